This is an optimization exercise on Yosys and OpenROAD, whose aim is small area and a short achievable clock period, not a production implementation. Only simulation tests tie the RTL to the original design; equivalence was not proved. Order is by start time. A run may have started before the one above it ended, and the first run may already hold edits. Not every run is shown, and edits may drop behaviour that the tests do not exercise.

`design/flow/config.mk`:
```
export PLATFORM = sky130hd
export DESIGN_NAME = data_path
export DESIGN_NICKNAME = data_path
export VERILOG_FILES = /design/flow/design.v
export SDC_FILE = /design/flow/constraint.sdc
export NUM_CORES = 8
export LEC_CHECK = 0
export CAP_MARGIN = 20
export CORE_MARGIN = 2
export CORE_UTILIZATION = 40
export SLEW_MARGIN = 20
```
`design/flow/design.v`:
```
module data_path #(
    parameter int WIDTH = 32
) (
    input  logic             clock,
    input  logic             clear,
    input  logic             PCout,
    input  logic             Zhighout,
    input  logic             Zlowout,
    input  logic             MDRout,
    input  logic             HIout,
    input  logic             LOout,
    input  logic             R0out,
    input  logic             R1out,
    input  logic             R2out,
    input  logic             R3out,
    input  logic             R4out,
    input  logic             R5out,
    input  logic             R6out,
    input  logic             R7out,
    input  logic             R8out,
    input  logic             R9out,
    input  logic             R10out,
    input  logic             R11out,
    input  logic             R12out,
    input  logic             R13out,
    input  logic             R14out,
    input  logic             R15out,
    input  logic             MARin,
    input  logic             PCin,
    input  logic             MDRin,
    input  logic             IRin,
    input  logic             Yin,
    input  logic             HIin,
    input  logic             LOin,
    input  logic             R0in,
    input  logic             R1in,
    input  logic             R2in,
    input  logic             R3in,
    input  logic             R4in,
    input  logic             R5in,
    input  logic             R6in,
    input  logic             R7in,
    input  logic             R8in,
    input  logic             R9in,
    input  logic             R10in,
    input  logic             R11in,
    input  logic             R12in,
    input  logic             R13in,
    input  logic             R14in,
    input  logic             R15in,
    input  logic             ZHighIn,
    input  logic             ZLowIn,
    input  logic             IncPC,
    input  logic             Read,
    input  logic             Cin,
    input  logic [4:0]       opcode,
    input  logic [WIDTH-1:0] Mdatain,
    output logic [WIDTH-1:0] BusMuxOut,
    output logic [WIDTH-1:0] IR_out,
    output logic [WIDTH-1:0] MAR_out,
    output logic [WIDTH-1:0] PC_val
);
    localparam int SW = $clog2(WIDTH);
    localparam logic [WIDTH-1:0] MIN_INT = {1'b1, {(WIDTH-1){1'b0}}};
    localparam logic [WIDTH-1:0] ONE     = {{(WIDTH-1){1'b0}}, 1'b1};
    typedef enum logic [4:0] {
        OP_ADD  = 5'b00011,
        OP_SUB  = 5'b00100,
        OP_AND  = 5'b00101,
        OP_OR   = 5'b00110,
        OP_ROR  = 5'b00111,
        OP_ROL  = 5'b01000,
        OP_SHR  = 5'b01001,
        OP_SHRA = 5'b01010,
        OP_SHL  = 5'b01011,
        OP_MUL  = 5'b10000,
        OP_DIV  = 5'b10001,
        OP_NEG  = 5'b10010,
        OP_NOT  = 5'b10011
    } alu_op_e;
    logic [15:0] r_out_sel;
    logic [15:0] r_in_sel;
    assign r_out_sel = {R15out, R14out, R13out, R12out, R11out, R10out, R9out, R8out,
                        R7out,  R6out,  R5out,  R4out,  R3out,  R2out,  R1out, R0out};
    assign r_in_sel  = {R15in, R14in, R13in, R12in, R11in, R10in, R9in, R8in,
                        R7in,  R6in,  R5in,  R4in,  R3in,  R2in,  R1in, R0in};
    logic [WIDTH-1:0] regs [16];
    logic [WIDTH-1:0] pc, ir, mar, mdr, hi, lo, y, z_hi, z_lo;
    logic [WIDTH-1:0]   bus;
    logic [2*WIDTH-1:0] alu_c;
    always_comb begin
        bus = '0;
        for (int i = 15; i >= 0; i--) begin
            if (r_out_sel[i]) bus = regs[i];
        end
        if (LOout)    bus = lo;
        if (HIout)    bus = hi;
        if (Zlowout)  bus = z_lo;
        if (Zhighout) bus = z_hi;
        if (PCout)    bus = pc;
        if (MDRout)   bus = mdr;
    end
    assign BusMuxOut = bus;
    logic [WIDTH-1:0]   alu_a, alu_b;
    logic [SW-1:0]      sh;
    logic [WIDTH:0]     sum_ext, diff_ext;
    logic [2*WIDTH-1:0] prod;
    logic [WIDTH-1:0]   quo, rem;
    assign alu_a = y;
    assign alu_b = bus;
    assign sh    = alu_b[SW-1:0];
    assign sum_ext  = {1'b0, alu_a} + {1'b0, alu_b} + {{WIDTH{1'b0}}, Cin};
    assign diff_ext = {1'b0, alu_a} - {1'b0, alu_b} - {{WIDTH{1'b0}}, Cin};
    assign prod = {{WIDTH{alu_a[WIDTH-1]}}, alu_a} * {{WIDTH{alu_b[WIDTH-1]}}, alu_b};
    always_comb begin
        quo = '1;
        rem = alu_a;
        if (alu_b == '0) begin
            quo = '1;
            rem = alu_a;
        end else if (alu_a == MIN_INT && alu_b == '1) begin
            quo = MIN_INT;
            rem = '0;
        end else begin
            quo = $signed(alu_a) / $signed(alu_b);
            rem = $signed(alu_a) % $signed(alu_b);
        end
    end
    always_comb begin
        alu_c = '0;
        case (opcode)
            OP_ADD:  alu_c = {{(WIDTH-1){1'b0}}, sum_ext};
            OP_SUB:  alu_c = {{(WIDTH-1){1'b0}}, diff_ext};
            OP_AND:  alu_c = {{WIDTH{1'b0}}, alu_a & alu_b};
            OP_OR:   alu_c = {{WIDTH{1'b0}}, alu_a | alu_b};
            OP_ROR:  alu_c = {{WIDTH{1'b0}}, (alu_a >> sh) | (alu_a << (WIDTH - sh))};
            OP_ROL:  alu_c = {{WIDTH{1'b0}}, (alu_a << sh) | (alu_a >> (WIDTH - sh))};
            OP_SHR:  alu_c = {{WIDTH{1'b0}}, alu_a >> sh};
            OP_SHRA: alu_c = {{WIDTH{1'b0}}, $signed(alu_a) >>> sh};
            OP_SHL:  alu_c = {{WIDTH{1'b0}}, alu_a << sh};
            OP_MUL:  alu_c = prod;
            OP_DIV:  alu_c = {rem, quo};
            OP_NEG:  alu_c = {{WIDTH{1'b0}}, '0 - alu_b};
            OP_NOT:  alu_c = {{WIDTH{1'b0}}, ~alu_b};
            default: alu_c = '0;
        endcase
    end
    always_ff @(posedge clock or negedge clear) begin
        if (!clear) begin
            for (int i = 0; i < 16; i++) begin
                regs[i] <= '0;
            end
            pc   <= '0;
            ir   <= '0;
            mar  <= '0;
            mdr  <= '0;
            hi   <= '0;
            lo   <= '0;
            y    <= '0;
            z_hi <= '0;
            z_lo <= '0;
        end else begin
            for (int i = 0; i < 16; i++) begin
                if (r_in_sel[i]) regs[i] <= bus;
            end
            if (MARin) mar <= bus;
            if (IRin)  ir  <= bus;
            if (Yin)   y   <= bus;
            if (HIin)  hi  <= bus;
            if (LOin)  lo  <= bus;
            if (MDRin) mdr <= Read ? Mdatain : bus;
            if (IncPC)     pc <= pc + ONE;
            else if (PCin) pc <= bus;
            if (ZLowIn)  z_lo <= alu_c[WIDTH-1:0];
            if (ZHighIn) z_hi <= alu_c[2*WIDTH-1:WIDTH];
        end
    end
    assign IR_out  = ir;
    assign MAR_out = mar;
    assign PC_val  = pc;
endmodule
```
`design/flow/constraint.sdc`:
```
create_clock -name core_clock -period 120.0 [get_ports {clock}]
set_input_delay 24.0000 -clock core_clock [delete_from_list [all_inputs] [get_ports {clock}]]
set_output_delay 24.0000 -clock core_clock [all_outputs]
set_load 0.01 [all_outputs]
```
`design/flow/run.sh`:
```
#!/bin/bash
# synth_recipe.tcl (not shown) runs the flow's synth.tcl, then flattens the netlist and writes it again
# the make line also repeats each setting of config.mk as NAME=value (left out here)
make -C /OpenROAD-flow-scripts/flow DESIGN_CONFIG=/design/flow/config.mk WORK_HOME=/design/flow/orfs CLKGATE_MAP_FILE= SYNTH_SCRIPT=/design/flow/synth_recipe.tcl finish
```
==> results of run 1 <==
## cell families after synthesis
| group | count (synthesis) |
|---|---|
| buf+inv | 2358 |
| compound gates | 3732 |
| mux | 380 |
| flops | 800 |
| fa+ha+maj | 1931 |
| xor+xnor | 593 |
| simple gates | 5027 |
## cell type report
class,instances,share of cell area (%)
clock buffer,124,2.023
tap,3900,3.716
clock inverter,49,0.4897
inverter,1445,4.151
antenna,38,0.07241
timing repair buffer,983,6.053
sequential,800,15.26
multi-input combinational,11660,68.23
## sequential cells by signal, indices dropped and copies added, names as in the netlist
register	flops
z_lo	32
lo	32
z_hi	32
pc	32
y	32
ir	32
regs	512
hi	32
mdr	32
mar	32
## synth_stat cells, types with 29 or more instances
cell type and number:
sky130_fd_sc_hd__and2_1 59, sky130_fd_sc_hd__nor2b_1 155, sky130_fd_sc_hd__dfrtp_1 800, sky130_fd_sc_hd__nand2_1 1759
sky130_fd_sc_hd__buf_1 167, sky130_fd_sc_hd__a22oi_1 85, sky130_fd_sc_hd__mux2_2 253, sky130_fd_sc_hd__o21bai_1 51
sky130_fd_sc_hd__a2111oi_0 29, sky130_fd_sc_hd__a21boi_0 41, sky130_fd_sc_hd__nand2b_1 110, sky130_fd_sc_hd__o21a_1 169
sky130_fd_sc_hd__a211o_1 35, sky130_fd_sc_hd__nor2_1 1773, sky130_fd_sc_hd__clkbuf_1 656, sky130_fd_sc_hd__o211ai_1 121
sky130_fd_sc_hd__nor3_1 318, sky130_fd_sc_hd__a21oi_1 1273, sky130_fd_sc_hd__and3_1 62, sky130_fd_sc_hd__buf_2 75
sky130_fd_sc_hd__mux2i_1 126, sky130_fd_sc_hd__o22ai_1 129, sky130_fd_sc_hd__o21ai_0 634, sky130_fd_sc_hd__or2_2 70
sky130_fd_sc_hd__nor4_1 54, sky130_fd_sc_hd__inv_1 1406, sky130_fd_sc_hd__fa_1 1087, sky130_fd_sc_hd__a21o_1 210
sky130_fd_sc_hd__a31oi_1 141, sky130_fd_sc_hd__xnor2_1 420, sky130_fd_sc_hd__xor2_1 173, sky130_fd_sc_hd__a211oi_1 109
sky130_fd_sc_hd__or3_1 96, sky130_fd_sc_hd__nand4_1 110, sky130_fd_sc_hd__o31ai_1 108, sky130_fd_sc_hd__nor3b_1 52
sky130_fd_sc_hd__o2111ai_1 31, sky130_fd_sc_hd__ha_1 844, sky130_fd_sc_hd__a221oi_1 91, sky130_fd_sc_hd__nand3_1 251
sky130_fd_sc_hd__a221o_1 47, sky130_fd_sc_hd__o221ai_1 67
## worst paths after layout
path,startpoint,endpoint,slack (ns),cells after the start
worst max-delay path,R9out,z_lo[28]$_DFFE_PN0P_,4.30,429
worst min-delay path,z_lo[3]$_DFFE_PN0P_,z_lo[3]$_DFFE_PN0P_,0.50,1
worst max register to register,pc[0]$_DFFE_PN0P_,z_lo[28]$_DFFE_PN0P_,27.86,431
worst min register to register,z_lo[3]$_DFFE_PN0P_,z_lo[3]$_DFFE_PN0P_,0.50,1
max in group asynchronous,clear,y[8]$_DFFE_PN0P_,93.70,4
min in group asynchronous,clear,ir[3]$_DFFE_PN0P_,23.32,1
## critical path, delay by kind of cell
kind | cells | cell delay, ns
adders and majority gates | 32 | 9.33
xor gates and xnor gates | 1 | 0.07
buffers and inverters | 36 | 7.27
and+or+nand+nor | 141 | 28.76
AOI/OAI and AO/OA | 214 | 45.27
muxes | 5 | 1.35
## layout by cell type, fill, tap and decap left out, types with 83 or more instances in the layout
master / instances
sky130_fd_sc_hd__a221oi_1: 84
sky130_fd_sc_hd__or3_1: 91
sky130_fd_sc_hd__o31ai_1: 97
sky130_fd_sc_hd__nand2b_1: 105
sky130_fd_sc_hd__buf_4: 738
sky130_fd_sc_hd__clkbuf_16: 95
sky130_fd_sc_hd__o21ai_0: 619
sky130_fd_sc_hd__nand2_1: 1752
sky130_fd_sc_hd__a21oi_1: 1250
sky130_fd_sc_hd__inv_1: 1393
sky130_fd_sc_hd__ha_1: 842
sky130_fd_sc_hd__fa_1: 1086
sky130_fd_sc_hd__mux2_2: 253
sky130_fd_sc_hd__xor2_1: 172
sky130_fd_sc_hd__clkdlybuf4s50_1: 175
sky130_fd_sc_hd__o21a_1: 163
sky130_fd_sc_hd__a22oi_1: 83
sky130_fd_sc_hd__a21o_1: 202
sky130_fd_sc_hd__nor2b_1: 147
sky130_fd_sc_hd__xnor2_1: 401
sky130_fd_sc_hd__nand4_1: 110
sky130_fd_sc_hd__a211oi_1: 99
sky130_fd_sc_hd__dfrtp_1: 782
sky130_fd_sc_hd__nor3_1: 306
sky130_fd_sc_hd__nand3_1: 244
sky130_fd_sc_hd__nor2_1: 1752
sky130_fd_sc_hd__a31oi_1: 132
sky130_fd_sc_hd__mux2i_1: 123
sky130_fd_sc_hd__o211ai_1: 121
sky130_fd_sc_hd__o22ai_1: 123
## stage by stage
stage	utilization (%)	worst slack [ns]	TNS, ns	std cells
finish	45.12	4.304	0	19000
global route	45.09	-0.1095	-0.3913	18970
CTS	44.60	0.001265	0	18930
detailed placement	43.44	-2.046	-56.15	18750
global placement	43.43	-0.9258	-8.667	18750
floorplan	-	0.2281	0	14820
## timing repair
action / CTS / global route
endpoints found under the setup margin: 51 / 64
pin swaps: 2 / 19
setup buffers: 2 / 31
resized for setup: 15 / 255
cloned: 0 / 0
## layer usage
metal	global-route usage [%]	vias up	wire (um)
li1	-	51120	-
met1	54.34	59470	246400
met2	58.73	7637	252900
met3	11.69	1631	74820
met4	24.89	26	45730
met5	0	-	180
==> impl_metrics.py, run 1 <==
metrics = {
    "floorplan": {
        "fp.dieArea_um2": 296900,
        "initial_standard_cell_utilization_of_the_core_pct": 40.21,
        "top_level_i_o_count": 217,
        "die_w_um": 544.9,
        "fp-row-count": 198,
        "floorplan.core_area_um2": 291100,
        "die_height_um": 544.9,
    },
    "synth": {
        "yosys.area.top_type": "sky130_fd_sc_hd__fa_1",
        "syn_area_um2": 117000,
        "dominant_combinational_cell_family_by_area_after_synthesis": "adder cells",
        "synth_ff_type": "sky130_fd_sc_hd__dfrtp_1",
        "synth_compound_gate_area_share_pct": 20.49,
        "yosys_warnings": 2,
        "synth_seq_cells": 800,
        "synthMuxAreaShare_pct": 3.525,
        "synthesis.instances": 14820,
        "post_synth_fa_ha_maj_area_fraction_pct": 27.62,
        "ys_seq_area_share_pct": 17.10,
        "synth_area_per_cell_um2": 7.897,
        "synthXorXnorAreaFrac_pct": 4.438,
        "synth_largest_type_area_fraction_pct": 18.59,
        "simple_gate_portion_of_the_synthesized_area_pct": 19.12,
        "post_synth_edffs": 0,
        "synth-async-reset-ratio_pct": 100.0,
        "synth.distinct_cells": 118,
        "synth_top_cells_by_area": "sky130_fd_sc_hd__fa_1 (19%), sky130_fd_sc_hd__dfrtp_1 (17%), sky130_fd_sc_hd__ha_1 (9.0%)",
    },
    "layout": {
        "area.growth.synth_to_final_pct": 12.21,
        "drive_gt1_share_pct": 11.23,
        "nNetsFinal": 17010,
        "combined_flip_flop_and_latch_cell_area_um2": 20040,
        "filler_cell_count": 29440,
        "fin_area_um2": 131300,
        "multi_input_comb_area_um2": 89610,
    },
    "setup_path": {
        "crit_required_ns": 120.63,
        "critical_path_class": "input port to flip-flop",
        "max_stage_delay_ns": 0.70,
        "path_max_fanout": 33,
        "worstSetupStartpointType": "input port",
        "critPathSlowestCell": "sky130_fd_sc_hd__or4b_2",
        "timing.critical_path.arrival_ns": 116.32,
        "critical_path.endpoint_type": "flip-flop",
        "most_used_cell_cp": "sky130_fd_sc_hd__o21a_1",
    },
    "place": {
        "portBuffers": 216,
        "gp_congestion": 1.099,
        "post_dp_cell_area_um2": 126500,
        "post-dp-hpwl_mm": 481.7,
    },
    "timing": {
        "min_clock_period_post_route_ns": 115.70,
        "holdWs_ns": 0.4999,
        "final_max_slew_viol_count": 0,
        "layout_worst_path_cycle_share_pct": 96.41,
        "worst_slew_margin_relative_to_its_limit_pct": 13.15,
        "timing.fmax_mhz": 8.643,
        "final_hold_viol_count": 0,
        "fin_skew_ns": 0.07267,
        "timing_worst_slew_pin_value_ns": 1.298,
        "setup_viol": 0,
    },
    "detailed_routing": {
        "totalWireLength_mm": 620.1,
        "number_of_nets_with_antenna_violations_after_routing": 0,
        "wire_per_inst_um": 32.63,
        "routed_via_density": 6.309,
        "drtPass1Iterations": 8,
        "drt_first_iter_violations": 16270,
        "num_vias": 119900,
        "detail_route.drc_violations": 0,
    },
    "clock_network": {
        "clock_tree_from_tritoncts": "done",
        "ctsHtreeMaxLevel": 3,
        "count_of_clock_tree_sinks": 800,
        "cts_hold_buf": 0,
        "root_buffer": "sky130_fd_sc_hd__clkbuf_16",
        "clkLatencyLatePin_ns": 0.79,
        "cts_inserted_buffers": 94,
        "cts.clk_slew.worst_paths_ns": 0.06,
        "cts-root-to-sink-buffers": 3,
    },
    "grt": {
        "grt_util_all_layers_pct": 40.98,
        "antenna_violations_before_repair": 70,
        "wire_length_of_the_first_global_routing_pass_mm": 870.9,
        "first_global_vias": 114000,
        "grt_start_max_net_pins": 142,
        "overflow_left_after_global_routing": 0,
    },
    "hold_path": {
        "holdCritPathClass": "flip-flop to flip-flop",
    },
    "run": {
        "cap_violations": 0,
    },
    "run_status": {
        "run_status": "complete, no violations",
    },
}
Power of run 1 is not shown: default switching activity piles up to over one toggle a cycle in this logic, so the estimate is an artifact.
==> inputs of run 2 (changes only) <==
==> design/flow/design.v (replaced) <==
module rca #(
    parameter int N = 32
) (
    input  logic [N-1:0] a,
    input  logic [N-1:0] b,
    input  logic         ci,
    output logic [N-1:0] s,
    output logic         co
);
    logic [N:0] c;
    assign c[0] = ci;
    for (genvar i = 0; i < N; i++) begin : g_bit
        assign s[i]   = a[i] ^ b[i] ^ c[i];
        assign c[i+1] = (a[i] & b[i]) | (a[i] & c[i]) | (b[i] & c[i]);
    end
    assign co = c[N];
endmodule
module csa32 #(
    parameter int N = 24
) (
    input  logic [N-1:0] a,
    input  logic [N-1:0] b,
    input  logic [N-1:0] c,
    output logic [N-1:0] s,
    output logic [N-1:0] co
);
    assign s  = a ^ b ^ c;
    assign co = (a & b) | (a & c) | (b & c);
endmodule
module div_post (
    input  logic [34:0] ps0,
    input  logic [34:0] pc0,
    input  logic [34:0] dn1,
    input  logic        sa,
    input  logic        sb,
    input  logic        bz,
    input  logic [4:0]  s,
    input  logic [31:0] a,
    input  logic [31:0] qpv,
    input  logic [31:0] qnv,
    output logic [31:0] quo,
    output logic [31:0] rem
);
    localparam int W = 35;
    logic [W-1:0] w, wc;
    logic         wneg, wz, need;
    assign w    = ps0 + pc0;
    assign wc   = ps0 + pc0 + (dn1 ^ {W{sb ^ sa}}) + {{(W-1){1'b0}}, sb ^ sa};
    always_comb begin
        logic [W-2:0] g, p;
        g = ps0[W-2:0] & pc0[W-2:0];
        p = ps0[W-2:0] ^ pc0[W-2:0];
        for (int lv = 0; lv < 6; lv++) begin
            for (int i = W - 2; i >= 0; i--) begin
                if (((i >> lv) & 1) == 1) begin
                    g[i] = g[i] | (p[i] & g[((i >> lv) << lv) - 1]);
                    p[i] = p[i] & p[((i >> lv) << lv) - 1];
                end
            end
        end
        wneg = ps0[W-1] ^ pc0[W-1] ^ g[W-2];
    end
    always_comb begin
        logic [W-1:0] hv, ov;
        hv = ps0 ^ pc0;
        ov = {ps0[W-2:0] | pc0[W-2:0], 1'b0};
        wz = (hv == ov);
    end
    assign need = (wneg ^ sa) & ~wz;
    logic signed [32:0] rn;
    logic [32:0]        rsh;
    assign rn  = need ? wc[32:0] : w[32:0];
    assign rsh = rn >>> s;
    logic [31:0] d1, dp1, dp2, dm1;
    assign d1  = qpv + ~qnv;
    assign dp1 = d1 + 32'd1;
    assign dp2 = d1 + 32'd2;
    assign dm1 = d1 - 32'd1;
    assign quo = bz ? 32'hFFFF_FFFF :
                 sb ? (need ? (sa ? ~dp1 : ~dm1) : ~d1) :
                      (need ? (sa ? dp2 : d1) : dp1);
    assign rem = bz ? a : rsh[31:0];
endmodule
module srt_qsl (
    input  logic [6:0] s,
    input  logic [6:0] c,
    input  logic [2:0] dh,
    output logic [3:0] q
);
    function automatic logic [3:0] qsl(input logic [6:0] s, input logic [6:0] c,
                                       input logic [2:0] dh);
        logic [6:0] p, g, cy;
        logic signed [6:0] ys, m2, m1, m0, mm;
        logic ge2, ge1, ge0, gem;
        p = s ^ c;
        g = s & c;
        cy = '0;
        for (int i = 1; i < 7; i++) begin
            for (int j = 0; j < i; j++) begin
                logic t;
                t = g[j];
                for (int k = j + 1; k < i; k++) t = t & p[k];
                cy[i] = cy[i] | t;
            end
        end
        ys = p ^ cy;
        case (dh)
            3'd0:    begin m2 = 7'sd12; m1 = 7'sd4; m0 = -7'sd4; mm = -7'sd13; end
            3'd1:    begin m2 = 7'sd14; m1 = 7'sd4; m0 = -7'sd6; mm = -7'sd15; end
            3'd2:    begin m2 = 7'sd15; m1 = 7'sd4; m0 = -7'sd6; mm = -7'sd16; end
            3'd3:    begin m2 = 7'sd16; m1 = 7'sd4; m0 = -7'sd6; mm = -7'sd18; end
            3'd4:    begin m2 = 7'sd18; m1 = 7'sd6; m0 = -7'sd8; mm = -7'sd20; end
            3'd5:    begin m2 = 7'sd20; m1 = 7'sd6; m0 = -7'sd8; mm = -7'sd20; end
            3'd6:    begin m2 = 7'sd20; m1 = 7'sd8; m0 = -7'sd8; mm = -7'sd22; end
            default: begin m2 = 7'sd24; m1 = 7'sd8; m0 = -7'sd8; mm = -7'sd24; end
        endcase
        ge2 = (ys >= m2);
        ge1 = (ys >= m1);
        ge0 = (ys >= m0);
        gem = (ys >= mm);
        qsl = {ge2, ge1 & ~ge2, gem & ~ge0, ~gem};
    endfunction
    assign q = qsl(s, c, dh);
endmodule
module div_norm (
    input  logic [31:0] b,
    output logic [4:0]  s,
    output logic        tz,
    output logic [31:0] bs,
    output logic [2:0]  dh
);
    logic        sb;
    logic [31:0] t, mg;
    assign sb = b[31];
    assign t  = b ^ {32{sb}};
    always_comb begin
        logic        z1 [16];
        logic [0:0]  p1 [16];
        logic        z2 [8];
        logic [1:0]  p2 [8];
        logic        z3 [4];
        logic [2:0]  p3 [4];
        logic        z4 [2];
        logic [3:0]  p4 [2];
        for (int i = 0; i < 16; i++) begin
            z1[i] = ~t[2*i+1] & ~t[2*i];
            p1[i] = ~t[2*i+1];
        end
        for (int i = 0; i < 8; i++) begin
            z2[i] = z1[2*i+1] & z1[2*i];
            p2[i] = z1[2*i+1] ? {1'b1, p1[2*i]} : {1'b0, p1[2*i+1]};
        end
        for (int i = 0; i < 4; i++) begin
            z3[i] = z2[2*i+1] & z2[2*i];
            p3[i] = z2[2*i+1] ? {1'b1, p2[2*i]} : {1'b0, p2[2*i+1]};
        end
        for (int i = 0; i < 2; i++) begin
            z4[i] = z3[2*i+1] & z3[2*i];
            p4[i] = z3[2*i+1] ? {1'b1, p3[2*i]} : {1'b0, p3[2*i+1]};
        end
        tz = z4[1] & z4[0];
        s  = z4[1] ? {1'b1, p4[0]} : {1'b0, p4[1]};    
    end
    always_comb begin
        logic [31:0] vb;
        vb = b;
        for (int k = 4; k >= 0; k--) begin
            if (s[k]) vb = vb << (1 << k);
        end
        bs = vb;
    end
    assign mg = bs ^ {32{sb}};
    assign dh = mg[30:28] & {3{~tz}};
endmodule
module sdiv32 (
    input  logic [31:0] a,
    input  logic [31:0] b,
    input  logic [31:0] ur,     
    output logic [4:0]  s,      
    output logic [31:0] quo,
    output logic [31:0] rem
);
    localparam int NR = 16;    
    localparam int W  = 35;    
    localparam int LO = 24;    
    logic sa, sb, bz;
    assign sa = a[31];
    assign sb = b[31];
    assign bz = (b == 32'd0);
    logic [31:0] bs, lowm;
    logic [2:0]  dh;
    logic        tz;
    logic [62:0] x;
    div_norm u_norm (.b(b), .s(s), .tz(tz), .bs(bs), .dh(dh));
    always_comb begin
        for (int j = 0; j < 32; j++) lowm[j] = (5'(j) < s);
    end
    assign x = {(ur[30:0] & lowm[30:0]) | ({31{sa}} & ~lowm[30:0]), (ur & ~lowm)};
    logic [W-1:0] dn1, dn2;
    assign dn1 = {{2{sb}}, sb, bs};
    assign dn2 = {sb, sb, bs, 1'b0};
    logic [W-1:0] ps [NR+1];
    logic [W-1:0] pc [NR+1];
    logic [NR-1:0] qp2, qp1, qn1, qn2;
    assign ps[NR] = {{2{x[62]}}, x[62:30]};
    assign pc[NR] = '0;
    for (genvar k = NR - 1; k >= 0; k--) begin : g_row
        logic         sel1, sel2, inv;
        logic [W-1:0] ad, s_o, c_o, c_n;
        srt_qsl u_qsl (.s(ps[k+1][W-1:W-7]), .c(pc[k+1][W-1:W-7]), .dh(dh),
                       .q({qp2[k], qp1[k], qn1[k], qn2[k]}));
        assign sel1 = qp1[k] | qn1[k];
        assign sel2 = qp2[k] | qn2[k];
        assign inv  = sb ? (qn1[k] | qn2[k]) : (qp1[k] | qp2[k]);
        assign ad  = (({W{sel1}} & dn1) | ({W{sel2}} & dn2)) ^ {W{inv}};
        csa32 #(.N(LO)) u_lo (.a(ps[k+1][LO-1:0]), .b(pc[k+1][LO-1:0]), .c(ad[LO-1:0]),
                              .s(s_o[LO-1:0]), .co(c_o[LO-1:0]));
        assign s_o[W-1:LO] = ps[k+1][W-1:LO] ^ pc[k+1][W-1:LO] ^ ad[W-1:LO];
        assign c_o[W-1:LO] = (ps[k+1][W-1:LO] & pc[k+1][W-1:LO]) |
                             (ps[k+1][W-1:LO] & ad[W-1:LO]) |
                             (pc[k+1][W-1:LO] & ad[W-1:LO]);
        assign c_n = {c_o[W-2:0], inv};
        if (k > 0) begin : g_shift
            assign ps[k] = {s_o[W-3:0], x[2*k-1 -: 2]};
            assign pc[k] = {c_n[W-3:0], 2'b00};
        end else begin : g_last
            assign ps[k] = s_o;
            assign pc[k] = c_n;
        end
    end
    logic [31:0] qpv, qnv;
    for (genvar k = 0; k < NR; k++) begin : g_qv
        assign qpv[2*k+1:2*k] = {qp2[k], qp1[k]};
        assign qnv[2*k+1:2*k] = {qn2[k], qn1[k]};
    end
    div_post u_post (.ps0(ps[0]), .pc0(pc[0]), .dn1(dn1), .sa(sa), .sb(sb), .bz(bz),
                     .s(s), .a(a), .qpv(qpv), .qnv(qnv), .quo(quo), .rem(rem));
endmodule
module smul32 (
    input  logic [31:0] a,
    input  logic [31:0] b,
    output logic [63:0] p
);
    logic [32:0] e [16];
    logic [15:0] neg;
    logic [33:0] bx;
    assign bx = {b[31], b, 1'b0};
    for (genvar i = 0; i < 16; i++) begin : g_pp
        logic b0, b1, b2, one, two;
        logic [32:0] x, x2, m;
        assign b0 = bx[2*i];
        assign b1 = bx[2*i+1];
        assign b2 = bx[2*i+2];
        assign one    = b0 ^ b1;
        assign two    = (b2 & ~b1 & ~b0) | (~b2 & b1 & b0);
        assign neg[i] = b2 & ~(b1 & b0);
        assign x  = {a[31], a} ^ {33{neg[i]}};
        assign x2 = {x[31:0], neg[i]};
        assign m  = ({33{one}} & x) | ({33{two}} & x2);
        assign e[i] = {~m[32], m[31:0]};
    end
    localparam logic [63:0] K = 64'd0 - (64'h0000_0001_0000_0000 * 64'h5555_5555);
    logic [63:0] injv;
    always_comb begin
        injv = '0;
        for (int i = 0; i < 16; i++) injv[2*i] = neg[i];
    end
    logic [63:0] ss [17];
    logic [63:0] cc [17];
    assign ss[0] = K;
    assign cc[0] = injv;
    for (genvar i = 0; i < 16; i++) begin : g_csa
        logic [63:0] r, co;
        assign r = {31'd0, e[i]} << (2 * i);
        assign ss[i+1] = ss[i] ^ cc[i] ^ r;
        assign co      = (ss[i] & cc[i]) | (ss[i] & r) | (cc[i] & r);
        assign cc[i+1] = {co[62:0], 1'b0};
    end
    logic co64;
    rca #(.N(64)) u_fin (.a(ss[16]), .b(cc[16]), .ci(1'b0), .s(p), .co(co64));
endmodule
module data_path #(
    parameter int WIDTH = 32
) (
    input  logic             clock,
    input  logic             clear,
    input  logic             PCout,
    input  logic             Zhighout,
    input  logic             Zlowout,
    input  logic             MDRout,
    input  logic             HIout,
    input  logic             LOout,
    input  logic             R0out,
    input  logic             R1out,
    input  logic             R2out,
    input  logic             R3out,
    input  logic             R4out,
    input  logic             R5out,
    input  logic             R6out,
    input  logic             R7out,
    input  logic             R8out,
    input  logic             R9out,
    input  logic             R10out,
    input  logic             R11out,
    input  logic             R12out,
    input  logic             R13out,
    input  logic             R14out,
    input  logic             R15out,
    input  logic             MARin,
    input  logic             PCin,
    input  logic             MDRin,
    input  logic             IRin,
    input  logic             Yin,
    input  logic             HIin,
    input  logic             LOin,
    input  logic             R0in,
    input  logic             R1in,
    input  logic             R2in,
    input  logic             R3in,
    input  logic             R4in,
    input  logic             R5in,
    input  logic             R6in,
    input  logic             R7in,
    input  logic             R8in,
    input  logic             R9in,
    input  logic             R10in,
    input  logic             R11in,
    input  logic             R12in,
    input  logic             R13in,
    input  logic             R14in,
    input  logic             R15in,
    input  logic             ZHighIn,
    input  logic             ZLowIn,
    input  logic             IncPC,
    input  logic             Read,
    input  logic             Cin,
    input  logic [4:0]       opcode,
    input  logic [WIDTH-1:0] Mdatain,
    output logic [WIDTH-1:0] BusMuxOut,
    output logic [WIDTH-1:0] IR_out,
    output logic [WIDTH-1:0] MAR_out,
    output logic [WIDTH-1:0] PC_val
);
    logic [15:0] r_out_sel;
    logic [15:0] r_in_sel;
    assign r_out_sel = {R15out, R14out, R13out, R12out, R11out, R10out, R9out, R8out,
                        R7out,  R6out,  R5out,  R4out,  R3out,  R2out,  R1out, R0out};
    assign r_in_sel  = {R15in, R14in, R13in, R12in, R11in, R10in, R9in, R8in,
                        R7in,  R6in,  R5in,  R4in,  R3in,  R2in,  R1in, R0in};
    logic [31:0] regs [16];
    logic [31:0] pc, ir, mar, mdr, hi, lo, y, z_hi, z_lo;
    logic [21:0] req, hot;
    logic [31:0] src [22];
    assign req = {r_out_sel[15:0], LOout, HIout, Zlowout, Zhighout, PCout, MDRout};
    assign src[0] = mdr;
    assign src[1] = pc;
    assign src[2] = z_hi;
    assign src[3] = z_lo;
    assign src[4] = hi;
    assign src[5] = lo;
    for (genvar i = 0; i < 16; i++) begin : g_src
        assign src[6+i] = regs[i];
    end
    always_comb begin
        logic seen;
        seen = 1'b0;
        for (int i = 0; i < 22; i++) begin
            hot[i] = req[i] & ~seen;
            seen   = seen | req[i];
        end
    end
    logic [31:0] bus;
    always_comb begin
        bus = '0;
        for (int i = 0; i < 22; i++) begin
            bus = bus | ({32{hot[i]}} & src[i]);
        end
    end
    assign BusMuxOut = bus;
    logic [31:0] a, b;
    assign a = y;
    assign b = bus;
    logic op_add, op_sub, op_and, op_or, op_ror, op_rol, op_shr, op_shra, op_shl;
    logic op_mul, op_div, op_neg, op_not;
    assign op_add  = (opcode == 5'b00011);
    assign op_sub  = (opcode == 5'b00100);
    assign op_and  = (opcode == 5'b00101);
    assign op_or   = (opcode == 5'b00110);
    assign op_ror  = (opcode == 5'b00111);
    assign op_rol  = (opcode == 5'b01000);
    assign op_shr  = (opcode == 5'b01001);
    assign op_shra = (opcode == 5'b01010);
    assign op_shl  = (opcode == 5'b01011);
    assign op_mul  = (opcode == 5'b10000);
    assign op_div  = (opcode == 5'b10001);
    assign op_neg  = (opcode == 5'b10010);
    assign op_not  = (opcode == 5'b10011);
    logic [31:0] add_a, add_b, add_s;
    logic        add_ci, add_co;
    assign add_a  = op_neg ? 32'd0 : a;
    assign add_b  = (op_sub | op_neg) ? ~b : b;
    assign add_ci = op_neg | (op_sub ? ~Cin : Cin);
    rca #(.N(32)) u_add (.a(add_a), .b(add_b), .ci(add_ci), .s(add_s), .co(add_co));
    logic add_c32;
    assign add_c32 = add_co ^ op_sub;
    logic [4:0]  sh, rot, dsh;
    logic        left;
    logic [31:0] rot_o, keep, sh_o;
    assign sh    = b[4:0];
    assign left  = op_rol | op_shl;
    assign rot   = op_div ? dsh : (left ? sh : (5'd0 - sh));
    always_comb begin
        logic [31:0] v;
        v = a;
        for (int k = 4; k >= 0; k--) begin
            if (rot[k]) v = (v << (1 << k)) | (v >> (32 - (1 << k)));
        end
        rot_o = v;
    end
    always_comb begin
        for (int j = 0; j < 32; j++) begin
            keep[j] = op_shl ? (5'(j) >= sh) : (op_shr | op_shra) ? (5'(31 - j) >= sh) : 1'b1;
        end
    end
    assign sh_o = (rot_o & keep) | ({32{op_shra & a[31]}} & ~keep);
    logic [63:0] prod;
    smul32 u_mul (.a(a), .b(b), .p(prod));
    logic [31:0] quo, rem;
    sdiv32 u_sdiv (.a(a), .b(b), .ur(rot_o), .s(dsh), .quo(quo), .rem(rem));
    logic [31:0] c_lo, c_hi;
    assign c_lo = ({32{op_add | op_sub | op_neg}} & add_s) |
                  ({32{op_and}} & (a & b)) |
                  ({32{op_or}}  & (a | b)) |
                  ({32{op_ror | op_rol | op_shr | op_shra | op_shl}} & sh_o) |
                  ({32{op_mul}} & prod[31:0]) |
                  ({32{op_div}} & quo) |
                  ({32{op_not}} & ~b);
    assign c_hi = {31'd0, (op_add | op_sub) & add_c32} |
                  ({32{op_mul}} & prod[63:32]) |
                  ({32{op_div}} & rem);
    logic [31:0] pc_inc;
    always_comb begin
        logic cy;
        cy = 1'b1;
        for (int i = 0; i < 32; i++) begin
            pc_inc[i] = pc[i] ^ cy;
            cy        = cy & pc[i];
        end
    end
    always_ff @(posedge clock or negedge clear) begin
        if (!clear) begin
            for (int i = 0; i < 16; i++) begin
                regs[i] <= '0;
            end
            pc   <= '0;
            ir   <= '0;
            mar  <= '0;
            mdr  <= '0;
            hi   <= '0;
            lo   <= '0;
            y    <= '0;
            z_hi <= '0;
            z_lo <= '0;
        end else begin
            for (int i = 0; i < 16; i++) begin
                if (r_in_sel[i]) regs[i] <= bus;
            end
            if (MARin) mar <= bus;
            if (IRin)  ir  <= bus;
            if (Yin)   y   <= bus;
            if (HIin)  hi  <= bus;
            if (LOin)  lo  <= bus;
            if (MDRin) mdr <= Read ? Mdatain : bus;
            if (IncPC)     pc <= pc_inc;
            else if (PCin) pc <= bus;
            if (ZLowIn)  z_lo <= c_lo;
            if (ZHighIn) z_hi <= c_hi;
        end
    end
    assign IR_out  = ir;
    assign MAR_out = mar;
    assign PC_val  = pc;
endmodule
--- a/design/flow/config.mk
+++ b/design/flow/config.mk
@@ -6,6 +6,10 @@
 export NUM_CORES = 8
 export LEC_CHECK = 0
-export CAP_MARGIN = 20
+export CAP_MARGIN = 30
 export CORE_MARGIN = 2
-export CORE_UTILIZATION = 40
-export SLEW_MARGIN = 20
+export CORE_UTILIZATION = 45
+export CTS_BUF_LIST = sky130_fd_sc_hd__clkbuf_4 sky130_fd_sc_hd__clkbuf_8
+export PLACE_DENSITY = 0.72
+export SETUP_SLACK_MARGIN = 5
+export SLEW_MARGIN = 35
+export SYNTH_HIERARCHICAL = 1
==> impl_metrics.py, run 2 <==
metrics = {
    "clock_network": {
        "ctsHtreeMaxLevel": 4,
        "clkLatencyLatePin_ns": 0.86,
        "root_buffer": "sky130_fd_sc_hd__clkbuf_8",
        "cts.clk_slew.worst_paths_ns": 0.06,
        "cts_hold_buf": 0,
        "cts_inserted_buffers": 135,
        "count_of_clock_tree_sinks": 800,
        "post_cts.repair.setup_buffers": 0,
        "clock_tree_from_tritoncts": "done",
        "cts_resized": 0,
        "cts-root-to-sink-buffers": 3,
    },
    "detailed_routing": {
        "number_of_nets_with_antenna_violations_after_routing": 0,
        "drt_first_iter_violations": 13860,
        "num_vias": 100700,
        "routed_via_density": 6.359,
        "detail_route.drc_violations": 0,
        "totalWireLength_mm": 419.4,
        "drtPass1Iterations": 11,
        "wire_per_inst_um": 26.48,
    },
    "floorplan": {
        "top_level_i_o_count": 217,
        "initial_standard_cell_utilization_of_the_core_pct": 45.15,
        "die_w_um": 502.8,
        "fp.dieArea_um2": 252800,
        "floorplan.core_area_um2": 248000,
        "fp-row-count": 183,
        "die_height_um": 502.8,
    },
    "timing": {
        "final_hold_viol_count": 0,
        "setup_viol": 0,
        "grt_setup_unrepaired": "no",
        "fin_setup_tns_ns": 0,
        "fin_skew_ns": 0.06142,
        "timing_worst_slew_pin_value_ns": 1.026,
        "min_clock_period_post_route_ns": 98.61,
        "timing.fmax_mhz": 10.14,
        "worst_slew_margin_relative_to_its_limit_pct": 31.55,
        "final_max_slew_viol_count": 0,
        "layout_worst_path_cycle_share_pct": 82.17,
    },
    "place": {
        "numPlacedInstances": 15580,
        "gp_congestion": 1.048,
        "portBuffers": 216,
        "post_dp_cell_area_um2": 116200,
        "post-dp-hpwl_mm": 309.3,
    },
    "grt": {
        "overflow_left_after_global_routing": 0,
        "antenna_violations_before_repair": 30,
        "grt_start_max_net_pins": 134,
        "first_global_vias": 94870,
        "grt_util_all_layers_pct": 32.45,
        "wire_length_of_the_first_global_routing_pass_mm": 623.1,
    },
    "layout": {
        "drive_gt1_share_pct": 8.164,
        "fin_area_um2": 119200,
        "non_filler_cells_in_the_finished_layout": 15840,
        "layout_common_cells": "sky130_fd_sc_hd__a21oi_1 (1181), sky130_fd_sc_hd__xnor2_1 (1148), sky130_fd_sc_hd__nor2_1 (1135), sky130_fd_sc_hd__a22oi_1 (1096), sky130_fd_sc_hd__fa_1 (1066)",
        "final_common_cell": "sky130_fd_sc_hd__a21oi_1",
        "area.growth.synth_to_final_pct": 6.499,
        "largest-register": "regs",
        "nNetsFinal": 14250,
        "fin_util_pct": 48.09,
        "largest_register_ffs": 512,
    },
    "setup_path": {
        "max_stage_delay_ns": 0.85,
        "timing.critical_path.arrival_ns": 99.29,
        "worstSetupStartpointType": "input port",
        "critical_path.endpoint_type": "flip-flop",
        "most_used_cell_cp": "sky130_fd_sc_hd__ha_1",
        "crit_required_ns": 120.68,
        "path_max_fanout": 61,
        "critical_path_class": "input port to flip-flop",
        "critPathSlowestCell": "sky130_fd_sc_hd__nor4_1",
    },
    "synth": {
        "synth_area_per_cell_um2": 8.761,
        "yosys_warnings": 32,
        "syn_area_um2": 112000,
        "synthesis.instances": 12780,
    },
    "run_status": {
        "run_status": "complete, no violations",
    },
    "hold_path": {
        "holdCritPathClass": "flip-flop to flip-flop",
    },
    "run": {
        "cap_violations": 0,
    },
}
## run 2: final timing paths
| path | startpoint | end | slack (ns) | cells after the start |
|---|---|---|---|---|
| min | mdr[19]$_DFFE_PN0P_ | mdr[19]$_DFFE_PN0P_ | 0.52 | 1 |
| max in group asynchronous | clear | pc[0]$_DFFE_PN0P_ | 93.70 | 5 |
| max | PCout | z_lo[30]$_DFFE_PN0P_ | 21.39 | 283 |
| min in group asynchronous | clear | mar[7]$_DFFE_PN0P_ | 23.16 | 1 |
| min reg2reg | mdr[19]$_DFFE_PN0P_ | mdr[19]$_DFFE_PN0P_ | 0.52 | 1 |
| max reg2reg | z_hi[11]$_DFFE_PN0P_ | z_lo[30]$_DFFE_PN0P_ | 45.70 | 282 |
## run 2: area by class of cell
cell class,instances,area [um^2]
antenna,14,35.03
timing repair buffer,514,4314
tap,3330,4167
clock inverter,38,402.9
fill,23550,128700
inverter,729,2756
multi-input combinational,10210,85000
clock buffer,200,2546
sequential,800,20020
## run 2: worst max-delay path: cells and delay by family
family | cells | cell delay, ns
mux | 2 | 0.82
simple gates | 80 | 22.49
fa+ha+maj | 63 | 21.75
compound gates | 83 | 16.18
xor+xnor | 27 | 6.79
buf+inv | 28 | 6.84
## run 2: metrics by stage
stage	worst slack, ns	hold WS, ns
floorplan	25.50	0.4752
global placement	22.80	0.5022
detailed placement	21.73	0.5043
CTS	22.38	0.5180
global route	16.04	0.5322
finish	21.39	0.5162
## run 2: layer usage
layer | GRT usage [%] | routed length, um
met4 | 16.19 | 25400
met1 | 44.55 | 166900
met5 | 0.1332 | 205
met3 | 8.592 | 52250
met2 | 46.95 | 174700
Power of run 2 is left out for the same reason.
==> inputs of run 3 (changes only) <==
--- a/design/flow/design.v
+++ b/design/flow/design.v
@@ -82,44 +82,97 @@
     assign rem = bz ? a : rsh[31:0];
 endmodule
-module srt_qsl (
+module qsl_xor (
+    input  logic [6:0] s,
+    input  logic [6:0] c,
+    output logic [6:0] p
+);
+    assign p = s ^ c;
+endmodule
+module qsl_gt (
     input  logic [6:0] s,
     input  logic [6:0] c,
+    output logic [6:0] g,
+    output logic [6:0] t
+);
+    assign g = s & c;
+    assign t = s | c;
+endmodule
+module qsl_core (
+    input  logic [6:0] p,
+    input  logic [6:0] g,
+    input  logic [6:0] t,
     input  logic [2:0] dh,
     output logic [3:0] q
 );
-    function automatic logic [3:0] qsl(input logic [6:0] s, input logic [6:0] c,
-                                       input logic [2:0] dh);
-        logic [6:0] p, g, cy;
-        logic signed [6:0] ys, m2, m1, m0, mm;
-        logic ge2, ge1, ge0, gem;
-        p = s ^ c;
-        g = s & c;
+    logic [6:0] cy, y;
+    always_comb begin
         cy = '0;
         for (int i = 1; i < 7; i++) begin
             for (int j = 0; j < i; j++) begin
-                logic t;
-                t = g[j];
-                for (int k = j + 1; k < i; k++) t = t & p[k];
-                cy[i] = cy[i] | t;
+                logic u;
+                u = g[j];
+                for (int k = j + 1; k < i; k++) u = u & t[k];
+                cy[i] = cy[i] | u;
             end
         end
-        ys = p ^ cy;
-        case (dh)
-            3'd0:    begin m2 = 7'sd12; m1 = 7'sd4; m0 = -7'sd4; mm = -7'sd13; end
-            3'd1:    begin m2 = 7'sd14; m1 = 7'sd4; m0 = -7'sd6; mm = -7'sd15; end
-            3'd2:    begin m2 = 7'sd15; m1 = 7'sd4; m0 = -7'sd6; mm = -7'sd16; end
-            3'd3:    begin m2 = 7'sd16; m1 = 7'sd4; m0 = -7'sd6; mm = -7'sd18; end
-            3'd4:    begin m2 = 7'sd18; m1 = 7'sd6; m0 = -7'sd8; mm = -7'sd20; end
-            3'd5:    begin m2 = 7'sd20; m1 = 7'sd6; m0 = -7'sd8; mm = -7'sd20; end
-            3'd6:    begin m2 = 7'sd20; m1 = 7'sd8; m0 = -7'sd8; mm = -7'sd22; end
-            default: begin m2 = 7'sd24; m1 = 7'sd8; m0 = -7'sd8; mm = -7'sd24; end
-        endcase
-        ge2 = (ys >= m2);
-        ge1 = (ys >= m1);
-        ge0 = (ys >= m0);
-        gem = (ys >= mm);
-        qsl = {ge2, ge1 & ~ge2, gem & ~ge0, ~gem};
+    end
+    assign y = p ^ cy;
+    function automatic logic ge(input logic [6:0] yy, input logic [6:0] k);
+        logic [6:0] yu, ku;
+        logic r, eq;
+        yu = yy ^ 7'h40;
+        ku = k ^ 7'h40;
+        r  = 1'b0;
+        eq = 1'b1;
+        for (int i = 6; i >= 0; i--) begin
+            r  = r | (eq & yu[i] & ~ku[i]);
+            eq = eq & ~(yu[i] ^ ku[i]);
+        end
+        ge = r | eq;
     endfunction
-    assign q = qsl(s, c, dh);
+    logic c12, c14, c15, c16, c18, c20, c24, c4, c6, c8, n4, n6, n8;
+    logic n13, n15, n16, n18, n20, n22, n24;
+    assign c12 = ge(y, 7'd12);
+    assign c14 = ge(y, 7'd14);
+    assign c15 = ge(y, 7'd15);
+    assign c16 = ge(y, 7'd16);
+    assign c18 = ge(y, 7'd18);
+    assign c20 = ge(y, 7'd20);
+    assign c24 = ge(y, 7'd24);
+    assign c4  = ge(y, 7'd4);
+    assign c6  = ge(y, 7'd6);
+    assign c8  = ge(y, 7'd8);
+    assign n4  = ge(y, 7'h7C);    
+    assign n6  = ge(y, 7'h7A);    
+    assign n8  = ge(y, 7'h78);    
+    assign n13 = ge(y, 7'h73);    
+    assign n15 = ge(y, 7'h71);    
+    assign n16 = ge(y, 7'h70);    
+    assign n18 = ge(y, 7'h6E);    
+    assign n20 = ge(y, 7'h6C);    
+    assign n22 = ge(y, 7'h6A);    
+    assign n24 = ge(y, 7'h68);    
+    logic [7:0] d;
+    assign d = 8'd1 << dh;
+    logic ge2, ge1, ge0, gem;
+    assign ge2 = (d[0] & c12) | (d[1] & c14) | (d[2] & c15) | (d[3] & c16) |
+                 (d[4] & c18) | ((d[5] | d[6]) & c20) | (d[7] & c24);
+    assign ge1 = ((d[0] | d[1] | d[2] | d[3]) & c4) | ((d[4] | d[5]) & c6) |
+                 ((d[6] | d[7]) & c8);
+    assign ge0 = (d[0] & n4) | ((d[1] | d[2] | d[3]) & n6) | ((d[4] | d[5] | d[6] | d[7]) & n8);
+    assign gem = (d[0] & n13) | (d[1] & n15) | (d[2] & n16) | (d[3] & n18) |
+                 ((d[4] | d[5]) & n20) | (d[6] & n22) | (d[7] & n24);
+    assign q = {ge2, ge1 & ~ge2, gem & ~ge0, ~gem};
+endmodule
+module srt_qsl (
+    input  logic [6:0] s,
+    input  logic [6:0] c,
+    input  logic [2:0] dh,
+    output logic [3:0] q
+);
+    logic [6:0] p, g, t;
+    qsl_xor  u_x (.s(s), .c(c), .p(p));
+    qsl_gt   u_g (.s(s), .c(c), .g(g), .t(t));
+    qsl_core u_c (.p(p), .g(g), .t(t), .dh(dh), .q(q));
 endmodule
 module div_norm (
@@ -173,4 +226,24 @@
     assign dh = mg[30:28] & {3{~tz}};
 endmodule
+module csa_sum #(
+    parameter int N = 11
+) (
+    input  logic [N-1:0] a,
+    input  logic [N-1:0] b,
+    input  logic [N-1:0] c,
+    output logic [N-1:0] s
+);
+    assign s = a ^ b ^ c;
+endmodule
+module csa_carry #(
+    parameter int N = 11
+) (
+    input  logic [N-1:0] a,
+    input  logic [N-1:0] b,
+    input  logic [N-1:0] c,
+    output logic [N-1:0] co
+);
+    assign co = (a & b) | (a & c) | (b & c);
+endmodule
 module sdiv32 (
     input  logic [31:0] a,
@@ -216,8 +289,8 @@
         csa32 #(.N(LO)) u_lo (.a(ps[k+1][LO-1:0]), .b(pc[k+1][LO-1:0]), .c(ad[LO-1:0]),
                               .s(s_o[LO-1:0]), .co(c_o[LO-1:0]));
-        assign s_o[W-1:LO] = ps[k+1][W-1:LO] ^ pc[k+1][W-1:LO] ^ ad[W-1:LO];
-        assign c_o[W-1:LO] = (ps[k+1][W-1:LO] & pc[k+1][W-1:LO]) |
-                             (ps[k+1][W-1:LO] & ad[W-1:LO]) |
-                             (pc[k+1][W-1:LO] & ad[W-1:LO]);
+        csa_sum   #(.N(W-LO)) u_hs (.a(ps[k+1][W-1:LO]), .b(pc[k+1][W-1:LO]), .c(ad[W-1:LO]),
+                                    .s(s_o[W-1:LO]));
+        csa_carry #(.N(W-LO)) u_hc (.a(ps[k+1][W-1:LO]), .b(pc[k+1][W-1:LO]), .c(ad[W-1:LO]),
+                                    .co(c_o[W-1:LO]));
         assign c_n = {c_o[W-2:0], inv};
         if (k > 0) begin : g_shift
==> impl_metrics.py, run 3 <==
metrics = {
    "run_status": {
        "run_status": "complete, no violations",
    },
    "detailed_routing": {
        "number_of_nets_with_antenna_violations_after_routing": 0,
        "drt_first_iter_violations": 12870,
        "num_vias": 98770,
        "detail_route.drc_violations": 0,
        "wire_per_inst_um": 26.43,
        "routed_via_density": 6.400,
        "totalWireLength_mm": 407.9,
        "drtPass1Iterations": 13,
    },
    "synth": {
        "yosys_warnings": 32,
        "synth_area_per_cell_um2": 9.032,
        "syn_area_um2": 111500,
        "synthesis.instances": 12350,
    },
    "timing": {
        "finalWorstSetupSlack_ns": 33.07,
        "fin_setup_tns_ns": 0,
        "timing_worst_slew_pin_value_ns": 1.037,
        "worst_slew_margin_relative_to_its_limit_pct": 30.90,
        "final_hold_viol_count": 0,
        "fin_skew_ns": 0.08864,
        "final_max_slew_viol_count": 0,
        "min_clock_period_post_route_ns": 86.93,
        "layout_worst_path_cycle_share_pct": 72.44,
        "setup_viol": 0,
        "grt_setup_unrepaired": "no",
        "timing.fmax_mhz": 11.50,
    },
    "clock_network": {
        "cts_hold_buf": 0,
        "cts.clk_slew.worst_paths_ns": 0.07,
        "count_of_clock_tree_sinks": 800,
        "ctsHtreeMaxLevel": 3,
        "post_cts.repair.setup_buffers": 0,
        "root_buffer": "sky130_fd_sc_hd__clkbuf_8",
        "cts_inserted_buffers": 115,
        "cts-root-to-sink-buffers": 3,
        "clock_tree_from_tritoncts": "done",
        "cts_resized": 0,
        "clkLatencyLatePin_ns": 0.86,
    },
    "grt": {
        "wire_length_of_the_first_global_routing_pass_mm": 611.5,
        "grt_start_max_net_pins": 167,
        "grt_util_all_layers_pct": 31.63,
        "first_global_vias": 94240,
        "overflow_left_after_global_routing": 0,
        "antenna_violations_before_repair": 22,
    },
    "floorplan": {
        "initial_standard_cell_utilization_of_the_core_pct": 45.31,
        "die_height_um": 501.8,
        "fp.dieArea_um2": 251800,
        "floorplan.core_area_um2": 246200,
        "top_level_i_o_count": 217,
        "die_w_um": 501.8,
        "fp-row-count": 182,
    },
    "setup_path": {
        "critical_path.endpoint_type": "flip-flop",
        "timing.critical_path.arrival_ns": 87.69,
        "r2r-start": "z_lo[14]$_DFFE_PN0P_",
        "most_used_cell_cp": "sky130_fd_sc_hd__nor3_1",
        "critical_path_class": "input port to flip-flop",
        "rrSetupSlack_ns": 57.27,
        "crit_required_ns": 120.76,
        "path_max_fanout": 49,
        "critPathSlowestCell": "sky130_fd_sc_hd__o21ai_0",
        "r2r.worst_path.cells": 232,
        "max_stage_delay_ns": 0.79,
        "worstSetupStartpointType": "input port",
        "r2r-end": "z_hi[3]$_DFFE_PN0P_",
    },
    "layout": {
        "nNetsFinal": 13380,
        "drive_gt1_share_pct": 11.32,
        "area.growth.synth_to_final_pct": 6.227,
        "layout_common_cells": "sky130_fd_sc_hd__xnor2_1 (1163), sky130_fd_sc_hd__a21oi_1 (1133), sky130_fd_sc_hd__nor2_1 (1086), sky130_fd_sc_hd__a22oi_1 (1063), sky130_fd_sc_hd__fa_1 (932)",
        "largest-register": "regs",
        "final_common_cell": "sky130_fd_sc_hd__xnor2_1",
        "largest_register_ffs": 512,
    },
    "place": {
        "post-dp-hpwl_mm": 305.8,
        "dpl_worst_slack_ns": 33.00,
        "portBuffers": 216,
        "gp_congestion": 1.041,
    },
    "hold_path": {
        "worst_hold_startpoint": "mar[20]$_DFFE_PN0P_",
        "holdPathStages": 2,
        "holdCritPathClass": "flip-flop to flip-flop",
        "hold_path_end": "mar[20]$_DFFE_PN0P_",
    },
    "run": {
        "cap_violations": 0,
    },
}
==> run 3: worst max path at each step <==
stage	startpoint	to	slack, ns	cells past startpoint
after floorplan	LOout	z_hi[5]$_DFFE_PN0P_	35.23	271
after global placement	R0out	z_hi[3]$_DFFE_PN0P_	33.10	235
after detailed placement	R5out	z_hi[3]$_DFFE_PN0P_	33.00	236
after CTS	R5out	z_hi[3]$_DFFE_PN0P_	33.70	236
after global routing	R5out	z_hi[3]$_DFFE_PN0P_	28.59	238
final	Zhighout	z_hi[3]$_DFFE_PN0P_	33.07	238
==> run 3: layout make-up <==
class,instances,area (um^2)
fillers,23340,127700
multi-input cells,10120,85410
flip-flops and latches,800,20020
repair buffers,565,4755
well taps,3312,4144
clock buffers,174,2220
inverters,413,1569
clock inverters,32,324.1
diodes,14,35.03
==> run 3: layer usage <==
metal / track usage [%] / up-vias / wire length, um
li1: - / 42980 / -
met1: 42.26 / 48920 / 161300
met4: 17.94 / 10 / 27560
met3: 6.316 / 1103 / 44770
met2: 47.72 / 5757 / 174100
met5: 0 / - / 72
==> run 3: critical path, delay by kind of cell <==
family	cells	cell delay, ns
buffers and inverters	25	10.31
AND/OR/NAND/NOR	69	19.74
adder cells (fa/ha/maj)	8	3.19
AO/OA/AOI/OAI	90	18.27
multiplexers	11	1.91
XOR/XNOR	35	9.78
==> run 3: metrics by stage <==
| step | hold WS (ns) | util (%) | cells | area (um^2) |
|---|---|---|---|---|
| CTS | 0.5245 | 48.08 | 15420 | 118400 |
| global placement | 0.4932 | 46.99 | 15210 | 115700 |
| global route | 0.5310 | 48.13 | 15430 | 118500 |
| detailed placement | 0.4998 | 47.05 | 15210 | 115800 |
| finish | 0.5239 | 48.13 | 15430 | 118500 |
| floorplan | 0.4752 | - | 12450 | 111900 |
Power of run 3 is left out for the same reason.
==> inputs of run 4 (changes only) <==
--- a/design/flow/design.v
+++ b/design/flow/design.v
@@ -131,36 +131,17 @@
         ge = r | eq;
     endfunction
-    logic c12, c14, c15, c16, c18, c20, c24, c4, c6, c8, n4, n6, n8;
-    logic n13, n15, n16, n18, n20, n22, n24;
-    assign c12 = ge(y, 7'd12);
-    assign c14 = ge(y, 7'd14);
-    assign c15 = ge(y, 7'd15);
-    assign c16 = ge(y, 7'd16);
-    assign c18 = ge(y, 7'd18);
-    assign c20 = ge(y, 7'd20);
-    assign c24 = ge(y, 7'd24);
-    assign c4  = ge(y, 7'd4);
-    assign c6  = ge(y, 7'd6);
-    assign c8  = ge(y, 7'd8);
-    assign n4  = ge(y, 7'h7C);    
-    assign n6  = ge(y, 7'h7A);    
-    assign n8  = ge(y, 7'h78);    
-    assign n13 = ge(y, 7'h73);    
-    assign n15 = ge(y, 7'h71);    
-    assign n16 = ge(y, 7'h70);    
-    assign n18 = ge(y, 7'h6E);    
-    assign n20 = ge(y, 7'h6C);    
-    assign n22 = ge(y, 7'h6A);    
-    assign n24 = ge(y, 7'h68);    
-    logic [7:0] d;
-    assign d = 8'd1 << dh;
     logic ge2, ge1, ge0, gem;
-    assign ge2 = (d[0] & c12) | (d[1] & c14) | (d[2] & c15) | (d[3] & c16) |
-                 (d[4] & c18) | ((d[5] | d[6]) & c20) | (d[7] & c24);
-    assign ge1 = ((d[0] | d[1] | d[2] | d[3]) & c4) | ((d[4] | d[5]) & c6) |
-                 ((d[6] | d[7]) & c8);
-    assign ge0 = (d[0] & n4) | ((d[1] | d[2] | d[3]) & n6) | ((d[4] | d[5] | d[6] | d[7]) & n8);
-    assign gem = (d[0] & n13) | (d[1] & n15) | (d[2] & n16) | (d[3] & n18) |
-                 ((d[4] | d[5]) & n20) | (d[6] & n22) | (d[7] & n24);
+    always_comb begin
+        case (dh)
+            3'd0:    begin ge2 = ge(y, 7'sd12); ge1 = ge(y, 7'sd4); ge0 = ge(y, -7'sd4); gem = ge(y, -7'sd13); end
+            3'd1:    begin ge2 = ge(y, 7'sd14); ge1 = ge(y, 7'sd4); ge0 = ge(y, -7'sd6); gem = ge(y, -7'sd15); end
+            3'd2:    begin ge2 = ge(y, 7'sd15); ge1 = ge(y, 7'sd4); ge0 = ge(y, -7'sd6); gem = ge(y, -7'sd16); end
+            3'd3:    begin ge2 = ge(y, 7'sd16); ge1 = ge(y, 7'sd4); ge0 = ge(y, -7'sd6); gem = ge(y, -7'sd18); end
+            3'd4:    begin ge2 = ge(y, 7'sd18); ge1 = ge(y, 7'sd6); ge0 = ge(y, -7'sd8); gem = ge(y, -7'sd20); end
+            3'd5:    begin ge2 = ge(y, 7'sd20); ge1 = ge(y, 7'sd6); ge0 = ge(y, -7'sd8); gem = ge(y, -7'sd20); end
+            3'd6:    begin ge2 = ge(y, 7'sd20); ge1 = ge(y, 7'sd8); ge0 = ge(y, -7'sd8); gem = ge(y, -7'sd22); end
+            default: begin ge2 = ge(y, 7'sd24); ge1 = ge(y, 7'sd8); ge0 = ge(y, -7'sd8); gem = ge(y, -7'sd24); end
+        endcase
+    end
     assign q = {ge2, ge1 & ~ge2, gem & ~ge0, ~gem};
 endmodule
==> impl_metrics.py, run 4 <==
metrics = {
    "timing": {
        "timing_worst_slew_pin_value_ns": 1.022,
        "setup_viol": 0,
        "fin_skew_ns": 0.08023,
        "final_hold_viol_count": 0,
        "worst_slew_margin_relative_to_its_limit_pct": 31.13,
        "layout_worst_path_cycle_share_pct": 73.90,
        "grt_setup_unrepaired": "no",
        "min_clock_period_post_route_ns": 88.68,
        "holdWs_ns": 0.5164,
        "final_max_slew_viol_count": 0,
        "fin_setup_tns_ns": 0,
        "timing.fmax_mhz": 11.28,
        "finalWorstSetupSlack_ns": 31.32,
    },
    "synth": {
        "synth_area_per_cell_um2": 8.903,
        "yosys_warnings": 32,
        "syn_area_um2": 112400,
        "synthesis.instances": 12620,
    },
    "floorplan": {
        "fp.dieArea_um2": 253700,
        "initial_standard_cell_utilization_of_the_core_pct": 45.22,
        "floorplan.core_area_um2": 248400,
        "die_w_um": 503.7,
        "fp-row-count": 183,
        "die_height_um": 503.7,
        "top_level_i_o_count": 217,
    },
    "setup_path": {
        "critical_path.endpoint": "z_hi[26]$_DFFE_PN0P_",
        "most_used_cell_cp": "sky130_fd_sc_hd__xnor2_1",
        "crit_cells": 236,
        "r2r-end": "z_hi[26]$_DFFE_PN0P_",
        "critPathSlowestCell": "sky130_fd_sc_hd__clkdlybuf4s50_1",
        "worstPathBufferInverterCount": 20,
        "critical_path.endpoint_type": "flip-flop",
        "worstSetupStartpointType": "input port",
        "critical_path_class": "input port to flip-flop",
        "r2r.worst_path.cells": 233,
        "timing.critical_path.arrival_ns": 89.39,
        "crit_required_ns": 120.71,
        "gate_family_responsible_for_the_most_delay_along_the_worst_path": "compound AO/OA/AOI/OAI gates",
        "r2r-start": "z_lo[21]$_DFFE_PN0P_",
        "rrSetupSlack_ns": 55.50,
        "max_stage_delay_ns": 0.75,
        "cp_launch_point": "R1out",
        "path_max_fanout": 50,
    },
    "clock_network": {
        "clkLatencyLatePin_ns": 0.86,
        "root_buffer": "sky130_fd_sc_hd__clkbuf_8",
        "cts-root-to-sink-buffers": 3,
        "cts_resized": 0,
        "post_cts.repair.setup_buffers": 0,
        "clock_tree_from_tritoncts": "done",
        "count_of_clock_tree_sinks": 800,
        "cts_inserted_buffers": 113,
        "ctsHtreeMaxLevel": 3,
        "cts.clk_slew.worst_paths_ns": 0.07,
        "cts_hold_buf": 0,
    },
    "place": {
        "gp_congestion": 1.062,
        "dpl_worst_slack_ns": 31.51,
        "post-dp-hpwl_mm": 313.9,
        "portBuffers": 216,
    },
    "grt": {
        "overflow_left_after_global_routing": 0,
        "grt_start_max_net_pins": 114,
        "wire_length_of_the_first_global_routing_pass_mm": 623.2,
        "antenna_violations_before_repair": 29,
        "grt_util_all_layers_pct": 32.20,
        "first_global_vias": 95520,
    },
    "detailed_routing": {
        "wire_per_inst_um": 26.69,
        "routed_via_density": 6.398,
        "number_of_nets_with_antenna_violations_after_routing": 0,
        "num_vias": 100200,
        "detail_route.drc_violations": 0,
        "totalWireLength_mm": 417.9,
        "drtPass1Iterations": 10,
        "drt_first_iter_violations": 12970,
    },
    "layout": {
        "nNetsFinal": 13580,
        "drive_gt1_share_pct": 10.37,
        "largest_register_ffs": 512,
        "layout_common_cells": "sky130_fd_sc_hd__xnor2_1 (1180), sky130_fd_sc_hd__nor2_1 (1151), sky130_fd_sc_hd__a21oi_1 (1099), sky130_fd_sc_hd__a22oi_1 (1063), sky130_fd_sc_hd__fa_1 (932)",
        "largest-register": "regs",
        "fin_util_pct": 47.90,
        "area.growth.synth_to_final_pct": 5.923,
        "final_common_cell": "sky130_fd_sc_hd__xnor2_1",
    },
    "run": {
        "cap_violations": 0,
    },
    "hold_path": {
        "holdCritPathClass": "flip-flop to flip-flop",
    },
    "run_status": {
        "run_status": "complete, no violations",
    },
}
## run 4: worst min-delay path by stage
stage	to	cells past startpoint	slack [ns]	start
floorplan	mdr[0]$_DFFE_PN0P_	1	0.48	mdr[0]$_DFFE_PN0P_
global placement	mdr[0]$_DFFE_PN0P_	1	0.49	mdr[0]$_DFFE_PN0P_
detailed placement	mdr[12]$_DFFE_PN0P_	1	0.50	mdr[12]$_DFFE_PN0P_
CTS	mdr[12]$_DFFE_PN0P_	1	0.52	mdr[12]$_DFFE_PN0P_
global route	mdr[12]$_DFFE_PN0P_	1	0.53	mdr[12]$_DFFE_PN0P_
finish	mdr[12]$_DFFE_PN0P_	1	0.52	mdr[12]$_DFFE_PN0P_
## run 4: worst register-to-register path: cells and delay by family, from the launching register on
family          cells  cell delay, ns
compound gates     91           20.68
simple gates       66           17.09
xor+xnor           41           12.69
buf+inv            19            7.32
fa+ha+maj           9            3.82
mux                 7            2.31
flops               1            0.44
## run 4: metrics by stage
stage / cells / instance area (um^2)
floorplan: 12730 / 112700
global placement: 15430 / 116100
detailed placement: 15440 / 116300
CTS: 15640 / 118900
global route: 15650 / 119000
finish: 15660 / 119000
## run 4: routing by layer
metal | vias up | GRT usage (%) | part of all wire [%]
met1 | 49430 | 43.02 | 39
met2 | 5760 | 47.47 | 42
met4 | 12 | 17.13 | 6.2
met5 | - | 0 | 0.019
met3 | 1074 | 8.617 | 12
li1 | 43890 | - | -
## run 4: area by class of cell
cell class | instances | area, um^2
clock buffer | 172 | 2236
tap | 3330 | 4167
sequential | 800 | 20020
fill | 23660 | 129400
multi-input combinational | 10360 | 86030
timing repair buffer | 547 | 4648
clock inverter | 33 | 352.8
inverter | 397 | 1510
antenna | 16 | 40.04
Power of run 4 is left out for the same reason.
==> inputs of run 5 (changes only) <==
--- a/design/flow/design.v
+++ b/design/flow/design.v
@@ -131,17 +131,36 @@
         ge = r | eq;
     endfunction
+    logic c12, c14, c15, c16, c18, c20, c24, c4, c6, c8, n4, n6, n8;
+    logic n13, n15, n16, n18, n20, n22, n24;
+    assign c12 = ge(y, 7'd12);
+    assign c14 = ge(y, 7'd14);
+    assign c15 = ge(y, 7'd15);
+    assign c16 = ge(y, 7'd16);
+    assign c18 = ge(y, 7'd18);
+    assign c20 = ge(y, 7'd20);
+    assign c24 = ge(y, 7'd24);
+    assign c4  = ge(y, 7'd4);
+    assign c6  = ge(y, 7'd6);
+    assign c8  = ge(y, 7'd8);
+    assign n4  = ge(y, 7'h7C);    
+    assign n6  = ge(y, 7'h7A);    
+    assign n8  = ge(y, 7'h78);    
+    assign n13 = ge(y, 7'h73);    
+    assign n15 = ge(y, 7'h71);    
+    assign n16 = ge(y, 7'h70);    
+    assign n18 = ge(y, 7'h6E);    
+    assign n20 = ge(y, 7'h6C);    
+    assign n22 = ge(y, 7'h6A);    
+    assign n24 = ge(y, 7'h68);    
+    logic [7:0] d;
+    assign d = 8'd1 << dh;
     logic ge2, ge1, ge0, gem;
-    always_comb begin
-        case (dh)
-            3'd0:    begin ge2 = ge(y, 7'sd12); ge1 = ge(y, 7'sd4); ge0 = ge(y, -7'sd4); gem = ge(y, -7'sd13); end
-            3'd1:    begin ge2 = ge(y, 7'sd14); ge1 = ge(y, 7'sd4); ge0 = ge(y, -7'sd6); gem = ge(y, -7'sd15); end
-            3'd2:    begin ge2 = ge(y, 7'sd15); ge1 = ge(y, 7'sd4); ge0 = ge(y, -7'sd6); gem = ge(y, -7'sd16); end
-            3'd3:    begin ge2 = ge(y, 7'sd16); ge1 = ge(y, 7'sd4); ge0 = ge(y, -7'sd6); gem = ge(y, -7'sd18); end
-            3'd4:    begin ge2 = ge(y, 7'sd18); ge1 = ge(y, 7'sd6); ge0 = ge(y, -7'sd8); gem = ge(y, -7'sd20); end
-            3'd5:    begin ge2 = ge(y, 7'sd20); ge1 = ge(y, 7'sd6); ge0 = ge(y, -7'sd8); gem = ge(y, -7'sd20); end
-            3'd6:    begin ge2 = ge(y, 7'sd20); ge1 = ge(y, 7'sd8); ge0 = ge(y, -7'sd8); gem = ge(y, -7'sd22); end
-            default: begin ge2 = ge(y, 7'sd24); ge1 = ge(y, 7'sd8); ge0 = ge(y, -7'sd8); gem = ge(y, -7'sd24); end
-        endcase
-    end
+    assign ge2 = (d[0] & c12) | (d[1] & c14) | (d[2] & c15) | (d[3] & c16) |
+                 (d[4] & c18) | ((d[5] | d[6]) & c20) | (d[7] & c24);
+    assign ge1 = ((d[0] | d[1] | d[2] | d[3]) & c4) | ((d[4] | d[5]) & c6) |
+                 ((d[6] | d[7]) & c8);
+    assign ge0 = (d[0] & n4) | ((d[1] | d[2] | d[3]) & n6) | ((d[4] | d[5] | d[6] | d[7]) & n8);
+    assign gem = (d[0] & n13) | (d[1] & n15) | (d[2] & n16) | (d[3] & n18) |
+                 ((d[4] | d[5]) & n20) | (d[6] & n22) | (d[7] & n24);
     assign q = {ge2, ge1 & ~ge2, gem & ~ge0, ~gem};
 endmodule
@@ -227,4 +246,26 @@
     assign co = (a & b) | (a & c) | (b & c);
 endmodule
+module qdec_hi (
+    input  logic [3:0] q,
+    input  logic       sb,
+    output logic       sel1,
+    output logic       sel2,
+    output logic       inv
+);
+    assign sel1 = q[2] | q[1];
+    assign sel2 = q[3] | q[0];
+    assign inv  = sb ? (q[1] | q[0]) : (q[3] | q[2]);
+endmodule
+module qdec_lo (
+    input  logic [3:0] q,
+    input  logic       sb,
+    output logic       sel1,
+    output logic       sel2,
+    output logic       inv
+);
+    assign sel1 = q[2] | q[1];
+    assign sel2 = q[3] | q[0];
+    assign inv  = sb ? (q[1] | q[0]) : (q[3] | q[2]);
+endmodule
 module sdiv32 (
     input  logic [31:0] a,
@@ -260,12 +301,16 @@
     assign pc[NR] = '0;
     for (genvar k = NR - 1; k >= 0; k--) begin : g_row
-        logic         sel1, sel2, inv;
+        logic         sel1h, sel2h, invh, sel1l, sel2l, invl;
         logic [W-1:0] ad, s_o, c_o, c_n;
         srt_qsl u_qsl (.s(ps[k+1][W-1:W-7]), .c(pc[k+1][W-1:W-7]), .dh(dh),
                        .q({qp2[k], qp1[k], qn1[k], qn2[k]}));
-        assign sel1 = qp1[k] | qn1[k];
-        assign sel2 = qp2[k] | qn2[k];
-        assign inv  = sb ? (qn1[k] | qn2[k]) : (qp1[k] | qp2[k]);
-        assign ad  = (({W{sel1}} & dn1) | ({W{sel2}} & dn2)) ^ {W{inv}};
+        qdec_hi u_dh (.q({qp2[k], qp1[k], qn1[k], qn2[k]}), .sb(sb),
+                      .sel1(sel1h), .sel2(sel2h), .inv(invh));
+        qdec_lo u_dl (.q({qp2[k], qp1[k], qn1[k], qn2[k]}), .sb(sb),
+                      .sel1(sel1l), .sel2(sel2l), .inv(invl));
+        assign ad[W-1:LO] = (({(W-LO){sel1h}} & dn1[W-1:LO]) | ({(W-LO){sel2h}} & dn2[W-1:LO])) ^
+                            {(W-LO){invh}};
+        assign ad[LO-1:0] = (({LO{sel1l}} & dn1[LO-1:0]) | ({LO{sel2l}} & dn2[LO-1:0])) ^
+                            {LO{invl}};
         csa32 #(.N(LO)) u_lo (.a(ps[k+1][LO-1:0]), .b(pc[k+1][LO-1:0]), .c(ad[LO-1:0]),
                               .s(s_o[LO-1:0]), .co(c_o[LO-1:0]));
@@ -274,5 +319,5 @@
         csa_carry #(.N(W-LO)) u_hc (.a(ps[k+1][W-1:LO]), .b(pc[k+1][W-1:LO]), .c(ad[W-1:LO]),
                                     .co(c_o[W-1:LO]));
-        assign c_n = {c_o[W-2:0], inv};
+        assign c_n = {c_o[W-2:0], invl};
         if (k > 0) begin : g_shift
             assign ps[k] = {s_o[W-3:0], x[2*k-1 -: 2]};
==> impl_metrics.py, run 5 <==
metrics = {
    "detailed_routing": {
        "num_vias": 99440,
        "totalWireLength_mm": 413.9,
        "drtPass1Iterations": 9,
        "number_of_nets_with_antenna_violations_after_routing": 0,
        "routed_via_density": 6.448,
        "wire_per_inst_um": 26.83,
        "detail_route.drc_violations": 0,
        "drt_first_iter_violations": 13410,
    },
    "clock_network": {
        "cts_hold_buf": 0,
        "clkLatencyLatePin_ns": 0.85,
        "count_of_clock_tree_sinks": 800,
        "clock_tree_from_tritoncts": "done",
        "cts_resized": 0,
        "cts.clk_slew.worst_paths_ns": 0.07,
        "root_buffer": "sky130_fd_sc_hd__clkbuf_8",
        "cts_inserted_buffers": 117,
        "post_cts.repair.setup_buffers": 0,
        "ctsHtreeMaxLevel": 3,
        "cts-root-to-sink-buffers": 3,
    },
    "timing": {
        "grt_setup_unrepaired": "no",
        "layout_worst_path_cycle_share_pct": 74.47,
        "fin_skew_ns": 0.06937,
        "min_clock_period_post_route_ns": 89.37,
        "fin_setup_tns_ns": 0,
        "timing.fmax_mhz": 11.19,
        "setup_viol": 0,
        "final_hold_viol_count": 0,
        "worst_slew_margin_relative_to_its_limit_pct": 32.27,
        "final_max_slew_viol_count": 0,
        "timing_worst_slew_pin_value_ns": 1.016,
    },
    "floorplan": {
        "floorplan.core_area_um2": 245900,
        "fp.dieArea_um2": 251400,
        "initial_standard_cell_utilization_of_the_core_pct": 45.27,
        "fp-row-count": 182,
        "die_w_um": 501.4,
        "die_height_um": 501.4,
        "top_level_i_o_count": 217,
    },
    "layout": {
        "largest-register": "regs",
        "largest_register_ffs": 512,
        "layout_common_cells": "sky130_fd_sc_hd__xnor2_1 (1165), sky130_fd_sc_hd__a21oi_1 (1130), sky130_fd_sc_hd__nor2_1 (1103), sky130_fd_sc_hd__a22oi_1 (1097), sky130_fd_sc_hd__fa_1 (932)",
        "fin_area_um2": 119000,
        "filler_cell_count": 23290,
        "nNetsFinal": 13440,
        "final_common_cell": "sky130_fd_sc_hd__xnor2_1",
        "drive_gt1_share_pct": 11.45,
        "area.growth.synth_to_final_pct": 6.878,
    },
    "synth": {
        "synth_area_per_cell_um2": 8.973,
        "syn_area_um2": 111300,
        "synthesis.instances": 12410,
        "yosys_warnings": 32,
    },
    "place": {
        "post_dp_cell_area_um2": 116100,
        "post-dp-hpwl_mm": 308.4,
        "portBuffers": 216,
        "gp_congestion": 1.061,
    },
    "setup_path": {
        "critical_path_class": "input port to flip-flop",
        "critPathSlowestCell": "sky130_fd_sc_hd__a222oi_1",
        "max_stage_delay_ns": 0.88,
        "worstSetupStartpointType": "input port",
        "timing.critical_path.arrival_ns": 90.08,
        "path_max_fanout": 36,
        "critical_path.endpoint_type": "flip-flop",
        "crit_required_ns": 120.71,
    },
    "grt": {
        "grt_start_max_net_pins": 161,
        "grt_util_all_layers_pct": 32.00,
        "antenna_violations_before_repair": 20,
        "wire_length_of_the_first_global_routing_pass_mm": 616.9,
        "overflow_left_after_global_routing": 0,
        "first_global_vias": 94760,
    },
    "hold_path": {
        "holdCritPathClass": "flip-flop to flip-flop",
    },
    "run_status": {
        "run_status": "complete, no violations",
    },
    "run": {
        "cap_violations": 0,
    },
}
==> run 5: layout make-up <==
cell class              count  area [um^2]  area share, %
repair buffers            551         4715          3.962
well taps                3220         4029          3.386
inverters                 413         1573          1.322
clock buffers             188         2369          1.990
multi-input cells       10200        85820          72.12
flip-flops and latches    800        20020          16.83
diodes                     20        50.05        0.04206
clock inverters            29        416.7         0.3501
==> run 5: layer usage <==
layer / track usage [%] / vias up / share of wire [%]
li1: - / 43210 / -
met1: 42.42 / 49000 / 39
met2: 46.49 / 6020 / 41
met3: 8.608 / 1204 / 12
met4: 19.25 / 12 / 7.3
met5: 0 / - / 0.025
==> run 5: path summary, 6_finish.rpt <==
path	slack [ns]	startpoint	end	depth (start not counted)
setup / recovery	30.63	Zhighout	z_hi[31]$_DFFE_PN0P_	223
min in group asynchronous	23.07	clear	regs[4][23]$_DFFE_PN0P_	1
max in group asynchronous	94.01	clear	regs[3][1]$_DFFE_PN0P_	5
hold / removal	0.52	mar[12]$_DFFE_PN0P_	mar[12]$_DFFE_PN0P_	2
setup reg to reg	54.67	pc[19]$_DFFE_PN0P_	z_hi[31]$_DFFE_PN0P_	221
hold reg to reg	0.52	mar[12]$_DFFE_PN0P_	mar[12]$_DFFE_PN0P_	2
==> run 5: through the flow <==
stage / std cells / util, % / setup slack (ns) / hold slack [ns]
finish: 15420 / 48.38 / 30.63 / 0.5217
global route: 15410 / 48.37 / 26.77 / 0.5349
CTS: 15400 / 48.33 / 32.08 / 0.5230
detailed placement: 15180 / 47.20 / 31.52 / 0.5013
global placement: 15170 / 47.08 / 27.63 / 0.5011
floorplan: 12510 / - / 34.04 / 0.4752
==> run 5: worst max-delay path, delay by kind of cell <==
kind / cells / cell delay [ns]
buffers and inverters: 8 / 2.07
adders and majority gates: 11 / 4.27
AOI/OAI and AO/OA: 80 / 21.41
and+or+nand+nor: 77 / 26.65
xor gates and xnor gates: 29 / 7.67
muxes: 18 / 3.76
Power of run 5 is left out for the same reason.
==> inputs of run 6 (changes only) <==
--- a/design/flow/design.v
+++ b/design/flow/design.v
@@ -246,26 +246,4 @@
     assign co = (a & b) | (a & c) | (b & c);
 endmodule
-module qdec_hi (
-    input  logic [3:0] q,
-    input  logic       sb,
-    output logic       sel1,
-    output logic       sel2,
-    output logic       inv
-);
-    assign sel1 = q[2] | q[1];
-    assign sel2 = q[3] | q[0];
-    assign inv  = sb ? (q[1] | q[0]) : (q[3] | q[2]);
-endmodule
-module qdec_lo (
-    input  logic [3:0] q,
-    input  logic       sb,
-    output logic       sel1,
-    output logic       sel2,
-    output logic       inv
-);
-    assign sel1 = q[2] | q[1];
-    assign sel2 = q[3] | q[0];
-    assign inv  = sb ? (q[1] | q[0]) : (q[3] | q[2]);
-endmodule
 module sdiv32 (
     input  logic [31:0] a,
@@ -301,16 +279,12 @@
     assign pc[NR] = '0;
     for (genvar k = NR - 1; k >= 0; k--) begin : g_row
-        logic         sel1h, sel2h, invh, sel1l, sel2l, invl;
+        logic         sel1, sel2, inv;
         logic [W-1:0] ad, s_o, c_o, c_n;
         srt_qsl u_qsl (.s(ps[k+1][W-1:W-7]), .c(pc[k+1][W-1:W-7]), .dh(dh),
                        .q({qp2[k], qp1[k], qn1[k], qn2[k]}));
-        qdec_hi u_dh (.q({qp2[k], qp1[k], qn1[k], qn2[k]}), .sb(sb),
-                      .sel1(sel1h), .sel2(sel2h), .inv(invh));
-        qdec_lo u_dl (.q({qp2[k], qp1[k], qn1[k], qn2[k]}), .sb(sb),
-                      .sel1(sel1l), .sel2(sel2l), .inv(invl));
-        assign ad[W-1:LO] = (({(W-LO){sel1h}} & dn1[W-1:LO]) | ({(W-LO){sel2h}} & dn2[W-1:LO])) ^
-                            {(W-LO){invh}};
-        assign ad[LO-1:0] = (({LO{sel1l}} & dn1[LO-1:0]) | ({LO{sel2l}} & dn2[LO-1:0])) ^
-                            {LO{invl}};
+        assign sel1 = qp1[k] | qn1[k];
+        assign sel2 = qp2[k] | qn2[k];
+        assign inv  = sb ? (qn1[k] | qn2[k]) : (qp1[k] | qp2[k]);
+        assign ad  = (({W{sel1}} & dn1) | ({W{sel2}} & dn2)) ^ {W{inv}};
         csa32 #(.N(LO)) u_lo (.a(ps[k+1][LO-1:0]), .b(pc[k+1][LO-1:0]), .c(ad[LO-1:0]),
                               .s(s_o[LO-1:0]), .co(c_o[LO-1:0]));
@@ -319,5 +293,5 @@
         csa_carry #(.N(W-LO)) u_hc (.a(ps[k+1][W-1:LO]), .b(pc[k+1][W-1:LO]), .c(ad[W-1:LO]),
                                     .co(c_o[W-1:LO]));
-        assign c_n = {c_o[W-2:0], invl};
+        assign c_n = {c_o[W-2:0], inv};
         if (k > 0) begin : g_shift
             assign ps[k] = {s_o[W-3:0], x[2*k-1 -: 2]};
--- a/design/flow/config.mk
+++ b/design/flow/config.mk
@@ -10,5 +10,5 @@
 export CORE_UTILIZATION = 45
 export CTS_BUF_LIST = sky130_fd_sc_hd__clkbuf_4 sky130_fd_sc_hd__clkbuf_8
-export PLACE_DENSITY = 0.72
+export PLACE_DENSITY = 0.8
 export SETUP_SLACK_MARGIN = 5
 export SLEW_MARGIN = 35
==> impl_metrics.py, run 6 <==
metrics = {
    "floorplan": {
        "initial_standard_cell_utilization_of_the_core_pct": 45.31,
        "die_height_um": 501.8,
        "die_w_um": 501.8,
        "fp-row-count": 182,
        "fp.dieArea_um2": 251800,
        "floorplan.core_area_um2": 246200,
        "top_level_i_o_count": 217,
    },
    "timing": {
        "final_hold_viol_count": 0,
        "fin_skew_ns": 0.1143,
        "min_clock_period_post_route_ns": 87.56,
        "timing.fmax_mhz": 11.42,
        "setup_viol": 0,
        "final_max_slew_viol_count": 0,
        "worst_slew_margin_relative_to_its_limit_pct": 29.41,
        "fin_setup_tns_ns": 0,
        "grt_setup_unrepaired": "no",
        "layout_worst_path_cycle_share_pct": 72.97,
        "timing_worst_slew_pin_value_ns": 1.058,
    },
    "grt": {
        "wire_length_of_the_first_global_routing_pass_mm": 617.0,
        "grt_util_all_layers_pct": 32.10,
        "first_global_vias": 95490,
        "overflow_left_after_global_routing": 0,
        "antenna_violations_before_repair": 26,
        "grt_start_max_net_pins": 173,
    },
    "detailed_routing": {
        "number_of_nets_with_antenna_violations_after_routing": 0,
        "wire_per_inst_um": 26.95,
        "routed_via_density": 6.513,
        "detail_route.drc_violations": 0,
        "totalWireLength_mm": 415.7,
        "drtPass1Iterations": 13,
        "num_vias": 100400,
        "drt_first_iter_violations": 14480,
    },
    "setup_path": {
        "r2r-end": "z_hi[17]$_DFFE_PN0P_",
        "r2r-start": "z_hi[19]$_DFFE_PN0P_",
        "timing.critical_path.arrival_ns": 88.30,
        "crit_required_ns": 120.74,
        "most_used_cell_cp": "sky130_fd_sc_hd__nor3_1",
        "critical_path_class": "input port to flip-flop",
        "critical_path.endpoint_type": "flip-flop",
        "r2r.worst_path.cells": 235,
        "max_stage_delay_ns": 0.83,
        "critPathSlowestCell": "sky130_fd_sc_hd__clkdlybuf4s50_1",
        "worstSetupStartpointType": "input port",
        "path_max_fanout": 35,
        "rrSetupSlack_ns": 56.60,
    },
    "layout": {
        "final_common_cell": "sky130_fd_sc_hd__xnor2_1",
        "largest-register": "regs",
        "nNetsFinal": 13350,
        "area.growth.synth_to_final_pct": 6.299,
        "fin_area_um2": 118600,
        "filler_cell_count": 22860,
        "drive_gt1_share_pct": 11.22,
        "largest_register_ffs": 512,
        "layout_common_cells": "sky130_fd_sc_hd__xnor2_1 (1164), sky130_fd_sc_hd__a21oi_1 (1133), sky130_fd_sc_hd__nor2_1 (1086), sky130_fd_sc_hd__a22oi_1 (1063), sky130_fd_sc_hd__fa_1 (932)",
    },
    "synth": {
        "synthesis.instances": 12350,
        "synth_area_per_cell_um2": 9.032,
        "yosys_warnings": 32,
        "syn_area_um2": 111500,
    },
    "hold_path": {
        "holdCritPathClass": "flip-flop to flip-flop",
        "worst_hold_startpoint": "mdr[3]$_DFFE_PN0P_",
        "hold_path_end": "mdr[3]$_DFFE_PN0P_",
        "holdPathStages": 1,
    },
    "clock_network": {
        "count_of_clock_tree_sinks": 800,
        "post_cts.repair.setup_buffers": 0,
        "clock_tree_from_tritoncts": "done",
        "ctsHtreeMaxLevel": 3,
        "cts-root-to-sink-buffers": 3,
        "cts_resized": 0,
        "cts_hold_buf": 0,
        "clkLatencyLatePin_ns": 0.91,
        "root_buffer": "sky130_fd_sc_hd__clkbuf_8",
        "cts.clk_slew.worst_paths_ns": 0.06,
        "cts_inserted_buffers": 121,
    },
    "place": {
        "post_dp_cell_area_um2": 115600,
        "gp_congestion": 1.059,
        "portBuffers": 216,
        "post-dp-hpwl_mm": 308.2,
    },
    "run": {
        "cap_violations": 0,
    },
    "run_status": {
        "run_status": "complete, no violations",
    },
}
## run 6: cell types whose count changed in the layout (fill, tap and decap cells not counted), sizes merged, moves of 4 or more
cell	delta
a21oi	-15
diode	-8
nor3	-17
inv	+4
or2	-32
clkbuf	+9
nor2	-18
buf	-15
bufinv	-5
## run 6: layout make-up
class / count / area, um^2 / share of cell area, %
antenna: 12 / 30.03 / 0.02533
inverter: 413 / 1569 / 1.323
timing repair buffer: 536 / 4542 / 3.831
clock inverter: 30 / 360.3 / 0.3039
sequential: 800 / 20020 / 16.89
multi-input combinational: 10120 / 85370 / 72.01
clock buffer: 197 / 2517 / 2.123
tap: 3312 / 4144 / 3.495
## run 6: critical path: cells and delay by family
| family | cells | cell delay [ns] |
|---|---|---|
| simple gates | 71 | 20.87 |
| compound gates | 87 | 18.22 |
| xor+xnor | 41 | 11.45 |
| buf+inv | 20 | 8.52 |
| mux | 11 | 2.51 |
| fa+ha+maj | 6 | 2.37 |
## run 6: per-stage QoR
stage                     utilization (%)  setup WS, ns  std cells  hold slack [ns]
after CTS                           48.11         33.90      15410           0.5152
after global routing                48.16         28.37      15420           0.5258
after floorplan                         -         35.23      12450           0.4752
final                               48.16         32.44      15420           0.5152
after global placement              46.90         33.55      15180           0.4920
after detailed placement            46.94         33.42      15180           0.4988
## run 6: worst max path at each step
stage,endpoint,start
CTS,z_hi[13]$_DFFE_PN0P_,Zhighout
detailed placement,z_hi[13]$_DFFE_PN0P_,Zhighout
global route,z_hi[17]$_DFFE_PN0P_,Zhighout
global placement,z_hi[10]$_DFFE_PN0P_,Zhighout
floorplan,z_hi[5]$_DFFE_PN0P_,LOout
finish,z_hi[17]$_DFFE_PN0P_,LOout
## run 6: metal layers
layer	track usage (%)	wire, um	up-vias
li1	-	-	42940
met1	42.52	159700	49340
met2	45.15	168100	6783
met3	10.67	58150	1365
met4	19.20	29560	20
met5	0.2122	179	-
Power of run 6 is left out for the same reason.
==> inputs of run 7 (changes only) <==
--- a/design/flow/design.v
+++ b/design/flow/design.v
@@ -28,4 +28,88 @@
     assign co = (a & b) | (a & c) | (b & c);
 endmodule
+module ad_x #(
+    parameter int N = 32
+) (
+    input  logic [N-1:0] a,
+    input  logic [N-1:0] b,
+    output logic [N-1:0] p
+);
+    assign p = a ^ b;
+endmodule
+module ad_gt #(
+    parameter int N = 32
+) (
+    input  logic [N-1:0] a,
+    input  logic [N-1:0] b,
+    output logic [N-1:0] g,
+    output logic [N-1:0] t
+);
+    assign g = a & b;
+    assign t = a | b;
+endmodule
+module ad_c #(
+    parameter int N = 32
+) (
+    input  logic [N-1:0] g,
+    input  logic [N-1:0] t,
+    input  logic         ci,
+    output logic [N:0]   c
+);
+    always_comb begin
+        logic [N-1:0] gg, tt;
+        gg = g;
+        tt = t;
+        gg[0] = g[0] | (t[0] & ci);
+        for (int lv = 0; lv < $clog2(N); lv++) begin
+            for (int i = N - 1; i >= 0; i--) begin
+                if (((i >> lv) & 1) == 1) begin
+                    gg[i] = gg[i] | (tt[i] & gg[((i >> lv) << lv) - 1]);
+                    tt[i] = tt[i] & tt[((i >> lv) << lv) - 1];
+                end
+            end
+        end
+        c = {gg, ci};
+    end
+endmodule
+module ad_s #(
+    parameter int N = 32
+) (
+    input  logic [N-1:0] p,
+    input  logic [N-1:0] c,
+    output logic [N-1:0] s
+);
+    assign s = p ^ c;
+endmodule
+module inc_c #(
+    parameter int N = 32
+) (
+    input  logic [N-1:0] a,
+    output logic [N-1:0] c
+);
+    always_comb begin
+        c[0] = 1'b1;
+        for (int i = 1; i < N; i++) c[i] = c[i-1] & a[i-1];
+    end
+endmodule
+module dec_c #(
+    parameter int N = 32
+) (
+    input  logic [N-1:0] a,
+    output logic [N-1:0] c
+);
+    always_comb begin
+        c[0] = 1'b1;
+        for (int i = 1; i < N; i++) c[i] = c[i-1] & ~a[i-1];
+    end
+endmodule
+module zdet #(
+    parameter int N = 35
+) (
+    input  logic [N-1:0] p,    
+    input  logic [N-1:0] t,    
+    output logic         z
+);
+    assign z = (p == {t[N-2:0], 1'b0});
+endmodule
 module div_post (
     input  logic [34:0] ps0,
@@ -43,38 +127,40 @@
 );
     localparam int W = 35;
-    logic [W-1:0] w, wc;
-    logic         wneg, wz, need;
-    assign w    = ps0 + pc0;
-    assign wc   = ps0 + pc0 + (dn1 ^ {W{sb ^ sa}}) + {{(W-1){1'b0}}, sb ^ sa};
-    always_comb begin
-        logic [W-2:0] g, p;
-        g = ps0[W-2:0] & pc0[W-2:0];
-        p = ps0[W-2:0] ^ pc0[W-2:0];
-        for (int lv = 0; lv < 6; lv++) begin
-            for (int i = W - 2; i >= 0; i--) begin
-                if (((i >> lv) & 1) == 1) begin
-                    g[i] = g[i] | (p[i] & g[((i >> lv) << lv) - 1]);
-                    p[i] = p[i] & p[((i >> lv) << lv) - 1];
-                end
-            end
-        end
-        wneg = ps0[W-1] ^ pc0[W-1] ^ g[W-2];
-    end
-    always_comb begin
-        logic [W-1:0] hv, ov;
-        hv = ps0 ^ pc0;
-        ov = {ps0[W-2:0] | pc0[W-2:0], 1'b0};
-        wz = (hv == ov);
-    end
+    logic [W-1:0] wp, wg, wt, w, wc, e, cs, cc, cc2, xp, xg, xt;
+    logic [W:0]   wcy, xcy;
+    logic         wneg, wz, need, k;
+    ad_x  #(.N(W)) u_wx (.a(ps0), .b(pc0), .p(wp));
+    ad_gt #(.N(W)) u_wg (.a(ps0), .b(pc0), .g(wg), .t(wt));
+    ad_c  #(.N(W)) u_wc (.g(wg), .t(wt), .ci(1'b0), .c(wcy));
+    ad_s  #(.N(W)) u_ws (.p(wp), .c(wcy[W-1:0]), .s(w));
+    zdet  #(.N(W)) u_wz (.p(wp), .t(wt), .z(wz));
+    assign wneg = w[W-1];
     assign need = (wneg ^ sa) & ~wz;
+    assign k = sa ^ sb;
+    assign e = dn1 ^ {W{k}};
+    csa_sum   #(.N(W)) u_cs (.a(ps0), .b(pc0), .c(e), .s(cs));
+    csa_carry #(.N(W)) u_cc (.a(ps0), .b(pc0), .c(e), .co(cc));
+    assign cc2 = {cc[W-2:0], k};
+    ad_x  #(.N(W)) u_xx (.a(cs), .b(cc2), .p(xp));
+    ad_gt #(.N(W)) u_xg (.a(cs), .b(cc2), .g(xg), .t(xt));
+    ad_c  #(.N(W)) u_xc (.g(xg), .t(xt), .ci(1'b0), .c(xcy));
+    ad_s  #(.N(W)) u_xs (.p(xp), .c(xcy[W-1:0]), .s(wc));
     logic signed [32:0] rn;
     logic [32:0]        rsh;
     assign rn  = need ? wc[32:0] : w[32:0];
     assign rsh = rn >>> s;
-    logic [31:0] d1, dp1, dp2, dm1;
-    assign d1  = qpv + ~qnv;
-    assign dp1 = d1 + 32'd1;
-    assign dp2 = d1 + 32'd2;
-    assign dm1 = d1 - 32'd1;
+    logic [31:0] nq, qp, qg, qt, d1, dp1, dp2, dm1, ci2, cm1;
+    logic [32:0] qc0, qc1;
+    assign nq = ~qnv;
+    ad_x  #(.N(32)) u_qx  (.a(qpv), .b(nq), .p(qp));
+    ad_gt #(.N(32)) u_qg  (.a(qpv), .b(nq), .g(qg), .t(qt));
+    ad_c  #(.N(32)) u_qc0 (.g(qg), .t(qt), .ci(1'b0), .c(qc0));
+    ad_c  #(.N(32)) u_qc1 (.g(qg), .t(qt), .ci(1'b1), .c(qc1));
+    ad_s  #(.N(32)) u_qs0 (.p(qp), .c(qc0[31:0]), .s(d1));
+    ad_s  #(.N(32)) u_qs1 (.p(qp), .c(qc1[31:0]), .s(dp1));
+    inc_c #(.N(32)) u_ic  (.a(dp1), .c(ci2));
+    ad_s  #(.N(32)) u_is  (.p(dp1), .c(ci2), .s(dp2));
+    dec_c #(.N(32)) u_dc  (.a(d1), .c(cm1));
+    ad_s  #(.N(32)) u_ds  (.p(d1), .c(cm1), .s(dm1));
     assign quo = bz ? 32'hFFFF_FFFF :
                  sb ? (need ? (sa ? ~dp1 : ~dm1) : ~d1) :
--- a/design/flow/config.mk
+++ b/design/flow/config.mk
@@ -10,5 +10,5 @@
 export CORE_UTILIZATION = 45
 export CTS_BUF_LIST = sky130_fd_sc_hd__clkbuf_4 sky130_fd_sc_hd__clkbuf_8
-export PLACE_DENSITY = 0.8
+export PLACE_DENSITY = 0.72
 export SETUP_SLACK_MARGIN = 5
 export SLEW_MARGIN = 35
==> impl_metrics.py, run 7 <==
metrics = {
    "run_status": {
        "run_status": "complete, no violations",
    },
    "clock_network": {
        "post_cts.repair.setup_buffers": 0,
        "clkLatencyLatePin_ns": 0.81,
        "cts-root-to-sink-buffers": 3,
        "ctsHtreeMaxLevel": 3,
        "count_of_clock_tree_sinks": 800,
        "cts.clk_slew.worst_paths_ns": 0.06,
        "root_buffer": "sky130_fd_sc_hd__clkbuf_8",
        "cts_inserted_buffers": 119,
        "cts_hold_buf": 0,
        "cts_resized": 0,
        "clock_tree_from_tritoncts": "done",
    },
    "layout": {
        "nNetsFinal": 13320,
        "non_filler_cells_in_the_finished_layout": 15550,
        "layout_common_cells": "sky130_fd_sc_hd__nor2_1 (1100), sky130_fd_sc_hd__a21oi_1 (1088), sky130_fd_sc_hd__a22oi_1 (1070), sky130_fd_sc_hd__xnor2_1 (1059), sky130_fd_sc_hd__fa_1 (929)",
        "largest_register_ffs": 512,
        "drive_gt1_share_pct": 12.65,
        "area.growth.synth_to_final_pct": 6.087,
        "largest-register": "regs",
        "fin_util_pct": 47.96,
        "final_common_cell": "sky130_fd_sc_hd__nor2_1",
    },
    "hold_path": {
        "holdPathStages": 1,
        "worst_hold_startpoint": "mdr[30]$_DFFE_PN0P_",
        "holdCritPathClass": "flip-flop to flip-flop",
        "hold_path_end": "mdr[30]$_DFFE_PN0P_",
    },
    "detailed_routing": {
        "totalWireLength_mm": 393.8,
        "drt_first_iter_violations": 12570,
        "number_of_nets_with_antenna_violations_after_routing": 0,
        "detail_route.drc_violations": 0,
        "drtPass1Iterations": 9,
        "wire_per_inst_um": 25.32,
        "num_vias": 97930,
        "routed_via_density": 6.297,
    },
    "floorplan": {
        "die_height_um": 506.1,
        "top_level_i_o_count": 217,
        "fp-row-count": 184,
        "initial_standard_cell_utilization_of_the_core_pct": 45.21,
        "fp.dieArea_um2": 256100,
        "floorplan.core_area_um2": 250900,
        "die_w_um": 506.1,
    },
    "setup_path": {
        "r2r-end": "z_hi[1]$_DFFE_PN0P_",
        "r2r.worst_path.cells": 227,
        "crit_required_ns": 120.72,
        "critical_path_class": "input port to flip-flop",
        "r2r-start": "pc[17]$_DFFE_PN0P_",
        "timing.critical_path.arrival_ns": 90.27,
        "path_max_fanout": 74,
        "max_stage_delay_ns": 0.79,
        "rrSetupSlack_ns": 54.64,
        "most_used_cell_cp": "sky130_fd_sc_hd__nor3_1",
        "critical_path.endpoint_type": "flip-flop",
        "worstSetupStartpointType": "input port",
        "critPathSlowestCell": "sky130_fd_sc_hd__a211oi_1",
    },
    "place": {
        "dpl_worst_slack_ns": 30.35,
        "numPlacedInstances": 15320,
        "gp_congestion": 1.029,
        "post-dp-hpwl_mm": 294.0,
        "portBuffers": 216,
    },
    "grt": {
        "global_route.usage.met3_pct": 6.569,
        "grt_start_max_net_pins": 165,
        "grt-busiest-layer": "met2",
        "first_global_vias": 91790,
        "overflow_left_after_global_routing": 0,
        "wire_length_of_the_first_global_routing_pass_mm": 595.3,
        "grt_util_all_layers_pct": 29.93,
        "antenna_violations_before_repair": 22,
        "grtUsageMet1_pct": 41.58,
        "grt_use_met2_pct": 44.09,
    },
    "timing": {
        "worst_slew_margin_relative_to_its_limit_pct": 24.50,
        "timing_worst_slew_pin_value_ns": 1.121,
        "timing.fmax_mhz": 11.17,
        "final_hold_viol_count": 0,
        "layout_worst_path_cycle_share_pct": 74.63,
        "min_clock_period_post_route_ns": 89.55,
        "finalWorstSetupSlack_ns": 30.45,
        "final_max_slew_viol_count": 0,
        "fin_skew_ns": 0.05229,
        "fin_setup_tns_ns": 0,
        "setup_viol": 0,
        "grt_setup_unrepaired": "no",
    },
    "synth": {
        "syn_area_um2": 113500,
        "synth_area_per_cell_um2": 9.116,
        "yosys_warnings": 35,
        "synthesis.instances": 12450,
    },
    "run": {
        "cap_violations": 0,
    },
}
-- run 7: worst max path at each step --
stage | from | cells after the start | endpoint | slack, ns
finish | Zhighout | 231 | z_hi[1]$_DFFE_PN0P_ | 30.45
floorplan | R3out | 253 | z_lo[26]$_DFFE_PN0P_ | 35.09
CTS | Zhighout | 231 | z_hi[0]$_DFFE_PN0P_ | 31.02
detailed placement | Zhighout | 231 | z_hi[0]$_DFFE_PN0P_ | 30.35
global route | Zhighout | 236 | z_lo[26]$_DFFE_PN0P_ | 26.20
global placement | Zhighout | 230 | z_hi[0]$_DFFE_PN0P_ | 30.32
-- run 7: critical path, delay by kind of cell --
family                   cells  cell delay (ns)
AO/OA/AOI/OAI               83            16.38
XOR/XNOR                    34            10.07
adder cells (fa/ha/maj)      7             2.80
buffers and inverters       21            10.02
multiplexers                17             3.39
AND/OR/NAND/NOR             69            22.91
-- run 7: cell type report --
type	count	area [um^2]
Antenna cell	10	25.02
Clock buffer	190	2377
Clock inverter	31	452.9
Fill cell	23820	130600
Inverter	336	1270
Multi-Input combinational cell	10300	87440
Sequential cell	800	20020
Tap cell	3348	4189
Timing Repair Buffer	540	4584
-- run 7: metrics by stage --
step,cell area [um^2],hold slack (ns)
global route,120300,0.5395
floorplan,113900,0.4810
CTS,120200,0.5169
finish,120400,0.5139
detailed placement,117400,0.5014
global placement,117300,0.4934
-- run 7: metal layers --
layer | wire (um) | up-vias
li1 | - | 42930
met5 | 93 | -
met1 | 160100 | 48690
met2 | 168300 | 5420
met3 | 43310 | 877
met4 | 21940 | 12
Power of run 7 is left out for the same reason.
==> inputs of run 8 (changes only) <==
==> design/flow/design.v: back to that of run 3 <==
--- a/design/flow/config.mk
+++ b/design/flow/config.mk
@@ -8,5 +8,5 @@
 export CAP_MARGIN = 30
 export CORE_MARGIN = 2
-export CORE_UTILIZATION = 45
+export CORE_UTILIZATION = 60
 export CTS_BUF_LIST = sky130_fd_sc_hd__clkbuf_4 sky130_fd_sc_hd__clkbuf_8
 export PLACE_DENSITY = 0.72
==> impl_metrics.py, run 8 <==
metrics = {
    "run_status": {
        "run_status": "complete, no violations",
    },
    "setup_path": {
        "critPathSlowestCell": "sky130_fd_sc_hd__o21ai_0",
        "timing.critical_path.arrival_ns": 90.56,
        "critical_path.endpoint_type": "flip-flop",
        "crit_required_ns": 120.74,
        "max_stage_delay_ns": 0.84,
        "critical_path_class": "input port to flip-flop",
        "path_max_fanout": 36,
        "worstSetupStartpointType": "input port",
    },
    "detailed_routing": {
        "wire_per_inst_um": 29.48,
        "number_of_nets_with_antenna_violations_after_routing": 0,
        "drt_first_iter_violations": 12220,
        "drtPass1Iterations": 10,
        "totalWireLength_mm": 430.1,
        "num_vias": 100900,
        "detail_route.drc_violations": 0,
        "routed_via_density": 6.919,
    },
    "synth": {
        "yosys_warnings": 32,
        "synthesis.instances": 12350,
        "syn_area_um2": 111500,
        "synth_area_per_cell_um2": 9.032,
    },
    "clock_network": {
        "count_of_clock_tree_sinks": 800,
        "cts_hold_buf": 0,
        "cts.clk_slew.worst_paths_ns": 0.07,
        "clkLatencyLatePin_ns": 0.86,
        "post_cts.repair.setup_buffers": 0,
        "cts_inserted_buffers": 119,
        "cts_resized": 0,
        "ctsHtreeMaxLevel": 3,
        "root_buffer": "sky130_fd_sc_hd__clkbuf_8",
        "clock_tree_from_tritoncts": "done",
        "cts-root-to-sink-buffers": 3,
    },
    "layout": {
        "non_filler_cells_in_the_finished_layout": 14590,
        "drive_gt1_share_pct": 11.43,
        "layout_common_cells": "sky130_fd_sc_hd__xnor2_1 (1162), sky130_fd_sc_hd__a21oi_1 (1127), sky130_fd_sc_hd__nor2_1 (1086), sky130_fd_sc_hd__a22oi_1 (1063), sky130_fd_sc_hd__fa_1 (932)",
        "nNetsFinal": 13350,
        "largest-register": "regs",
        "final_common_cell": "sky130_fd_sc_hd__xnor2_1",
        "filler_cell_count": 15830,
        "largest_register_ffs": 512,
        "area.growth.synth_to_final_pct": 5.346,
        "fin_util_pct": 63.50,
    },
    "place": {
        "portBuffers": 216,
        "post-dp-hpwl_mm": 322.2,
        "numPlacedInstances": 14350,
        "gp_congestion": 1.059,
    },
    "timing": {
        "final_hold_viol_count": 0,
        "timing.fmax_mhz": 11.13,
        "timing_worst_slew_pin_value_ns": 1.125,
        "holdWs_ns": 0.5098,
        "fin_setup_tns_ns": 0,
        "setup_viol": 0,
        "fin_skew_ns": 0.06443,
        "min_clock_period_post_route_ns": 89.81,
        "worst_slew_margin_relative_to_its_limit_pct": 24.97,
        "layout_worst_path_cycle_share_pct": 74.84,
        "grt_setup_unrepaired": "no",
        "final_max_slew_viol_count": 0,
    },
    "grt": {
        "first_global_vias": 99750,
        "grt_util_all_layers_pct": 44.67,
        "overflow_left_after_global_routing": 0,
        "grt_start_max_net_pins": 142,
        "wire_length_of_the_first_global_routing_pass_mm": 643.5,
        "antenna_violations_before_repair": 29,
    },
    "hold_path": {
        "holdCritPathClass": "flip-flop to flip-flop",
    },
    "floorplan": {
        "floorplan.core_area_um2": 185000,
        "initial_standard_cell_utilization_of_the_core_pct": 60.27,
        "top_level_i_o_count": 217,
        "die_height_um": 435.1,
        "fp.dieArea_um2": 189400,
        "die_w_um": 435.1,
        "fp-row-count": 158,
    },
    "run": {
        "cap_violations": 0,
    },
}
==> run 8: per-stage QoR <==
stage          cell area (um^2)  setup WS, ns
2_1_floorplan            111900         35.23
3_3_place_gp             114400         27.89
3_5_place_dp             114500         30.53
4_1_cts                  117200         31.17
5_1_grt                  117500         25.77
6_report                 117500         30.19
==> run 8: cell type report <==
| cell class | instances | area (um^2) | area share [%] |
|---|---|---|---|
| Multi-Input combinational cell | 10120 | 85520 | 72.79 |
| Timing Repair Buffer | 535 | 4519 | 3.846 |
| Inverter | 413 | 1569 | 1.335 |
| Clock inverter | 33 | 302.8 | 0.2577 |
| Antenna cell | 17 | 42.54 | 0.03621 |
| Clock buffer | 190 | 2415 | 2.055 |
| Tap cell | 2480 | 3103 | 2.641 |
| Sequential cell | 800 | 20020 | 17.04 |
==> run 8: per-layer routing <==
metal / global-route usage (%) / vias to the layer above / share of wire [%]
met3: 11.50 / 1683 / 10
met4: 34.71 / 22 / 9.4
li1: - / 42930 / -
met1: 53.04 / 50260 / 35
met2: 69.33 / 6058 / 45
met5: 0 / - / 0.032
==> run 8: worst max-delay path, delay by kind of cell <==
kind,cells,cell delay (ns)
adders and majority gates,5,2.14
muxes,12,2.29
buffers and inverters,16,5.98
xor gates and xnor gates,40,12.22
AOI/OAI and AO/OA,88,19.16
and+or+nand+nor,70,24.41
==> run 8: path summary, 6_finish.rpt <==
path                                       from                   to  slack [ns]  depth (start not counted)
max                                    Zhighout  z_hi[4]$_DFFE_PN0P_       30.19                        231
min                         mdr[31]$_DFFE_PN0P_  mdr[31]$_DFFE_PN0P_        0.51                          1
max reg2reg                z_lo[27]$_DFFE_PN0P_  z_hi[4]$_DFFE_PN0P_       54.43                        221
min reg2reg                 mdr[31]$_DFFE_PN0P_  mdr[31]$_DFFE_PN0P_        0.51                          1
max in group asynchronous                 clear   hi[27]$_DFFE_PN0P_       94.59                          4
min in group asynchronous                 clear   ir[20]$_DFFE_PN0P_       23.12                          1
Power of run 8 is left out for the same reason.
==> inputs of run 9 (changes only) <==
--- a/design/flow/design.v
+++ b/design/flow/design.v
@@ -249,6 +249,4 @@
     input  logic [31:0] a,
     input  logic [31:0] b,
-    input  logic [31:0] ur,     
-    output logic [4:0]  s,      
     output logic [31:0] quo,
     output logic [31:0] rem
@@ -261,5 +259,6 @@
     assign sb = b[31];
     assign bz = (b == 32'd0);
-    logic [31:0] bs, lowm;
+    logic [31:0] bs;
+    logic [4:0]  s;
     logic [2:0]  dh;
     logic        tz;
@@ -267,7 +266,11 @@
     div_norm u_norm (.b(b), .s(s), .tz(tz), .bs(bs), .dh(dh));
     always_comb begin
-        for (int j = 0; j < 32; j++) lowm[j] = (5'(j) < s);
+        logic [62:0] vx;
+        vx = {{31{a[31]}}, a};
+        for (int k = 4; k >= 0; k--) begin
+            if (s[k]) vx = vx << (1 << k);
+        end
+        x = vx;
     end
-    assign x = {(ur[30:0] & lowm[30:0]) | ({31{sa}} & ~lowm[30:0]), (ur & ~lowm)};
     logic [W-1:0] dn1, dn2;
     assign dn1 = {{2{sb}}, sb, bs};
@@ -477,10 +480,10 @@
     logic add_c32;
     assign add_c32 = add_co ^ op_sub;
-    logic [4:0]  sh, rot, dsh;
+    logic [4:0]  sh, rot;
     logic        left;
     logic [31:0] rot_o, keep, sh_o;
     assign sh    = b[4:0];
     assign left  = op_rol | op_shl;
-    assign rot   = op_div ? dsh : (left ? sh : (5'd0 - sh));
+    assign rot   = left ? sh : (5'd0 - sh);
     always_comb begin
         logic [31:0] v;
@@ -500,5 +503,5 @@
     smul32 u_mul (.a(a), .b(b), .p(prod));
     logic [31:0] quo, rem;
-    sdiv32 u_sdiv (.a(a), .b(b), .ur(rot_o), .s(dsh), .quo(quo), .rem(rem));
+    sdiv32 u_sdiv (.a(a), .b(b), .quo(quo), .rem(rem));
     logic [31:0] c_lo, c_hi;
     assign c_lo = ({32{op_add | op_sub | op_neg}} & add_s) |
--- a/design/flow/config.mk
+++ b/design/flow/config.mk
@@ -8,5 +8,5 @@
 export CAP_MARGIN = 30
 export CORE_MARGIN = 2
-export CORE_UTILIZATION = 60
+export CORE_UTILIZATION = 45
 export CTS_BUF_LIST = sky130_fd_sc_hd__clkbuf_4 sky130_fd_sc_hd__clkbuf_8
 export PLACE_DENSITY = 0.72
==> impl_metrics.py, run 9 <==
metrics = {
    "layout": {
        "largest_register_ffs": 512,
        "fin_util_pct": 48.06,
        "drive_gt1_share_pct": 11.17,
        "largest-register": "regs",
        "nNetsFinal": 13600,
        "multi_input_comb_area_um2": 87550,
        "combined_flip_flop_and_latch_cell_area_um2": 20040,
        "filler_cell_count": 23680,
        "area.growth.synth_to_final_pct": 6.277,
        "layout_common_cells": "sky130_fd_sc_hd__xnor2_1 (1192), sky130_fd_sc_hd__a21oi_1 (1158), sky130_fd_sc_hd__nor2_1 (1129), sky130_fd_sc_hd__a22oi_1 (1052), sky130_fd_sc_hd__fa_1 (932)",
        "final_common_cell": "sky130_fd_sc_hd__xnor2_1",
    },
    "timing": {
        "layout_worst_path_cycle_share_pct": 72.63,
        "final_hold_viol_count": 0,
        "min_clock_period_post_route_ns": 87.16,
        "finalWorstSetupSlack_ns": 32.84,
        "setup_viol": 0,
        "grt_setup_unrepaired": "no",
        "final_max_slew_viol_count": 0,
        "fin_skew_ns": 0.05981,
        "fin_setup_tns_ns": 0,
        "timing_worst_slew_pin_value_ns": 1.093,
        "timing.fmax_mhz": 11.47,
        "worst_slew_margin_relative_to_its_limit_pct": 27.02,
    },
    "floorplan": {
        "initial_standard_cell_utilization_of_the_core_pct": 45.22,
        "die_w_um": 506.4,
        "fp.dieArea_um2": 256400,
        "die_height_um": 506.4,
        "fp-row-count": 184,
        "top_level_i_o_count": 217,
        "floorplan.core_area_um2": 251200,
    },
    "clock_network": {
        "cts.clk_slew.worst_paths_ns": 0.06,
        "root_buffer": "sky130_fd_sc_hd__clkbuf_8",
        "clkLatencyLatePin_ns": 0.82,
        "count_of_clock_tree_sinks": 800,
        "cts_resized": 0,
        "clock_tree_from_tritoncts": "done",
        "post_cts.repair.setup_buffers": 0,
        "ctsHtreeMaxLevel": 4,
        "cts-root-to-sink-buffers": 3,
        "cts_hold_buf": 0,
        "cts_inserted_buffers": 136,
    },
    "grt": {
        "overflow_left_after_global_routing": 0,
        "first_global_vias": 95290,
        "antenna_violations_before_repair": 26,
        "grt_util_all_layers_pct": 31.22,
        "wire_length_of_the_first_global_routing_pass_mm": 616.4,
        "grt_start_max_net_pins": 130,
    },
    "hold_path": {
        "holdPathStages": 1,
        "holdCritPathClass": "flip-flop to flip-flop",
        "hold_path_end": "mdr[6]$_DFFE_PN0P_",
        "worst_hold_startpoint": "mdr[6]$_DFFE_PN0P_",
    },
    "setup_path": {
        "r2r.worst_path.cells": 221,
        "rrSetupSlack_ns": 57.09,
        "critical_path_class": "input port to flip-flop",
        "most_used_cell_cp": "sky130_fd_sc_hd__xnor2_1",
        "worstSetupStartpointType": "input port",
        "r2r-start": "pc[31]$_DFFE_PN0P_",
        "critPathSlowestCell": "sky130_fd_sc_hd__clkdlybuf4s50_1",
        "timing.critical_path.arrival_ns": 87.83,
        "crit_required_ns": 120.67,
        "max_stage_delay_ns": 0.85,
        "critical_path.endpoint_type": "flip-flop",
        "r2r-end": "z_hi[2]$_DFFE_PN0P_",
        "path_max_fanout": 54,
    },
    "place": {
        "post-dp-hpwl_mm": 305.1,
        "dpl_worst_slack_ns": 33.28,
        "portBuffers": 216,
        "gp_congestion": 1.066,
    },
    "detailed_routing": {
        "drtPass1Iterations": 8,
        "num_vias": 101100,
        "detail_route.drc_violations": 0,
        "number_of_nets_with_antenna_violations_after_routing": 0,
        "routed_via_density": 6.434,
        "totalWireLength_mm": 412.2,
        "wire_per_inst_um": 26.24,
        "drt_first_iter_violations": 13770,
    },
    "synth": {
        "synth_area_per_cell_um2": 8.980,
        "yosys_warnings": 32,
        "syn_area_um2": 113600,
        "synthesis.instances": 12650,
    },
    "run_status": {
        "run_status": "complete, no violations",
    },
    "run": {
        "cap_violations": 0,
    },
}
[run 9: how the worst max path moves through the flow]
stage,from,endpoint,cells past startpoint,slack [ns]
2_1_floorplan,HIout,z_hi[5]$_DFFE_PN0P_,272,33.88
3_3_place_gp,Zlowout,z_hi[8]$_DFFE_PN0P_,223,34.63
5_1_grt,Zlowout,z_hi[2]$_DFFE_PN0P_,219,28.33
4_1_cts,Zlowout,z_hi[2]$_DFFE_PN0P_,223,33.92
6_report,Zlowout,z_hi[2]$_DFFE_PN0P_,222,32.84
3_5_place_dp,Zlowout,z_hi[2]$_DFFE_PN0P_,223,33.28
[run 9: layout make-up]
cell class / instances / area share (%)
sequential: 800 / 16.61
timing repair buffer: 519 / 3.625
antenna: 16 / 0.03317
clock buffer: 204 / 2.124
clock inverter: 34 / 0.3027
multi-input combinational: 10370 / 72.53
inverter: 418 / 1.313
tap: 3348 / 3.470
[run 9: worst max-delay path: cells and delay by family]
kind | cells | cell delay [ns]
and+or+nand+nor | 65 | 24.59
buffers and inverters | 12 | 4.78
xor gates and xnor gates | 46 | 13.43
AOI/OAI and AO/OA | 91 | 18.28
adders and majority gates | 4 | 1.53
muxes | 4 | 0.86
[run 9: per-layer routing]
| metal | vias up | global-route usage (%) | wire length, um |
|---|---|---|---|
| met5 | - | 0.6296 | 295 |
| met4 | 22 | 14.22 | 22500 |
| met3 | 1182 | 10.44 | 55210 |
| met2 | 6036 | 44.27 | 169300 |
| met1 | 49870 | 42.76 | 164800 |
| li1 | 43970 | - | - |
[run 9: per-stage QoR]
stage	std cells	hold slack [ns]	cell area, um^2
CTS	15690	0.5031	120600
floorplan	12750	0.4701	114000
finish	15710	0.5110	120700
global placement	15450	0.4871	117600
global route	15700	0.5215	120700
detailed placement	15450	0.4899	117700
Power of run 9 is left out for the same reason.
==> inputs of run 10 (changes only) <==
--- a/design/flow/design.v
+++ b/design/flow/design.v
@@ -249,4 +249,6 @@
     input  logic [31:0] a,
     input  logic [31:0] b,
+    input  logic [31:0] ur,     
+    output logic [4:0]  s,      
     output logic [31:0] quo,
     output logic [31:0] rem
@@ -259,6 +261,5 @@
     assign sb = b[31];
     assign bz = (b == 32'd0);
-    logic [31:0] bs;
-    logic [4:0]  s;
+    logic [31:0] bs, lowm;
     logic [2:0]  dh;
     logic        tz;
@@ -266,11 +267,7 @@
     div_norm u_norm (.b(b), .s(s), .tz(tz), .bs(bs), .dh(dh));
     always_comb begin
-        logic [62:0] vx;
-        vx = {{31{a[31]}}, a};
-        for (int k = 4; k >= 0; k--) begin
-            if (s[k]) vx = vx << (1 << k);
-        end
-        x = vx;
+        for (int j = 0; j < 32; j++) lowm[j] = (5'(j) < s);
     end
+    assign x = {(ur[30:0] & lowm[30:0]) | ({31{sa}} & ~lowm[30:0]), (ur & ~lowm)};
     logic [W-1:0] dn1, dn2;
     assign dn1 = {{2{sb}}, sb, bs};
@@ -480,10 +477,10 @@
     logic add_c32;
     assign add_c32 = add_co ^ op_sub;
-    logic [4:0]  sh, rot;
+    logic [4:0]  sh, rot, dsh;
     logic        left;
     logic [31:0] rot_o, keep, sh_o;
     assign sh    = b[4:0];
     assign left  = op_rol | op_shl;
-    assign rot   = left ? sh : (5'd0 - sh);
+    assign rot   = op_div ? dsh : (left ? sh : (5'd0 - sh));
     always_comb begin
         logic [31:0] v;
@@ -503,5 +500,5 @@
     smul32 u_mul (.a(a), .b(b), .p(prod));
     logic [31:0] quo, rem;
-    sdiv32 u_sdiv (.a(a), .b(b), .quo(quo), .rem(rem));
+    sdiv32 u_sdiv (.a(a), .b(b), .ur(rot_o), .s(dsh), .quo(quo), .rem(rem));
     logic [31:0] c_lo, c_hi;
     assign c_lo = ({32{op_add | op_sub | op_neg}} & add_s) |
==> design/flow/flow/run.sh (new file) <==
#!/bin/bash
set -euo pipefail

EXTRA="TNS_END_PERCENT=20 SKIP_GATE_CLONING=1 SKIP_PIN_SWAP=1 BUFFER_PORTS_ARGS='-buffer_cell sky130_fd_sc_hd__buf_2'"
sed -e "s|SYNTH_SCRIPT=\([^ ]*\)|SYNTH_SCRIPT=\1 $EXTRA SETUP_SLACK_MARGIN=40|" standard.sh > flow_to_cts.sh
sed -e "s|SYNTH_SCRIPT=\([^ ]*\)|SYNTH_SCRIPT=\1 $EXTRA SETUP_SLACK_MARGIN=39 SETUP_MOVE_SEQUENCE=sizeup|" standard.sh > flow_to_end.sh
grep -q "SETUP_SLACK_MARGIN=40" flow_to_cts.sh
grep -q "SETUP_SLACK_MARGIN=39" flow_to_end.sh

bash flow_to_cts.sh cts > flow_make_cts.log 2>&1
bash flow_to_end.sh finish > flow_make_end.log 2>&1
==> design/flow/standard.sh (new file) <==
#!/bin/bash
# synth_recipe.tcl (not shown) runs the flow's synth.tcl, then flattens the netlist and writes it again
# the make line also repeats each setting of config.mk as NAME=value (left out here)
make -C /OpenROAD-flow-scripts/flow DESIGN_CONFIG=/design/flow/config.mk WORK_HOME=/design/flow/orfs CLKGATE_MAP_FILE= SYNTH_SCRIPT=/design/flow/synth_recipe.tcl "${@:-finish}"
--- a/design/flow/config.mk
+++ b/design/flow/config.mk
@@ -10,6 +10,5 @@
 export CORE_UTILIZATION = 45
 export CTS_BUF_LIST = sky130_fd_sc_hd__clkbuf_4 sky130_fd_sc_hd__clkbuf_8
-export PLACE_DENSITY = 0.72
-export SETUP_SLACK_MARGIN = 5
+export PLACE_DENSITY = 0.7
 export SLEW_MARGIN = 35
 export SYNTH_HIERARCHICAL = 1
removed: design/flow/run.sh
==> impl_metrics.py, run 10 <==
metrics = {
    "detailed_routing": {
        "number_of_nets_with_antenna_violations_after_routing": 0,
        "totalWireLength_mm": 419.1,
        "detail_route.drc_violations": 0,
        "drt_first_iter_violations": 13270,
        "routed_via_density": 6.448,
        "drtPass1Iterations": 12,
        "wire_per_inst_um": 27.07,
        "num_vias": 99840,
    },
    "setup_path": {
        "r2r-start": "z_lo[31]$_DFFE_PN0P_",
        "critical_path_class": "input port to flip-flop",
        "rrSetupSlack_ns": 64.16,
        "critPathSlowestCell": "sky130_fd_sc_hd__nor3_4",
        "r2r-end": "z_lo[30]$_DFFE_PN0P_",
        "path_max_fanout": 59,
        "r2r.worst_path.cells": 229,
        "timing.critical_path.arrival_ns": 80.03,
        "crit_required_ns": 120.67,
        "max_stage_delay_ns": 0.61,
        "critical_path.endpoint_type": "flip-flop",
        "worstSetupStartpointType": "input port",
    },
    "layout": {
        "largest_register_ffs": 512,
        "drive_gt1_share_pct": 17.29,
        "layout_common_cells": "sky130_fd_sc_hd__a21oi_1 (1108), sky130_fd_sc_hd__xnor2_1 (1097), sky130_fd_sc_hd__nor2_1 (1081), sky130_fd_sc_hd__a22oi_1 (987), sky130_fd_sc_hd__fa_1 (930)",
        "nNetsFinal": 13400,
        "largest-register": "regs",
        "area.growth.synth_to_final_pct": 9.210,
        "filler_cell_count": 22850,
        "combined_flip_flop_and_latch_cell_area_um2": 20020,
        "multi_input_comb_area_um2": 88480,
        "final_common_cell": "sky130_fd_sc_hd__a21oi_1",
    },
    "place": {
        "portBuffers": 216,
        "post-dp-hpwl_mm": 309.3,
        "dpl_worst_slack_ns": 32.83,
        "gp_congestion": 1.052,
    },
    "timing": {
        "fin_skew_ns": 0.08211,
        "timing.fmax_mhz": 12.60,
        "worst_slew_margin_relative_to_its_limit_pct": 29.43,
        "finalWorstSetupSlack_ns": 40.64,
        "timing_worst_slew_pin_value_ns": 1.059,
        "min_clock_period_post_route_ns": 79.36,
        "final_hold_viol_count": 0,
        "final_max_slew_viol_count": 0,
        "fin_setup_tns_ns": 0,
        "setup_viol": 0,
        "layout_worst_path_cycle_share_pct": 66.13,
        "grt_setup_unrepaired": "yes",
    },
    "floorplan": {
        "fp-row-count": 182,
        "floorplan.core_area_um2": 246200,
        "die_height_um": 501.8,
        "die_w_um": 501.8,
        "initial_standard_cell_utilization_of_the_core_pct": 45.31,
        "top_level_i_o_count": 217,
        "fp.dieArea_um2": 251800,
    },
    "grt": {
        "first_global_vias": 94180,
        "wire_length_of_the_first_global_routing_pass_mm": 617.1,
        "antenna_violations_before_repair": 36,
        "grt_util_all_layers_pct": 32.13,
        "grt_start_max_net_pins": 112,
        "overflow_left_after_global_routing": 0,
    },
    "clock_network": {
        "cts.clk_slew.worst_paths_ns": 0.07,
        "root_buffer": "sky130_fd_sc_hd__clkbuf_8",
        "ctsHtreeMaxLevel": 3,
        "cts-root-to-sink-buffers": 3,
        "clock_tree_from_tritoncts": "done",
        "clkLatencyLatePin_ns": 0.88,
        "cts_inserted_buffers": 115,
        "count_of_clock_tree_sinks": 800,
    },
    "synth": {
        "syn_area_um2": 111500,
        "yosys_warnings": 32,
        "synthesis.instances": 12350,
        "synth_area_per_cell_um2": 9.032,
    },
    "hold_path": {
        "hold_path_end": "mdr[28]$_DFFE_PN0P_",
        "holdCritPathClass": "flip-flop to flip-flop",
        "holdPathStages": 1,
        "worst_hold_startpoint": "mdr[28]$_DFFE_PN0P_",
    },
    "run": {
        "cap_violations": 0,
    },
    "run_status": {
        "run_status": "complete, no violations",
    },
}
-- run 10: timing repair --
action	4_1_cts	5_1_grt
endpoints found under the setup margin	64	64
pin swaps	0	0
setup buffers	40	0
hold buffers	0	0
hold endpoints to repair	0	0
gates resized for setup	221	631
-- run 10: per-stage QoR --
| step | hold WS (ns) | utilization (%) | cell area [um^2] | std cells |
|---|---|---|---|---|
| global placement | 0.4958 | 46.58 | 114700 | 15190 |
| finish | 0.5139 | 49.48 | 121800 | 15480 |
| floorplan | 0.4752 | - | 112000 | 12450 |
| detailed placement | 0.4994 | 46.62 | 114800 | 15200 |
| global route | 0.5367 | 49.47 | 121800 | 15470 |
| CTS | 0.5180 | 48.25 | 118800 | 15450 |
-- run 10: worst max path at each step --
stage           start  slack [ns]              endpoint
6_report       MDRout       40.64  z_lo[30]$_DFFE_PN0P_
5_1_grt        MDRout       38.41   z_hi[4]$_DFFE_PN0P_
3_5_place_dp   MDRout       32.83  z_hi[18]$_DFFE_PN0P_
2_1_floorplan   LOout       40.49   z_hi[5]$_DFFE_PN0P_
3_3_place_gp   MDRout       32.55  z_hi[14]$_DFFE_PN0P_
4_1_cts        MDRout       40.04   z_hi[5]$_DFFE_PN0P_
-- run 10: routing by layer --
layer	routed length (um)	track usage, %
met5	72	0
met4	29430	19.24
met3	52750	9.103
met2	173800	45.83
met1	163000	43.04
-- run 10: cell type report --
cell class | instances | share of cell area (%)
antenna | 28 | 0.05753
multi-input combinational | 10120 | 72.65
clock inverter | 34 | 0.2835
tap | 3312 | 3.402
inverter | 413 | 1.329
sequential | 800 | 16.44
timing repair buffer | 593 | 3.972
clock buffer | 181 | 1.871
-- run 10: critical path: cells and delay by family --
family | cells | cell delay, ns
simple gates | 68 | 18.89
buf+inv | 24 | 4.36
xor+xnor | 41 | 10.77
fa+ha+maj | 5 | 1.86
compound gates | 92 | 18.87
mux | 5 | 0.94
Power of run 10 is left out for the same reason.
